Background: an optimization exercise with open tools, aiming at small area. Do not read the settings as production practice. RTL that was checked went through simulation tests only; none was proved equivalent to the original. Runs are listed by start time; runs that overlapped did not see each other's results, and the first one shown may already differ from the original design. The series may have gaps, and a smaller design here may also do less where the tests do not look. For run 5, only the layout was checked, not whether the RTL still works. Power is estimated from default activity; no workload was simulated.

<file path="flow/design.v">
module exec_unit (
  input  logic        clk,
  input  logic        reset,
  input  logic        valid_in,
  input  logic [3:0]  Aluop,
  input  logic [1:0]  SHTOp,
  input  logic [31:0] srca,
  input  logic [31:0] srcb,
  input  logic [4:0]  shamt,
  input  logic        shvar,
  input  logic        mfhi,
  input  logic        mflo,
  output logic [31:0] result,
  output logic        valid_out,
  output logic        overflow,
  output logic        busy,
  output logic [31:0] hi,
  output logic [31:0] lo
);
  logic [31:0] r_result;    
  logic        r_valid_out;
  logic        r_overflow;
  logic        r_busy;
  logic [31:0] r_hi;
  logic [31:0] r_lo;
  logic [4:0]  r_count;
  logic        r_is_div;
  logic        r_signed;
  logic        r_neg_q;     
  logic        r_neg_r;     
  logic        w_acc;
  logic        w_is_md;
  logic        w_md_signed;
  logic        w_a_neg;      
  logic        w_sub;
  logic        w_last;
  assign w_acc       = valid_in && !r_busy;
  assign w_is_md     = !mfhi && !mflo && (SHTOp == 2'b00) &&
                       ((Aluop[3:1] == 3'b101) || (Aluop[3:1] == 3'b110));
  assign w_md_signed = !Aluop[0];
  assign w_a_neg     = Aluop[2] && w_md_signed && srca[31];
  assign w_sub       = !Aluop[2] && (Aluop[1] ^ Aluop[3]);
  assign w_last      = (r_count == 5'd31);
  logic [32:0] w_a;
  logic [32:0] w_braw;
  logic        w_ben;
  logic        w_binv;
  logic        w_cin;
  logic [32:0] w_b;
  logic [32:0] w_g;
  logic [32:0] w_p;
  logic [33:0] w_c;
  logic [32:0] w_s;
  logic        w_m_en;
  logic        w_m_inv;
  assign w_m_en  = r_is_div ? !w_last : r_lo[0];
  assign w_m_inv = r_is_div ? (!(r_signed && r_result[31]) ^ r_neg_r) : (r_signed && w_last);
  always_comb begin
    if (r_busy) begin
      w_a    = r_is_div ? {r_hi, r_lo[31] || w_last} : {r_signed && r_hi[31], r_hi};
      w_braw = {r_signed && r_result[31], r_result};
      w_ben  = w_m_en;
      w_binv = w_m_en && w_m_inv;
      w_cin  = w_m_en ? w_m_inv : (r_is_div && r_neg_r);
    end else begin
      w_a    = {Aluop[0] && srca[31], srca};
      w_braw = {Aluop[0] && srcb[31], srcb};
      w_ben  = !w_is_md;
      w_binv = w_is_md ? w_a_neg : w_sub;
      w_cin  = !w_is_md && w_sub;
    end
  end
  assign w_b = (w_braw & {33{w_ben}}) ^ {33{w_binv}};
  assign w_g = w_a & w_b;
  assign w_p = w_a ^ w_b;
  assign w_c[0] = w_cin;
  genvar k;
  for (k = 0; k < 8; k++) begin : g_cla
    logic [3:0] gg;
    logic [3:0] pp;
    logic       cg;
    assign gg = w_g[4*k +: 4];
    assign pp = w_p[4*k +: 4];
    assign cg = w_c[4*k];
    assign w_c[4*k+1] = gg[0] | (pp[0] & cg);
    assign w_c[4*k+2] = gg[1] | (pp[1] & gg[0]) | (pp[1] & pp[0] & cg);
    assign w_c[4*k+3] = gg[2] | (pp[2] & gg[1]) | (pp[2] & pp[1] & gg[0]) |
                        (pp[2] & pp[1] & pp[0] & cg);
    assign w_c[4*k+4] = gg[3] | (pp[3] & gg[2]) | (pp[3] & pp[2] & gg[1]) |
                        (pp[3] & pp[2] & pp[1] & gg[0]) | ((&pp) & cg);
  end
  assign w_c[33] = w_g[32] | (w_p[32] & w_c[32]);
  assign w_s = w_p ^ w_c[32:0];
  logic [4:0]  w_amt;
  logic        w_left;
  logic        w_fill;
  logic [4:0]  w_samt;
  logic [62:0] w_shx;
  logic [31:0] w_sh;
  assign w_amt  = shvar ? srca[4:0] : shamt;
  assign w_left = (SHTOp == 2'b01);
  assign w_fill = SHTOp[1] && SHTOp[0] && srcb[31];
  assign w_samt = w_left ? ~w_amt : w_amt;
  assign w_shx  = w_left ? {srcb, 31'd0} : {{31{w_fill}}, srcb};
  always_comb begin
    logic [62:0] t;
    t = w_shx;
    if (w_samt[4]) t = t >> 16;
    if (w_samt[3]) t = t >> 8;
    if (w_samt[2]) t = t >> 4;
    if (w_samt[1]) t = t >> 2;
    if (w_samt[0]) t = t >> 1;
    w_sh = t[31:0];
  end
  logic [31:0] w_result;
  logic        w_overflow;
  always_comb begin
    w_result   = 32'd0;
    w_overflow = 1'b0;
    if (mfhi) begin
      w_result = r_hi;
    end else if (mflo) begin
      w_result = r_lo;
    end else if (SHTOp != 2'b00) begin
      w_result = w_sh;
    end else begin
      case (Aluop)
        4'b0000, 4'b0010: w_result = w_s[31:0];
        4'b0001, 4'b0011: begin
          w_result   = w_s[31:0];
          w_overflow = w_s[32] ^ w_s[31];
        end
        4'b0100: w_result = w_g[31:0];
        4'b0101: w_result = w_g[31:0] | w_p[31:0];
        4'b0110: w_result = ~(w_g[31:0] | w_p[31:0]);
        4'b0111: w_result = w_p[31:0];
        4'b1000, 4'b1001: w_result = {31'd0, w_s[32]};
        4'b1110: w_result = {srcb[15:0], 16'h0000};
        4'b1111: w_result = 32'd0;
        default: w_result = srcb;    
      endcase
    end
  end
  logic        w_d_zero;
  logic        w_d_one;      
  logic        w_n31;        
  logic        w_q31;
  logic        w_rem1;
  logic        w_neg_q;
  logic [31:0] w_hi_init;
  logic [31:0] w_lo_init;
  assign w_d_zero  = (srcb == 32'd0);
  assign w_d_one   = srcb[0] && ((srcb[31:1] == 31'd0) ||
                                 (w_md_signed && (srcb[31:1] == {31{1'b1}})));
  assign w_n31     = w_s[31] ^ w_a_neg;
  assign w_q31     = w_d_zero || (w_n31 && w_d_one);
  assign w_rem1    = w_n31 && !w_d_one;
  assign w_neg_q   = w_md_signed && (srca[31] ^ srcb[31]) && !w_d_zero;
  assign w_hi_init = Aluop[2] ? {{31{w_a_neg}}, w_rem1 ^ w_a_neg} : 32'd0;
  assign w_lo_init = Aluop[2] ? {w_s[30:0], w_q31 ^ w_neg_q} : w_s[31:0];
  logic        w_q;
  logic        w_qins;
  logic [31:0] w_lo_inc;
  logic [31:0] w_step_hi;
  logic [31:0] w_step_lo;
  assign w_q    = w_s[32] ^ !r_neg_r;
  assign w_qins = w_q ^ r_neg_q;
  always_comb begin
    logic t;
    t = r_neg_q;
    for (int i = 0; i < 32; i++) begin
      w_lo_inc[i] = r_lo[i] ^ t;
      t = t & r_lo[i];
    end
  end
  always_comb begin
    if (r_is_div && !w_last) begin
      w_step_hi = w_q ? w_s[31:0] : w_a[31:0];
      w_step_lo = {r_lo[30:0], w_qins};
    end else begin
      w_step_hi = w_s[32:1];
      w_step_lo = r_is_div ? w_lo_inc : {w_s[0], r_lo[31:1]};
    end
  end
  always_ff @(posedge clk) begin
    if (reset) begin
      r_valid_out <= 1'b0;
      r_busy      <= 1'b0;
      r_hi        <= 32'd0;
      r_lo        <= 32'd0;
      r_count     <= 5'd0;
    end else begin
      r_valid_out <= w_acc && !w_is_md;
      if (r_busy) begin
        r_hi    <= w_step_hi;
        r_lo    <= w_step_lo;
        r_count <= r_count + 5'd1;
        if (w_last) r_busy <= 1'b0;
      end else if (w_acc && w_is_md) begin
        r_busy <= 1'b1;
        r_hi   <= w_hi_init;
        r_lo   <= w_lo_init;
      end
    end
  end
  always_ff @(posedge clk) begin
    r_overflow <= w_overflow;
    if (!r_busy) begin
      r_result <= w_result;
      r_is_div <= Aluop[2];
      r_signed <= w_md_signed;
      r_neg_q  <= w_neg_q;
      r_neg_r  <= w_a_neg;
    end
  end
  assign result    = r_result;
  assign valid_out = r_valid_out;
  assign overflow  = r_overflow;
  assign busy      = r_busy;
  assign hi        = r_hi;
  assign lo        = r_lo;
endmodule
</file>
<file path="flow/run.sh">
#!/bin/bash
# synth_recipe.tcl (not shown) runs the flow's synth.tcl, then flattens the netlist and writes it again
# the make line also repeats each setting of config.mk as NAME=value (left out here)
make -C /OpenROAD-flow-scripts/flow DESIGN_CONFIG=/design/flow/config.mk WORK_HOME=/design/flow/orfs CLKGATE_MAP_FILE= SYNTH_SCRIPT=/design/flow/synth_recipe.tcl finish
</file>
<file path="flow/config.mk">
export PLATFORM = sky130hd
export DESIGN_NAME = exec_unit
export DESIGN_NICKNAME = exec_unit
export VERILOG_FILES = /design/flow/design.v
export SDC_FILE = /design/flow/constraint.sdc
export NUM_CORES = 4
export LEC_CHECK = 0
export ABC_AREA = 1
export CAP_MARGIN = 20
export CORE_MARGIN = 2
export CORE_UTILIZATION = 40
export SLEW_MARGIN = 20
</file>
<file path="flow/constraint.sdc">
create_clock -name core_clock -period 8.0 [get_ports {clk}]
set_input_delay 1.6000 -clock core_clock [delete_from_list [all_inputs] [get_ports {clk}]]
set_output_delay 1.6000 -clock core_clock [all_outputs]
set_load 0.01 [all_outputs]
</file>
==> results of run 1 <==
## through the flow
stage	utilization, %	power (uW)	cells	setup slack, ns
2_1_floorplan	-	1437	2300	1.396
3_3_place_gp	47.06	1937	2840	0.1747
3_5_place_dp	47.06	1934	2840	0.2925
4_1_cts	47.91	2430	2856	0.6479
5_1_grt	47.96	2598	2857	0.1558
6_report	47.97	2489	2859	0.5179
## cells by family after synthesis
group / after synthesis / share of synthesized area [%]
AOI/OAI and AO/OA: 709 / 28.75
xor gates and xnor gates: 56 / 3.504
adders and majority gates: 106 / 9.903
buffers and inverters: 381 / 10.71
DFF: 108 / 18.02
muxes: 21 / 1.502
and+or+nand+nor: 919 / 27.61
## Yosys cell counts, types with 8 or more instances
library cell,number,area share (%)
o21ai_0,350,13
nand2_1,530,14
fa_1,8,1.1
mux2i_1,21,1.5
buf_1,16,0.43
o221ai_1,10,0.63
a21oi_1,151,5.4
buf_2,10,0.36
nand2_2,15,0.67
nor2_1,147,3.9
ha_1,98,8.8
dfxtp_1,72,10
nor4_1,19,0.85
nand3_1,173,6.2
a221oi_1,10,0.63
o211ai_1,67,3.6
edfxtp_1,36,7.7
o22ai_1,20,0.89
clkbuf_1,126,3.4
xnor2_1,9,0.56
a31oi_1,55,2.5
a2111oi_0,17,1.1
xor2_1,47,2.9
inv_1,213,5.7
nor3_1,14,0.50
## where the power goes
part | internal, uW | switching [uW] | total (uW)
Sequential | 590 | 30.9 | 621
Clock | 229 | 271 | 500
Combinational | 430 | 937 | 1370
Total | 1250 | 1240 | 2490
## how the worst min path moves through the flow
stage,from,endpoint,slack (ns),cells after the start
2_1_floorplan,r_count[3],r_count[3],0.49,2
3_3_place_gp,r_hi[31],r_hi[31],0.50,2
3_5_place_dp,r_hi[31],r_hi[31],0.50,2
4_1_cts,r_hi[31],r_hi[31],0.52,2
5_1_grt,r_hi[31],r_hi[31],0.56,2
6_report,r_hi[31],r_hi[31],0.52,2
## area by class of cell
type,instances,area [um^2]
multi-input cells,1811,10040
inverters,219,822.0
diodes,2,5.005
repair buffers,248,2312
well taps,455,569.3
clock inverters,5,53.80
fillers,3765,17970
flip-flops and latches,108,2526
clock buffers,11,242.7
## sequential cells by signal, indices dropped and copies added (netlist names), 5 cells and up
| name | flops |
|---|---|
| r_lo | 32 |
| r_hi | 32 |
| r_result | 32 |
| r_count | 5 |
## layer usage
layer / vias to the layer above / GRT usage, % / wire length, um
met1: 8233 / 57.30 / 31830
met5: - / 0 / 11
li1: 8083 / - / -
met4: 2 / 14.11 / 2678
met2: 1205 / 56.63 / 29860
met3: 125 / 10.87 / 9775
## worst min-delay path, cell delays in order (launching register included)
cell	delay, ns
dfxtp_1	0.34
nand2_1	0.07
a31oi_1	0.07
==> run summary, run 1 <==
#FFs+latches synth=108; Worst setup startpoint=SHTOp[0]; commonest non-fill, non-tap cell in the layout=nand2_1; vias after detailed routing=roughly 18000; worst-path maximum fanout=10; CP required=8.12 ns; clk buf depth=2; CTS root buf=clkbuf_16; Reg2Reg Capture Point=r_lo[31]; DRC Markers=0; Levels on crit path=36; Slew headroom=between 10% and 20%; crit path to=r_result[25]; FMAX=133.7 MHz; final wirelength=74150 um; post-route cell area=roughly 17000 um^2; Post-Syn Area=approximately 14000 um^2; Buf/Inv on CP=5; gr ovfl total=0; Core Rows=between 60 and 70; vias in the first global route=15940; initial DRC count=2750; crit path time final=7.482 ns; Final Setup Violations=0; Area Overhead vs Synth=18.38%; final hold vios=0; largest net degree at the start of global routing=just under 80; Final #Nets=2584; setup TNS=0 ns; DRT Pass-1 Iters=6; clock latency on the worst-skew pair=~0.4 ns; Reg clk slew, reported paths=approximately 0.09 ns; hpwl dp=around 57000 um; syn_area_per_cell=6.086 um^2; Worst Reg2Reg Path Length in Cells=36; CTS tree=done; r2r setup slk=1.07 ns; Slew Limit Fails=0; worst-margin pin slew=1.211 ns; final period utilization=roughly 94%; Hold WC Path Type=reg2reg; Core ar.=34540 um^2; Critical Path AT=7.61 ns; cell family with most CP delay=simple AND/OR/NAND/NOR gates; Slowest-stage cell, CP=a2111oi_0; Leak=0.006914 uW; pwr dens=approximately 150 nW/um^2; status=complete, no violations; die extent in y=191.1 um; reg2reg start=r_neg_q; GRT Util Overall=39.91%; full die area=36510 um^2; Post-CTS Resized=0; number of top-level pins=180; antenna-violating nets left=0; post-DR vias/cell=slightly above 6; initial antenna violation count=2; maxcap violations=0; CP max stage delay=~0.69 ns; crit start category=input port; Most used DFF post-synth=dfxtp_1; Chip Width=about 190 um; gp weighted congestion=between 1 and 1.5; Max rail drop VDD=0.1168 mV; drt wl/cell=25.94 um; Setup Skew=0.02070 ns; Ys Warns=1; CTS Buf Count=9; Worst path most repeated cell=nand2_2; I/O Buffers=179; cts hold-fix bufs=0; EDFF count, synth=36; post-synthesis sequential area ratio=18.02%; RSZ-0062 raised after global routing=false; Async S/R FF share, synth=0%; smallest hold slack=0.5186 ns; CP endpoint kind=register; Clock H-tree levels=3; TritonCTS sink count=108; Worst Setup Path Type=in2reg; placed cell area=between 15000 and 20000 um^2; fraction of layout cells with a size suffix above 1=under 10%; synthesized instance count=2300; Starting Density=approximately two fifths; Post-CTS Setup Bufs=0; synth unique cells=47; most frequent cells in the layout=nand2_1, o21ai_0, inv_1, clkdlybuf4s50_1, nand3_1; syn_nets=2487; global-route wire length before repair=between 100000 and 150000 um
==> run 2: changes to the inputs <==
==> flow/flow/run.sh (new file) <==
#!/bin/bash
# The standard layout (standard.sh: standard synthesis and ORFS
# through finish), except that the input and output port buffers that
# global placement inserts are the smallest buffer, buf_1, rather than the
# cell buffer_ports picks by default (clkdlybuf4s50_1, 10 um2 each).
set -euo pipefail
export BUFFER_PORTS_ARGS="-buffer_cell sky130_fd_sc_hd__buf_1"
bash standard.sh > standard_flow.log 2>&1
==> flow/standard.sh (new file) <==
#!/bin/bash
# synth_recipe.tcl (not shown) runs the flow's synth.tcl, then flattens the netlist and writes it again
# the make line also repeats each setting of config.mk as NAME=value (left out here)
make -C /OpenROAD-flow-scripts/flow DESIGN_CONFIG=/design/flow/config.mk WORK_HOME=/design/flow/orfs CLKGATE_MAP_FILE= SYNTH_SCRIPT=/design/flow/synth_recipe.tcl "${@:-finish}"
removed: flow/run.sh
==> run 2 against run 1 <==
Synthesized cell count unchanged. Synthesized area unchanged. Largest power group unchanged. Fmax up 3.7%. Critical path depth up 3. Design area down 6.9%. Worst hold slack better by 0.021 ns. Highest routed layer unchanged. Die area unchanged. Global-route usage down 0.40 points.
==> run summary, run 2 <==
post-synth top area share=around 14%; initial antenna violation count=2; hpwl dp=55940 um; CP endpoint kind=register; final hold vios=0; post-route cell area=15420 um^2; Core Rows=68; Setup Skew=0.02684 ns; EDFF count, synth=36; pwr dens=159.3 nW/um^2; Clock H-tree levels=3; cts hold-fix bufs=0; Hold Path Depth=2; CTS tree=done; synthesized instance count=2300; RSZ-0062 raised after global routing=false; most frequent cells in the layout=nand2_1, o21ai_0, inv_1, buf_1, nand3_1; crit path time final=7.215 ns; I/O Buffers=179; gp weighted congestion=1.030; CP required=around 8.2 ns; Reg clk slew, reported paths=around 0.10 ns; vias after detailed routing=17610; syn_nets=2487; Final WS setup=between 0.7 and 0.8 ns; CP max stage delay=0.50 ns; Max rail drop VDD=between 0.15 and 0.2 mV; synth unique cells=47; CTS Buf Count=9; Post-Syn Area=~14000 um^2; synth cell count leaders=nand2_1, o21ai_0, inv_1; clock latency on the worst-skew pair=0.42 ns; worst-path maximum fanout=12; post-DR vias/cell=6.184; vias in the first global route=roughly 16000; pre-CTS setup slack=0.5577 ns; area leader, netlist=nand2_1; Post-CTS Setup Bufs=0; FMAX=roughly 140 MHz; syn_area_per_cell=6.086 um^2; Hold WC Path Type=reg2reg; #FFs+latches synth=108; global-route wire length before repair=approximately 110000 um; clk buf depth=2; Slowest-stage cell, CP=nand2_1; non-filler cells, final=2847; Post-CTS Resized=0; Final Setup Violations=0; DRT Pass-1 Iters=6; biggest regs=r_hi (32), r_lo (32), r_result (32); CTS root buf=clkbuf_16; Slew headroom=a little over a quarter; initial DRC count=around 2400; post-synthesis sequential area ratio=18.02%; maxcap violations=0; die extent in y=191.1 um; Worst Setup Path Type=in2reg; Async S/R FF share, synth=0%; worst-margin pin slew=1.097 ns; Core ar.=34540 um^2; Worst path most repeated cell=nand2_2; Final #Nets=2574; DRC Markers=0; final period utilization=90.19%; full die area=36510 um^2; crit start category=input port; placed cell area=15100 um^2; setup TNS=0 ns; TritonCTS sink count=108; top-count cell post-synth=nand2_1; reg2reg start=r_neg_q; gr ovfl total=0; placed cell count=2831; Most used DFF post-synth=dfxtp_1; Starting Density=about two fifths; fraction of layout cells with a size suffix above 1=5.309%; Leak=0.006439 uW; largest net degree at the start of global routing=80; n_diodes=0; Critical Path AT=7.36 ns; antenna-violating nets left=0; Area Overhead vs Synth=10.15%; GRT Util Overall=between 30 and 40%; Slew Limit Fails=0; final wirelength=~74000 um; number of top-level pins=180; synth top area cells=nand2_1, o21ai_0, dfxtp_1, ha_1, edfxtp_1; hold_sp=r_count[3]; Worst setup startpoint=SHTOp[0]; Chip Width=191.1 um; status=complete, no violations; drt wl/cell=between 20 and 30 um; Worst Reg2Reg Path Length in Cells=36; Ys Warns=1; commonest non-fill, non-tap cell in the layout=nand2_1
## run 2: worst paths after layout
kind                                      to  slack (ns)
worst min-delay path              r_count[3]        0.54
worst max-delay path            r_result[29]        0.78
worst min register to register    r_count[3]        0.54
worst max register to register      r_lo[31]        1.11
## run 2: logic make-up (layout without fill, tap and decap cells)
family	after synthesis	in the layout	share of synthesized area, %
muxes	21	21	1.502
AOI/OAI and AO/OA	709	709	28.75
xor gates and xnor gates	56	56	3.504
DFF	108	108	18.02
and+or+nand+nor	919	919	27.61
adders and majority gates	106	106	9.903
buffers and inverters	381	473	10.71
## run 2: worst max-delay path: cells and delay by family
kind | cells | cell delay (ns)
compound gates | 10 | 1.51
xor+xnor | 2 | 0.37
fa+ha+maj | 2 | 0.79
buf+inv | 6 | 0.73
simple gates | 19 | 2.35
## run 2: final cells by class
type | instances | area (um^2)
clock buffer | 9 | 225.2
tap | 455 | 569.3
fill | 3846 | 19120
multi-input combinational | 1811 | 10050
timing repair buffer | 238 | 1131
sequential | 108 | 2526
inverter | 219 | 822.0
clock inverter | 7 | 92.59
## run 2: power by group
part	internal [uW]	switching (uW)
logic	371	936
clock network	253	281
registers	590	25.6
total	1210	1240
## run 2: layer usage
metal | vias up | part of all wire [%] | GRT usage [%]
li1 | 8066 | - | -
met4 | 2 | 3.7 | 13.93
met1 | 8295 | 44 | 57.35
met5 | - | 0.018 | 0
met2 | 1089 | 40 | 55.85
met3 | 153 | 12 | 10.08
## run 2: metrics by stage
stage               hold slack (ns)  util [%]  total power (uW)
finish                       0.5391     44.64              2457
global placement             0.5078     43.71              1876
detailed placement           0.5252     43.71              1873
global route                 0.5525     44.64              2567
floorplan                    0.4861         -              1437
CTS                          0.5394     44.63              2398
==> run 3: changes to the inputs <==
--- a/flow/design.v
+++ b/flow/design.v
@@ -56,19 +56,18 @@
   assign w_m_en  = r_is_div ? !w_last : r_lo[0];
   assign w_m_inv = r_is_div ? (!(r_signed && r_result[31]) ^ r_neg_r) : (r_signed && w_last);
-  always_comb begin
-    if (r_busy) begin
-      w_a    = r_is_div ? {r_hi, r_lo[31] || w_last} : {r_signed && r_hi[31], r_hi};
-      w_braw = {r_signed && r_result[31], r_result};
-      w_ben  = w_m_en;
-      w_binv = w_m_en && w_m_inv;
-      w_cin  = w_m_en ? w_m_inv : (r_is_div && r_neg_r);
-    end else begin
-      w_a    = {Aluop[0] && srca[31], srca};
-      w_braw = {Aluop[0] && srcb[31], srcb};
-      w_ben  = !w_is_md;
-      w_binv = w_is_md ? w_a_neg : w_sub;
-      w_cin  = !w_is_md && w_sub;
-    end
-  end
+  logic        w_a_idle;
+  logic        w_a_div;
+  logic        w_a_mul;
+  assign w_a_idle = !r_busy;
+  assign w_a_div  = r_busy && r_is_div;
+  assign w_a_mul  = r_busy && !r_is_div;
+  assign w_a    = ({33{w_a_idle}} & {Aluop[0] && srca[31], srca}) |
+                  ({33{w_a_div}}  & {r_hi, r_lo[31] || w_last}) |
+                  ({33{w_a_mul}}  & {r_signed && r_hi[31], r_hi});
+  assign w_braw = ({33{w_a_idle}} & {Aluop[0] && srcb[31], srcb}) |
+                  ({33{r_busy}}   & {r_signed && r_result[31], r_result});
+  assign w_ben  = r_busy ? w_m_en : !w_is_md;
+  assign w_binv = r_busy ? (w_m_en && w_m_inv) : (w_is_md ? w_a_neg : w_sub);
+  assign w_cin  = r_busy ? (w_m_en ? w_m_inv : (r_is_div && r_neg_r)) : (!w_is_md && w_sub);
   assign w_b = (w_braw & {33{w_ben}}) ^ {33{w_binv}};
   assign w_g = w_a & w_b;
@@ -92,54 +91,63 @@
   assign w_c[33] = w_g[32] | (w_p[32] & w_c[32]);
   assign w_s = w_p ^ w_c[32:0];
-  logic [4:0]  w_amt;
+  logic        w_alu;        
+  logic        w_op;         
+  logic        w_lui;
   logic        w_left;
   logic        w_fill;
-  logic [4:0]  w_samt;
-  logic [62:0] w_shx;
-  logic [31:0] w_sh;
-  assign w_amt  = shvar ? srca[4:0] : shamt;
-  assign w_left = (SHTOp == 2'b01);
+  logic [4:0]  w_amt;
+  logic [31:0] w_shin;
+  logic [31:0] w_shr;
+  logic [31:0] w_shl;
+  assign w_alu  = !mfhi && !mflo;
+  assign w_op   = w_alu && (SHTOp == 2'b00);
+  assign w_lui  = (Aluop == 4'b1110);
+  assign w_left = (SHTOp == 2'b01) || (SHTOp == 2'b00 && w_lui);
   assign w_fill = SHTOp[1] && SHTOp[0] && srcb[31];
-  assign w_samt = w_left ? ~w_amt : w_amt;
-  assign w_shx  = w_left ? {srcb, 31'd0} : {{31{w_fill}}, srcb};
+  assign w_amt  = (SHTOp == 2'b00) ? {w_lui, 4'b0000} : (shvar ? srca[4:0] : shamt);
   always_comb begin
-    logic [62:0] t;
-    t = w_shx;
-    if (w_samt[4]) t = t >> 16;
-    if (w_samt[3]) t = t >> 8;
-    if (w_samt[2]) t = t >> 4;
-    if (w_samt[1]) t = t >> 2;
-    if (w_samt[0]) t = t >> 1;
-    w_sh = t[31:0];
-  end
+    for (int i = 0; i < 32; i++) w_shin[i] = w_left ? srcb[31-i] : srcb[i];
+  end
+  always_comb begin
+    logic [31:0] t;
+    t = w_shin;
+    if (w_amt[4]) t = {{16{w_fill}}, t[31:16]};
+    if (w_amt[3]) t = {{8{w_fill}}, t[31:8]};
+    if (w_amt[2]) t = {{4{w_fill}}, t[31:4]};
+    if (w_amt[1]) t = {{2{w_fill}}, t[31:2]};
+    if (w_amt[0]) t = {w_fill, t[31:1]};
+    w_shr = t;
+    for (int i = 0; i < 32; i++) w_shl[i] = t[31-i];
+  end
+  logic        w_sel_hi;
+  logic        w_sel_lo;
+  logic        w_sel_shl;
+  logic        w_sel_shr;
+  logic        w_sel_sum;
+  logic        w_sel_g;
+  logic        w_sel_p;
+  logic        w_sel_n;
+  logic        w_sel_slt;
   logic [31:0] w_result;
   logic        w_overflow;
-  always_comb begin
-    w_result   = 32'd0;
-    w_overflow = 1'b0;
-    if (mfhi) begin
-      w_result = r_hi;
-    end else if (mflo) begin
-      w_result = r_lo;
-    end else if (SHTOp != 2'b00) begin
-      w_result = w_sh;
-    end else begin
-      case (Aluop)
-        4'b0000, 4'b0010: w_result = w_s[31:0];
-        4'b0001, 4'b0011: begin
-          w_result   = w_s[31:0];
-          w_overflow = w_s[32] ^ w_s[31];
-        end
-        4'b0100: w_result = w_g[31:0];
-        4'b0101: w_result = w_g[31:0] | w_p[31:0];
-        4'b0110: w_result = ~(w_g[31:0] | w_p[31:0]);
-        4'b0111: w_result = w_p[31:0];
-        4'b1000, 4'b1001: w_result = {31'd0, w_s[32]};
-        4'b1110: w_result = {srcb[15:0], 16'h0000};
-        4'b1111: w_result = 32'd0;
-        default: w_result = srcb;    
-      endcase
-    end
-  end
+  assign w_sel_hi  = mfhi;
+  assign w_sel_lo  = !mfhi && mflo;
+  assign w_sel_shl = w_alu && w_left;
+  assign w_sel_shr = w_alu && !w_left && ((SHTOp != 2'b00) || w_is_md);
+  assign w_sel_sum = w_op && (Aluop[3:2] == 2'b00);
+  assign w_sel_g   = w_op && (Aluop[3:1] == 3'b010);                       
+  assign w_sel_p   = w_op && (Aluop[3:2] == 2'b01) && Aluop[0];            
+  assign w_sel_n   = w_op && (Aluop == 4'b0110);                           
+  assign w_sel_slt = w_op && (Aluop[3:1] == 3'b100);
+  assign w_result = ({32{w_sel_hi}}  & r_hi) |
+                    ({32{w_sel_lo}}  & r_lo) |
+                    ({32{w_sel_shl}} & w_shl) |
+                    ({32{w_sel_shr}} & w_shr) |
+                    ({32{w_sel_sum}} & w_s[31:0]) |
+                    ({32{w_sel_g}}   & w_g[31:0]) |
+                    ({32{w_sel_p}}   & w_p[31:0]) |
+                    ({32{w_sel_n}}   & ~(w_g[31:0] | w_p[31:0])) |
+                    {31'd0, w_sel_slt && w_s[32]};
+  assign w_overflow = w_op && (Aluop[3:2] == 2'b00) && Aluop[0] && (w_s[32] ^ w_s[31]);
   logic        w_d_zero;
   logic        w_d_one;      
@@ -162,6 +170,15 @@
   logic        w_qins;
   logic [31:0] w_lo_inc;
-  logic [31:0] w_step_hi;
-  logic [31:0] w_step_lo;
+  logic        w_md_acc;
+  logic        w_s_hold;
+  logic        w_s_init;
+  logic        w_s_dq;
+  logic        w_s_dr;
+  logic        w_s_sh;
+  logic        w_s_dl;
+  logic        w_s_ml;
+  logic        w_s_fl;
+  logic [31:0] w_hi_d;
+  logic [31:0] w_lo_d;
   assign w_q    = w_s[32] ^ !r_neg_r;
   assign w_qins = w_q ^ r_neg_q;
@@ -174,33 +191,41 @@
     end
   end
-  always_comb begin
-    if (r_is_div && !w_last) begin
-      w_step_hi = w_q ? w_s[31:0] : w_a[31:0];
-      w_step_lo = {r_lo[30:0], w_qins};
-    end else begin
-      w_step_hi = w_s[32:1];
-      w_step_lo = r_is_div ? w_lo_inc : {w_s[0], r_lo[31:1]};
-    end
-  end
+  assign w_md_acc = w_acc && w_is_md;
+  assign w_s_hold = !reset && !r_busy && !w_md_acc;
+  assign w_s_init = !reset && !r_busy && w_md_acc;
+  assign w_s_dq   = !reset && w_a_div && !w_last && w_q;    
+  assign w_s_dr   = !reset && w_a_div && !w_last && !w_q;   
+  assign w_s_sh   = !reset && r_busy && (!r_is_div || w_last);
+  assign w_s_dl   = !reset && w_a_div && !w_last;
+  assign w_s_ml   = !reset && w_a_mul;
+  assign w_s_fl   = !reset && w_a_div && w_last;
+  assign w_hi_d = ({32{w_s_hold}} & r_hi) |
+                  ({32{w_s_init}} & w_hi_init) |
+                  ({32{w_s_dq}}   & w_s[31:0]) |
+                  ({32{w_s_dr}}   & {r_hi[30:0], r_lo[31]}) |
+                  ({32{w_s_sh}}   & w_s[32:1]);
+  assign w_lo_d = ({32{w_s_hold}} & r_lo) |
+                  ({32{w_s_init}} & w_lo_init) |
+                  ({32{w_s_dl}}   & {r_lo[30:0], w_qins}) |
+                  ({32{w_s_ml}}   & {w_s[0], r_lo[31:1]}) |
+                  ({32{w_s_fl}}   & w_lo_inc);
   always_ff @(posedge clk) begin
     if (reset) begin
       r_valid_out <= 1'b0;
       r_busy      <= 1'b0;
-      r_hi        <= 32'd0;
-      r_lo        <= 32'd0;
       r_count     <= 5'd0;
     end else begin
       r_valid_out <= w_acc && !w_is_md;
       if (r_busy) begin
-        r_hi    <= w_step_hi;
-        r_lo    <= w_step_lo;
         r_count <= r_count + 5'd1;
         if (w_last) r_busy <= 1'b0;
       end else if (w_acc && w_is_md) begin
         r_busy <= 1'b1;
-        r_hi   <= w_hi_init;
-        r_lo   <= w_lo_init;
       end
     end
+  end
+  always_ff @(posedge clk) begin
+    r_hi <= w_hi_d;
+    r_lo <= w_lo_d;
   end
   always_ff @(posedge clk) begin
==> run 3 against run 2 <==
Still clean. Die area decreased by 9.5%. Setup slack improved by 0.28 ns. Clock power decreased by about 10%. Routed wire length down 28%. Register-to-register slack worse by 0.04 ns. Clock skew down 0.010 ns. Sequential share of layout area up 1.7 points. Sequential power about the same. Critical path type is now reg2reg.
==> run summary, run 3 <==
syn_nets=2159; sink of the worst hold path=r_count[0]; reg2reg start=r_neg_q; post-synthesis sequential area ratio=between 10% and 20%; area leader, netlist=nand2_1; syn_area_per_cell=6.413 um^2; Core ar.=31310 um^2; CP required=a little over 8 ns; I/O Buffers=179; worst-path maximum fanout=3; Reg2Reg Capture Point=r_lo[30]; n_diodes=0; r2r setup slk=1.07 ns; Starting Density=approximately 40%; post-DR vias/cell=around 5.9; Post-CTS Resized=0; clock latency on the worst-skew pair=0.38 ns; Critical Path AT=between 7 and 8 ns; Worst path most repeated cell=ha_1; hpwl dp=41280 um; Util after Layout=44.57%; initial DRC count=1785; Final #Nets=2274; gp weighted congestion=0.9665; worst-margin pin slew=0.9613 ns; placed cell area=about 14000 um^2; Worst Reg2Reg Path Length in Cells=35; filler cell count=3409; Hold Path Depth=2; global-route wire length before repair=79810 um; Clock H-tree levels=3; clk buf depth=2; Worst Setup Path Type=reg2reg; full die area=around 33000 um^2; final wirelength=53010 um; antenna-violating nets left=0; TritonCTS sink count=108; commonest non-fill, non-tap cell in the layout=nand2_1; maxcap violations=0; Reg clk slew, reported paths=0.09 ns; Core Rows=65; Post-CTS Setup Bufs=0; GRT Util Overall=31.38%; compound-cell area share of the yosys netlist=a little over a quarter; Ys Warns=1; fraction of layout cells with a size suffix above 1=5.449%; Post-Syn Area=~13000 um^2; top-count cell post-synth=nand2_1; drt wl/cell=about 21 um; Slew headroom=approximately 36%; synth cell count leaders=nand2_1, inv_1, o21ai_0; initial antenna violation count=0; Final Setup Violations=0; Slew Limit Fails=0; final period utilization=86.65%; vias in the first global route=13470; post-synthesis adder-cell area fraction=10.96%; RSZ-0062 raised after global routing=false; gr ovfl total=0; setup TNS=0 ns; Async S/R FF share, synth=0%; biggest regs=r_hi (32), r_lo (32), r_result (32); synth top area cells=nand2_1, dfxtp_1, ha_1, inv_1, edfxtp_1; Chip Width=181.8 um; Slowest-stage cell, CP=edfxtp_1; area share of and/or/nand/nor cells after synthesis=roughly a quarter; cts hold-fix bufs=0; FMAX=144.3 MHz; Hold WC Path Type=reg2reg; DRC Markers=0; crit path time final=6.932 ns; most frequent cells in the layout=nand2_1, inv_1, o21ai_0, buf_1, nor2_1; die extent in y=181.8 um; CP endpoint kind=register; vias after detailed routing=14690; mux cell area share after synthesis=1.979%; CTS Buf Count=9; #FFs+latches synth=108; pwr dens=143.3 nW/um^2; synthesized instance count=1972; CTS root buf=clkbuf_16; Leak=0.006153 uW; EDFF count, synth=36; post-synth top area share=roughly an eighth; largest family of logic cells by synthesized area=compound AO/OA/AOI/OAI gates; Setup Skew=about 0.017 ns; DRT Pass-1 Iters=6; final hold vios=0; Most used DFF post-synth=dfxtp_1; number of top-level pins=180; synth unique cells=51; crit start category=register; largest net degree at the start of global routing=76; CTS tree=done; XOR/XNOR Fraction of Synth Area=3.671%; CP max stage delay=between 0.4 and 0.5 ns; post-route cell area=13960 um^2; status=complete, no violations; Area Overhead vs Synth=10.36%; hold_sp=r_count[0]; Max rail drop VDD=0.08503 mV
==> run 3: cell count changes in the layout (fill, tap and decap cells not counted), moves of 18 or more <==
| cell | before | now |
|---|---|---|
| nand3_1 | 172 | 52 |
| a21oi_1 | 151 | 123 |
| nand2_1 | 529 | 411 |
| o21ai_0 | 350 | 215 |
| o211ai_1 | 67 | 34 |
| a221oi_1 | 10 | 32 |
| o22ai_1 | 20 | 47 |
| buf_4 | 58 | 31 |
| a211oi_1 | 5 | 23 |
| a31oi_1 | 55 | 4 |
| inv_1 | 212 | 288 |
==> run 3: cells by family (layout without fill, tap and decap cells) <==
group,count (synthesis),in the layout
multiplexers,25,25
AO/OA/AOI/OAI,554,554
adder cells (fa/ha/maj),106,106
flip-flops,108,108
AND/OR/NAND/NOR,718,718
XOR/XNOR,53,53
buffers and inverters,408,528
==> run 3: worst max path at each step <==
stage,from,to,slack [ns],cells after the start
final,r_neg_q,r_lo[30],1.07,35
after global routing,r_neg_q,r_lo[31],0.76,34
after CTS,r_neg_q,r_lo[30],1.13,35
after detailed placement,SHTOp[0],r_result[28],1.03,34
after global placement,r_neg_q,r_lo[30],1.19,35
after floorplan,r_neg_q,r_lo[31],1.60,34
==> run 3: per-stage QoR <==
step	setup slack, ns	total power (uW)	hold slack, ns	std cells
floorplan	1.597	1206	0.4740	1972
global placement	1.190	1501	0.4719	2478
detailed placement	1.031	1503	0.4970	2478
CTS	1.133	1977	0.5115	2494
global route	0.7639	2106	0.5390	2494
finish	1.068	2000	0.5013	2494
==> run 3: layout make-up <==
cell class | count | area, um^2 | share of cell area, %
clock buffer | 11 | 242.7 | 1.739
clock inverter | 5 | 40.04 | 0.2869
inverter | 301 | 1135 | 8.132
multi-input combinational | 1456 | 8587 | 61.53
sequential | 108 | 2524 | 18.08
tap | 402 | 503.0 | 3.604
timing repair buffer | 211 | 924.6 | 6.625
==> run 3: where the power goes <==
part           total (uW)  switching [uW]  internal, uW
clock                 480             254           226
combinational         902             648           255
sequential            617            23.9           593
total                2000             926          1070
==> run 3: routing by layer <==
| layer | GRT usage (%) | routed length, um | up-vias |
|---|---|---|---|
| li1 | - | - | 6903 |
| met1 | 46.90 | 24670 | 6944 |
| met2 | 48.05 | 22610 | 775 |
| met3 | 3.430 | 4764 | 64 |
| met4 | 7.350 | 964 | 0 |
| met5 | 0 | 0 | - |
==> run 3: critical path: cells and delay by family, from the launching register on <==
kind	cells	cell delay (ns)
flip-flops	1	0.42
adder cells (fa/ha/maj)	31	5.81
AND/OR/NAND/NOR	1	0.07
AO/OA/AOI/OAI	3	0.47
==> run 4: changes to the inputs <==
--- a/flow/design.v
+++ b/flow/design.v
@@ -107,16 +107,15 @@
   assign w_amt  = (SHTOp == 2'b00) ? {w_lui, 4'b0000} : (shvar ? srca[4:0] : shamt);
   always_comb begin
-    for (int i = 0; i < 32; i++) w_shin[i] = w_left ? srcb[31-i] : srcb[i];
-  end
-  always_comb begin
-    logic [31:0] t;
-    t = w_shin;
-    if (w_amt[4]) t = {{16{w_fill}}, t[31:16]};
-    if (w_amt[3]) t = {{8{w_fill}}, t[31:8]};
-    if (w_amt[2]) t = {{4{w_fill}}, t[31:4]};
-    if (w_amt[1]) t = {{2{w_fill}}, t[31:2]};
-    if (w_amt[0]) t = {w_fill, t[31:1]};
-    w_shr = t;
-    for (int i = 0; i < 32; i++) w_shl[i] = t[31-i];
+    logic [62:0] t;
+    logic [4:0]  sa;
+    sa = w_left ? ~w_amt : w_amt;
+    t  = w_left ? {srcb, 31'd0} : {{31{w_fill}}, srcb};
+    if (sa[4]) t = t >> 16;
+    if (sa[3]) t = t >> 8;
+    if (sa[2]) t = t >> 4;
+    if (sa[1]) t = t >> 2;
+    if (sa[0]) t = t >> 1;
+    w_shr = t[31:0];
+    w_shl = 32'd0;
   end
   logic        w_sel_hi;
@@ -134,5 +133,5 @@
   assign w_sel_lo  = !mfhi && mflo;
   assign w_sel_shl = w_alu && w_left;
-  assign w_sel_shr = w_alu && !w_left && ((SHTOp != 2'b00) || w_is_md);
+  assign w_sel_shr = w_alu && (w_left || (SHTOp != 2'b00) || w_is_md);
   assign w_sel_sum = w_op && (Aluop[3:2] == 2'b00);
   assign w_sel_g   = w_op && (Aluop[3:1] == 3'b010);                       
@@ -145,7 +144,7 @@
                     ({32{w_sel_shr}} & w_shr) |
                     ({32{w_sel_sum}} & w_s[31:0]) |
-                    ({32{w_sel_g}}   & w_g[31:0]) |
-                    ({32{w_sel_p}}   & w_p[31:0]) |
-                    ({32{w_sel_n}}   & ~(w_g[31:0] | w_p[31:0])) |
+                    ({32{w_sel_g}}   & srca & srcb) |
+                    ({32{w_sel_p}}   & (srca ^ srcb)) |
+                    ({32{w_sel_n}}   & ~srca & ~srcb) |
                     {31'd0, w_sel_slt && w_s[32]};
   assign w_overflow = w_op && (Aluop[3:2] == 2'b00) && Aluop[0] && (w_s[32] ^ w_s[31]);
==> flow/flow/run.sh (replaced) <==
#!/bin/bash
# The standard layout (standard.sh: ORFS synthesis through finish)
# with two changes:
# - synthesis runs flow/synth.tcl, which is synth_recipe.tcl with an
#   area-oriented abc script for the combinational logic;
# - the port buffers that global placement inserts are buf_1, the smallest
#   buffer, instead of buffer_ports' default pick (clkdlybuf4s50_1).
# standard_flow.log in the work folder holds the whole make output; ORFS
# writes each tool's own log under orfs/logs/.
set -euo pipefail
W=$PWD
export BUFFER_PORTS_ARGS="-buffer_cell sky130_fd_sc_hd__buf_1"
export FLOW_SYNTH_TCL="$W/synth_recipe.tcl"
export MY_ABC_SCRIPT="$W/flow/abc_area.script"
bash standard.sh SYNTH_SCRIPT="$W/flow/synth.tcl" finish > "$W/standard_flow.log" 2>&1
==> flow/flow/abc_area.script (new file) <==
strash
dch
amap
topo
==> flow/flow/synth.tcl (new file) <==
# The standard synthesis script (synth_recipe.tcl, which sources ORFS's
# synth.tcl), with one change: the final abc technology mapping of the
# combinational logic runs flow/abc_area.script (area-oriented mapping with
# amap, no buffering or sizing: placement's repair_design and the timing
# repair steps buffer and size the netlist). Registers are untouched.
proc abc {args} {
  set i [lsearch -exact $args -script]
  if { $i >= 0 } { lset args [expr {$i + 1}] $::env(MY_ABC_SCRIPT) }
  puts "abc with flow/abc_area.script: $args"
  yosys abc {*}$args
}
source $::env(FLOW_SYNTH_TCL)
==> run 4 against run 3 <==
Critical path depth shrank 4. Design area shrank 7.7%. Die area shrank 14%. Sequential power is essentially flat. Routed wire length shrank 2.9%. Count of clock-buffer cells in the layout is the same. Still clean. Highest routed layer unchanged. Sequential share of layout area grew 1.5 points. Cell count shrank 19%. Setup slack lost 0.65 ns. Largest cell class unchanged.
==> run summary, run 4 <==
full die area=about 29000 um^2; most frequent cells in the layout=nor2_1, buf_1, clkinv_1, o22ai_1, nand2_1; crit start category=input port; vias after detailed routing=around 14000; gp weighted congestion=0.9891; number of top-level pins=180; Ys Warns=1; Post-Syn Area=between 10000 and 15000 um^2; Core Rows=60; worst-margin pin slew=1.056 ns; I/O Buffers=179; CP required=roughly 8.3 ns; Final #Nets=around 1800; DRC Markers=0; EDFF count, synth=36; area leader, netlist=dfxtp_1; die extent in y=168.8 um; synth top area cells=dfxtp_1, edfxtp_1, ha_1, nor2_1, o221ai_1; gr ovfl total=0; Buf/Inv on CP=4; CTS Buf Count=9; Slew headroom=roughly 30%; FMAX=131.8 MHz; setup TNS=0 ns; Critical Path AT=7.85 ns; initial DRC count=around 1700; Reg clk slew, reported paths=0.09 ns; post-DR vias/cell=6.852; filler cell count=2780; CP endpoint kind=register; worst-path maximum fanout=10; CTS tree=done; status=complete, no violations; Leak=roughly 0.0046 uW; GRT Util Overall=35.15%; drt wl/cell=25.38 um; clk buf depth=2; CP max stage delay=0.39 ns; biggest regs=r_hi (32), r_lo (32), r_result (32); Core ar.=about 27000 um^2; largest net degree at the start of global routing=64; clock latency on the worst-skew pair=0.39 ns; final hold vios=0; syn_nets=approximately 1600; Clock H-tree levels=3; final period utilization=94.81%; Worst path most repeated cell=nor2_1; maxcap violations=0; commonest non-fill, non-tap cell in the layout=nor2_1; Chip Width=roughly 170 um; Worst Setup Path Type=in2reg; syn_area_per_cell=7.580 um^2; cell family with most CP delay=compound AO/OA/AOI/OAI gates; post-synthesis sequential area ratio=between 20 and 25%; Starting Density=40.56%; pwr dens=approximately 150 nW/um^2; non-filler cells, final=2028; CTS root buf=clkbuf_16; synth cell count leaders=nor2_1, clkinv_1, o22ai_1; TritonCTS sink count=108; vias in the first global route=13010; Most used DFF post-synth=dfxtp_1; final wirelength=51470 um; n_diodes=0; cts hold-fix bufs=0; synth unique cells=45; Max rail drop VDD=0.09823 mV; hpwl dp=36190 um; Area Overhead vs Synth=18.46%; placed cell count=around 2000; antenna-violating nets left=0; post-synth top area share=13.26%; Slew Limit Fails=0; Slowest-stage cell, CP=a311oi_2; DRT Pass-1 Iters=7; synthesized instance count=1434; initial antenna violation count=0; fraction of layout cells with a size suffix above 1=approximately 5.8%; Setup Skew=approximately 0.020 ns; top-count cell post-synth=nor2_1; crit path time final=~7.6 ns; Async S/R FF share, synth=0%; Final Setup Violations=0; #FFs+latches synth=108; Hold WC Path Type=reg2reg; global-route wire length before repair=~78000 um
run 4: cells by family (layout without fill, tap and decap cells):
group | count (synthesis) | in the layout | share of synthesized area (%)
AND/OR/NAND/NOR | 416 | 416 | 16.15
flip-flops | 108 | 108 | 23.21
AO/OA/AOI/OAI | 670 | 670 | 45.84
adder cells (fa/ha/maj) | 74 | 74 | 9.071
buffers and inverters | 166 | 419 | 5.733
run 4: worst paths after layout:
kind / start / slack, ns / cells after the start / to
setup / recovery: Aluop[3] / 0.42 / 31 / r_lo[0]
hold / removal: r_count[3] / 0.47 / 2 / r_count[3]
setup reg to reg: r_lo[0] / 0.60 / 35 / r_lo[31]
hold reg to reg: r_count[3] / 0.47 / 2 / r_count[3]
run 4: report_power, final:
part | leakage, uW | switching, uW | internal [uW] | total, uW
Combinational | 0.00343 | 512 | 259 | 770
Clock | 0.000153 | 264 | 259 | 523
Sequential | 0.00101 | 19.6 | 594 | 614
Total | 0.00459 | 795 | 1110 | 1910
run 4: metal layers:
layer	vias up	share of wire (%)	track usage, %
li1	6329	-	-
met1	6530	43	48.89
met2	877	43	53.42
met3	160	9.5	5.541
met4	0	4.5	16.27
met5	-	0	0
run 4: repair_timing:
item | in CTS | in global routing
setup buffers | 0 | 2
gates resized for setup | 0 | 4
endpoints found under the setup margin | 0 | 34
run 4: cell type report:
type / count / area, um^2 / share of cell area (%)
multi-input cells: 1160 / 7866 / 61.09
flip-flops and latches: 108 / 2524 / 19.60
repair buffers: 237 / 1120 / 8.697
inverters: 166 / 629.4 / 4.888
well taps: 341 / 426.7 / 3.314
clock buffers: 11 / 242.7 / 1.885
clock inverters: 5 / 67.56 / 0.5247
run 4: metrics by stage:
step	instance area (um^2)	setup slack [ns]	hold WS [ns]	total power [uW]	util, %
detailed placement	12530	-0.1878	0.4577	1367	46.75
finish	12880	0.4156	0.4658	1907	48.04
global route	12880	-0.009927	0.5058	1995	48.04
floorplan	10920	0.05662	0.4299	1103	-
CTS	12840	0.1790	0.4688	1882	47.90
global placement	12530	-0.01855	0.4470	1365	46.75
run 4: worst min-delay path, delay by kind of cell, from the launching register on:
| kind | cells | cell delay (ns) |
|---|---|---|
| buf+inv | 1 | 0.05 |
| compound gates | 1 | 0.05 |
| flops | 1 | 0.32 |
==> run 5: changes to the inputs <==
--- a/flow/design.v
+++ b/flow/design.v
@@ -130,14 +130,15 @@
   logic [31:0] w_result;
   logic        w_overflow;
-  assign w_sel_hi  = mfhi;
-  assign w_sel_lo  = !mfhi && mflo;
-  assign w_sel_shl = w_alu && w_left;
-  assign w_sel_shr = w_alu && (w_left || (SHTOp != 2'b00) || w_is_md);
-  assign w_sel_sum = w_op && (Aluop[3:2] == 2'b00);
-  assign w_sel_g   = w_op && (Aluop[3:1] == 3'b010);                       
-  assign w_sel_p   = w_op && (Aluop[3:2] == 2'b01) && Aluop[0];            
-  assign w_sel_n   = w_op && (Aluop == 4'b0110);                           
-  assign w_sel_slt = w_op && (Aluop[3:1] == 3'b100);
-  assign w_result = ({32{w_sel_hi}}  & r_hi) |
+  assign w_sel_hi  = !r_busy && mfhi;
+  assign w_sel_lo  = !r_busy && !mfhi && mflo;
+  assign w_sel_shl = !r_busy && w_alu && w_left;
+  assign w_sel_shr = !r_busy && w_alu && (w_left || (SHTOp != 2'b00) || w_is_md);
+  assign w_sel_sum = !r_busy && w_op && (Aluop[3:2] == 2'b00);
+  assign w_sel_g   = !r_busy && w_op && (Aluop[3:1] == 3'b010);                       
+  assign w_sel_p   = !r_busy && w_op && (Aluop[3:2] == 2'b01) && Aluop[0];            
+  assign w_sel_n   = !r_busy && w_op && (Aluop == 4'b0110);                           
+  assign w_sel_slt = !r_busy && w_op && (Aluop[3:1] == 3'b100);
+  assign w_result = ({32{r_busy}} & r_result) |
+                    ({32{w_sel_hi}}  & r_hi) |
                     ({32{w_sel_lo}}  & r_lo) |
                     ({32{w_sel_shl}} & w_shl) |
@@ -230,11 +231,9 @@
   always_ff @(posedge clk) begin
     r_overflow <= w_overflow;
-    if (!r_busy) begin
-      r_result <= w_result;
-      r_is_div <= Aluop[2];
-      r_signed <= w_md_signed;
-      r_neg_q  <= w_neg_q;
-      r_neg_r  <= w_a_neg;
-    end
+    r_result <= w_result;
+    r_is_div <= (r_busy && r_is_div) || (!r_busy && Aluop[2]);
+    r_signed <= (r_busy && r_signed) || (!r_busy && w_md_signed);
+    r_neg_q  <= (r_busy && r_neg_q)  || (!r_busy && w_neg_q);
+    r_neg_r  <= (r_busy && r_neg_r)  || (!r_busy && w_a_neg);
   end
   assign result    = r_result;
==> run 5 against run 4 <==
Combinational power shrank 2%. Still clean on timing, DRC and antenna. Die area shrank 0.56%. Critical endpoint is now r_lo[31]. Sequential share of layout area shrank 2.5 points. Non-clock buffer count grew 13. Via count grew 1.4%. Largest power group unchanged. Global-route usage grew 0.26 points. Cell count grew 4.2%. Utilization grew 0.11 points. Register-to-register slack lost 0.09 ns. Clock skew shrank 0.0052 ns.
==> run summary, run 5 <==
status=complete, no violations; n_diodes=0; XOR/XNOR Fraction of Synth Area=0%; gp weighted congestion=1.008; syn_area_per_cell=around 7 um^2; Reg2Reg Capture Point=r_lo[31]; die extent in y=168.4 um; final period utilization=93.63%; Async S/R FF share, synth=0%; post-synth top area share=between 10% and 20%; DRT Pass-1 Iters=6; RSZ-0062 raised after global routing=false; I/O Buffers=179; Final Setup Violations=0; Slowest-stage cell, CP=a2111oi_0; Chip Width=roughly 170 um; Most used DFF post-synth=dfxtp_1; post-synthesis sequential area ratio=20.38%; drt wl/cell=24.38 um; biggest regs=r_hi (32), r_lo (32), r_result (32); area leader, netlist=dfxtp_1; Slew Limit Fails=0; maxcap violations=0; antenna-violating nets left=0; Max rail drop VDD=0.07366 mV; CTS Buf Count=9; largest net degree at the start of global routing=45; Critical Path AT=7.72 ns; fraction of layout cells with a size suffix above 1=~6.2%; Slew headroom=24.78%; combinational power share=41.8%; Setup Skew=approximately 0.015 ns; TritonCTS sink count=108; gr ovfl total=0; CP required=8.23 ns; synthesized instance count=1507; synth unique cells=45; most frequent cells in the layout=nor2_1, buf_1, clkinv_1, nand2_1, dfxtp_1; Hold Path Depth=1; Post-CTS Setup Bufs=0; Clock H-tree levels=3; FMAX=133.5 MHz; Clk network pwr share=between 20% and 30%; r2r setup slk=0.51 ns; global-route wire length before repair=78640 um; largest family of logic cells by synthesized area=compound AO/OA/AOI/OAI gates; Core ar.=26730 um^2; area share of and/or/nand/nor cells after synthesis=between 10% and 20%; synth top area cells=dfxtp_1, nor2_1, ha_1, o221ai_1, clkinv_1; Worst Reg2Reg Path Length in Cells=35; CTS tree=done; Worst Setup Path Type=reg2reg; Hold WC Path Type=reg2reg; number of top-level pins=between 150 and 200; synth cell count leaders=nor2_1, clkinv_1, nand2_1; clk buf depth=2; initial antenna violation count=0; cell family with most CP delay=adder cells; final hold vios=0; worst-path maximum fanout=3; crit start category=register; full die area=28350 um^2; post-DR vias/cell=between 6 and 7; clock latency on the worst-skew pair=approximately 0.38 ns; EDFF count, synth=4; Post-Syn Area=10810 um^2; setup TNS=0 ns; P_sw=about 770 uW; Reg clk slew, reported paths=approximately 0.09 ns; DRC Markers=0; top-count cell post-synth=nor2_1; hpwl dp=around 37000 um; #FFs+latches synth=~110; Worst path most repeated cell=ha_1; vias after detailed routing=~14000; Starting Density=between 40% and 50%; hold_sp=r_count[3]; compound-cell area share of the yosys netlist=between 40% and 50%; pwr dens=141.0 nW/um^2; smallest hold slack=0.4751 ns; post-synthesis adder-cell area fraction=a little under a tenth; initial DRC count=approximately 1800; commonest non-fill, non-tap cell in the layout=nor2_1; Ys Warns=1; worst-margin pin slew=around 1.1 ns; CTS root buf=clkbuf_16; vias in the first global route=13450; Core Rows=60; syn_nets=1662; Area Overhead vs Synth=19.08%; Sw Ratio=a little over two fifths; CP max stage delay=0.52 ns; GRT Util Overall=35.41%; sink of the worst hold path=r_count[3]; Leak=0.004582 uW; Buf/Inv on CP=0; Int Power=between 1000 and 1500 uW; sequential share of power=32.2%; CP endpoint kind=register; mux cell area share after synthesis=0%; Final #Nets=a little under 2000; final wirelength=approximately 52000 um; crit path time final=between 7 and 8 ns
## run 5: cell count changes after synthesis, sizes merged, moves of 8 or more
cell,previous run,this run
a2111oi,8,17
a21oi,61,82
a222oi,34,26
dfxtp,72,104
edfxtp,36,4
nor2,214,257
nor2b,11,19
nor3,46,72
nor4,12,21
o22ai,102,81
o311ai,4,16
o31ai,21,11
## run 5: cell type report
cell class,count,area (um^2)
Inverter,164,616.8
Timing Repair Buffer,250,1230
Sequential cell,108,2203
Tap cell,341,426.7
Multi-Input combinational cell,1235,8117
Clock inverter,4,32.53
Clock buffer,11,242.7
Fill cell,2803,13860
## run 5: how the worst max path moves through the flow
stage,start,end,cells past startpoint
2_1_floorplan,SHTOp[0],r_hi[10],26
3_3_place_gp,mfhi,r_hi[25],31
3_5_place_dp,mfhi,r_hi[7],32
4_1_cts,mfhi,r_hi[7],32
5_1_grt,mfhi,r_hi[7],32
6_report,register,r_lo[31],35
## run 5: power groups by stage
stage	registers, uW	clock network [uW]	logic [uW]
floorplan	600	0	460
global placement	595	0	732
detailed placement	595	0	734
CTS	583	477	738
global route	586	496	829
finish	584	473	758
## run 5: cells by family (layout without fill, tap and decap cells)
group,after synthesis,after routing
and+or+nand+nor,503,503
DFF,108,108
buffers and inverters,164,429
adders and majority gates,74,74
AOI/OAI and AO/OA,658,658
## run 5: metrics by stage
stage	total power, uW	cells	utilization [%]	area, um^2	setup WS, ns
3_5_place_dp	1329	2098	47.00	12560	-0.06786
2_1_floorplan	1059	1507	-	10840	0.02846
5_1_grt	1910	2113	48.15	12870	0.03324
3_3_place_gp	1327	2098	47.00	12560	-0.005396
4_1_cts	1798	2113	48.03	12840	0.2794
6_report	1815	2113	48.15	12870	0.5094
## run 5: repair_timing
action	CTS	global route
resized for setup	0	6
endpoints found under the hold margin	0	0
setup endpoints to repair	0	34
hold buffers	0	0
## run 5: routing by layer
metal | up-vias | track usage, % | part of all wire, %
li1 | 6534 | - | -
met1 | 6566 | 47.37 | 41
met2 | 842 | 56.66 | 45
met3 | 149 | 6.276 | 10
met4 | 0 | 13.91 | 4.1
met5 | - | 0 | 0
## run 5: worst register-to-register path, delay by kind of cell (launching register included)
| family | cells | cell delay (ns) |
|---|---|---|
| flops | 1 | 0.46 |
| compound gates | 3 | 0.78 |
| simple gates | 1 | 0.09 |
| fa+ha+maj | 31 | 6.03 |
==> run 6: changes to the inputs <==
--- a/flow/design.v
+++ b/flow/design.v
@@ -63,5 +63,5 @@
   assign w_a_mul  = r_busy && !r_is_div;
   assign w_a    = ({33{w_a_idle}} & {Aluop[0] && srca[31], srca}) |
-                  ({33{w_a_div}}  & {r_hi, r_lo[31] || w_last}) |
+                  ({33{w_a_div}}  & {r_hi, r_lo[30] || w_last}) |
                   ({33{w_a_mul}}  & {r_signed && r_hi[31], r_hi});
   assign w_braw = ({33{w_a_idle}} & {Aluop[0] && srcb[31], srcb}) |
@@ -97,7 +97,5 @@
   logic        w_fill;
   logic [4:0]  w_amt;
-  logic [31:0] w_shin;
   logic [31:0] w_shr;
-  logic [31:0] w_shl;
   assign w_alu  = !mfhi && !mflo;
   assign w_op   = w_alu && (SHTOp == 2'b00);
@@ -117,9 +115,7 @@
     if (sa[0]) t = t >> 1;
     w_shr = t[31:0];
-    w_shl = 32'd0;
   end
   logic        w_sel_hi;
   logic        w_sel_lo;
-  logic        w_sel_shl;
   logic        w_sel_shr;
   logic        w_sel_sum;
@@ -132,5 +128,4 @@
   assign w_sel_hi  = !r_busy && mfhi;
   assign w_sel_lo  = !r_busy && !mfhi && mflo;
-  assign w_sel_shl = !r_busy && w_alu && w_left;
   assign w_sel_shr = !r_busy && w_alu && (w_left || (SHTOp != 2'b00) || w_is_md);
   assign w_sel_sum = !r_busy && w_op && (Aluop[3:2] == 2'b00);
@@ -142,5 +137,4 @@
                     ({32{w_sel_hi}}  & r_hi) |
                     ({32{w_sel_lo}}  & r_lo) |
-                    ({32{w_sel_shl}} & w_shl) |
                     ({32{w_sel_shr}} & w_shr) |
                     ({32{w_sel_sum}} & w_s[31:0]) |
@@ -166,5 +160,5 @@
   assign w_neg_q   = w_md_signed && (srca[31] ^ srcb[31]) && !w_d_zero;
   assign w_hi_init = Aluop[2] ? {{31{w_a_neg}}, w_rem1 ^ w_a_neg} : 32'd0;
-  assign w_lo_init = Aluop[2] ? {w_s[30:0], w_q31 ^ w_neg_q} : w_s[31:0];
+  assign w_lo_init = {Aluop[2] ? (w_q31 ^ w_neg_q) : w_s[31], w_s[30:0]};
   logic        w_q;
   logic        w_qins;
@@ -185,5 +179,5 @@
   always_comb begin
     logic t;
-    t = r_neg_q;
+    t = r_neg_q && w_a_div && w_last;
     for (int i = 0; i < 32; i++) begin
       w_lo_inc[i] = r_lo[i] ^ t;
@@ -203,11 +197,10 @@
                   ({32{w_s_init}} & w_hi_init) |
                   ({32{w_s_dq}}   & w_s[31:0]) |
-                  ({32{w_s_dr}}   & {r_hi[30:0], r_lo[31]}) |
+                  ({32{w_s_dr}}   & {r_hi[30:0], r_lo[30]}) |
                   ({32{w_s_sh}}   & w_s[32:1]);
-  assign w_lo_d = ({32{w_s_hold}} & r_lo) |
+  assign w_lo_d = ({32{w_s_hold || w_s_fl}} & w_lo_inc) |
                   ({32{w_s_init}} & w_lo_init) |
-                  ({32{w_s_dl}}   & {r_lo[30:0], w_qins}) |
-                  ({32{w_s_ml}}   & {w_s[0], r_lo[31:1]}) |
-                  ({32{w_s_fl}}   & w_lo_inc);
+                  ({32{w_s_dl}}   & {r_lo[31], r_lo[29:0], w_qins}) |
+                  ({32{w_s_ml}}   & {w_s[0], r_lo[31:1]});
   always_ff @(posedge clk) begin
     if (reset) begin
@@ -232,8 +225,10 @@
     r_overflow <= w_overflow;
     r_result <= w_result;
-    r_is_div <= (r_busy && r_is_div) || (!r_busy && Aluop[2]);
-    r_signed <= (r_busy && r_signed) || (!r_busy && w_md_signed);
-    r_neg_q  <= (r_busy && r_neg_q)  || (!r_busy && w_neg_q);
-    r_neg_r  <= (r_busy && r_neg_r)  || (!r_busy && w_a_neg);
+    if (!r_busy) begin
+      r_is_div <= Aluop[2];
+      r_signed <= w_md_signed;
+      r_neg_q  <= w_neg_q;
+      r_neg_r  <= w_a_neg;
+    end
   end
   assign result    = r_result;
==> run 6 against run 5 <==
Synthesized cell count rose by 0.27%. Cell count increased by 1.4%. Count of clock-buffer cells in the layout is 1 lower. Die area fell by 2.2%. Largest cell class unchanged. Critical path type is now in2reg. Setup slack worse by 0.19 ns. Routed wire length is 1.2% higher. Clock skew fell by 0.0016 ns.
==> run summary, run 6 <==
Async S/R FF share, synth=0%; area leader, netlist=dfxtp_1; post-synth top area share=19.72%; synth cell count leaders=nor2_1, clkinv_1, o21ai_0; EDFF count, synth=4; Seq. cell area=2203 um^2; full die area=27720 um^2; post-synthesis sequential area ratio=20.85%; FMAX=130.1 MHz; number of top-level pins=180; largest family of logic cells by synthesized area=compound AO/OA/AOI/OAI gates; n_diodes=0; placed cell count=2126; Clock H-tree levels=3; hold_sp=r_count[3]; pwr dens=146.1 nW/um^2; top-count cell post-synth=nor2_1; die extent in y=about 170 um; commonest non-fill, non-tap cell in the layout=nor2_1; met2 WL=22750 um; clk buf depth=2; max layer used=met5; XOR/XNOR Fraction of Synth Area=0%; synth top area cells=dfxtp_1, nor2_1, ha_1, o221ai_1, o21ai_0; synthesized instance count=1511; r2r setup slk=0.40 ns; worst-margin pin slew=1.150 ns; sink of the worst hold path=r_count[3]; Slowest-stage cell, CP=a221o_1; area share of and/or/nand/nor cells after synthesis=18.39%; CP required=8.22 ns; sequential share of power=just over 30%; synth unique cells=46; crit path time final=about 7.7 ns; Worst Reg2Reg Path Length in Cells=40; syn_nets=~1700; routed wl met3=5541 um; Core Rows=59; compound-cell area share of the yosys netlist=45.64%; Hold WC Path Type=reg2reg; Post-Syn Area=10560 um^2; post-route cell area=13030 um^2; CP endpoint kind=register; GRT Util Overall=36.31%; clock latency on the worst-skew pair=0.37 ns; final hold vios=0; reg2reg start=r_count[0]; Critical Path AT=7.90 ns; Final Setup Violations=0; I/O Buffers=179; vias after detailed routing=approximately 14000; Int Power=~1100 uW; worst-path maximum fanout=10; initial antenna violation count=1; Leak=roughly 0.0048 uW; #FFs+latches synth=108; global-route wire length before repair=79130 um; Area Overhead vs Synth=23.34%; Ys Warns=1; RSZ-0062 raised after global routing=true; area of the multi-input gates=7988 um^2; Max rail drop VDD=0.07307 mV; maxcap violations=0; placed cell area=between 10000 and 15000 um^2; met1 wire length=about 22000 um; crit start category=input port; Chip Width=166.5 um; Slew Limit Fails=0; Reg clk slew, reported paths=0.08 ns; Reg2Reg Capture Point=r_lo[31]; Tot Pwr=approximately 1900 uW; filler cell count=2737; Final #Nets=1958; CP max stage delay=roughly 0.36 ns; Sw Ratio=between 40% and 50%; Most used DFF post-synth=dfxtp_1; Hold Path Depth=1; vias in the first global route=13270; Worst path most repeated cell=clkinv_2; post-DR vias/cell=6.579; syn_area_per_cell=6.989 um^2; status=complete, no violations; largest net degree at the start of global routing=53; TritonCTS sink count=108; P_sw=799.3 uW; CTS root buf=clkbuf_16; Clk network pwr share=25.4%; gp weighted congestion=between 0.9 and 1; Slew headroom=between 20% and 30%; hpwl dp=37260 um; Setup Skew=0.01301 ns; post-synthesis adder-cell area fraction=9.218%; mux cell area share after synthesis=0%; CTS tree=done; initial DRC count=1891; Core ar.=25980 um^2; biggest regs=r_hi (32), r_lo (32), r_result (32); DRT Pass-1 Iters=8; fraction of layout cells with a size suffix above 1=8.965%; DRC Markers=0; most frequent cells in the layout=nor2_1, buf_1, clkinv_1, o21ai_0, nand2_1; combinational power share=between 40% and 50%; final wirelength=52140 um; Starting Density=40.64%; gr ovfl total=0; CTS Buf Count=9; antenna-violating nets left=0; non-filler cells, final=2142; final period utilization=between 90 and 100%; Worst Setup Path Type=in2reg; drt wl/cell=24.34 um
run 6: cell count changes after synthesis, sizes merged, moves of 10 or more:
cell    change
a222oi     -24
a21oi      +34
o22ai      -18
o22a       +10
nor2       +13
nor3       -40
o221a      -27
o21ai      +46
o311ai     -11
nor2b      -10
a311oi     +14
nand2      +12
run 6: power groups by stage:
stage	logic, uW	registers [uW]	clock network, uW
floorplan	486	604	0
global placement	805	597	0
detailed placement	804	597	0
CTS	808	585	495
global route	910	588	508
finish	834	585	484
run 6: how the worst max path moves through the flow:
stage	start	to	slack [ns]
2_1_floorplan	Aluop[2]	r_lo[31]	0.01
3_3_place_gp	Aluop[3]	r_lo[31]	-0.13
3_5_place_dp	Aluop[3]	r_lo[31]	-0.23
4_1_cts	Aluop[3]	r_lo[31]	0.13
5_1_grt	Aluop[3]	r_lo[31]	-0.26
6_report	Aluop[3]	r_lo[31]	0.32
run 6: stage by stage:
step / hold WS (ns) / setup TNS (ns) / setup slack, ns / utilization, %
detailed placement: 0.4531 / -1.533 / -0.2264 / 48.74
global placement: 0.4423 / -0.1812 / -0.1347 / 48.74
finish: 0.4706 / 0 / 0.3157 / 50.13
floorplan: 0.4243 / 0 / 0.01273 / -
global route: 0.4908 / -0.7243 / -0.2640 / 50.13
CTS: 0.4647 / 0 / 0.1318 / 49.82
run 6: final cells by class:
class                   instances  area share [%]
clock buffers                  10           1.758
clock inverters                 4          0.3939
inverters                     166           4.909
multi-input cells            1237           61.33
flip-flops and latches        108           16.92
well taps                     335           3.218
repair buffers                282           11.48
run 6: critical path, delay by kind of cell:
kind / cells / cell delay, ns
fa+ha+maj: 1 / 0.29
compound gates: 19 / 3.80
simple gates: 7 / 0.88
buf+inv: 11 / 1.32
run 6: kinds of logic after synthesis:
group | Yosys count
compound gates | 692
simple gates | 472
fa+ha+maj | 73
buf+inv | 166
flops | 108
run 6: per-layer routing:
layer	vias up	GRT usage [%]
met5	-	0
met4	2	16.08
met3	146	5.870
met2	923	56.76
met1	6511	49.38
li1	6511	-
run 6: repair_timing:
action                                  4_1_cts  5_1_grt
setup buffers                                 0        2
hold buffers                                  0        0
resized for setup                             0        8
endpoints found under the setup margin        0       35
==> run 7: changes to the inputs <==
==> flow/flow/abc_area.script (replaced) <==
strash
dch
amap -F 4 -A 8
topo
==> run 7 against run 6 <==
First-iteration DRC count up 2.2%. Synthesized cell count down 9.5%. Synthesized area down 3.2%. Register-to-register slack worse by 0.098 ns. Clock power down 1%. Routed wire length down 2.4%. Still clean on timing, DRC and antenna. Die area down 3.1%.
==> run summary, run 7 <==
CTS tree=done; syn_nets=1521; clk buf depth=2; most frequent cells in the layout=o21ai_0, buf_1, clkinv_1, nor2_1, dfxtp_1; antenna-violating nets left=0; Core ar.=25110 um^2; largest net degree at the start of global routing=57; setup TNS=0 ns; Setup Skew=between 0.01 and 0.015 ns; area share of and/or/nand/nor cells after synthesis=10.59%; Post-Syn Area=10220 um^2; vias after detailed routing=13740; Clock H-tree levels=3; global-route wire length before repair=around 75000 um; Worst Setup Path Type=reg2reg; I/O Buffers=179; synth unique cells=42; crit start category=register; post-synthesis sequential area ratio=21.54%; top-count cell post-synth=o21ai_0; worst-path maximum fanout=4; Final Setup Violations=0; clock latency on the worst-skew pair=0.37 ns; compound-cell area share of the yosys netlist=52.22%; Final #Nets=1775; Max rail drop VDD=around 0.073 mV; Area Overhead vs Synth=19.83%; Slowest-stage cell, CP=dfxtp_1; post-synth top area share=20.36%; Critical Path AT=7.92 ns; Hold WC Path Type=reg2reg; synth top area cells=dfxtp_1, o21ai_0, ha_1, o221ai_1, clkinv_1; synth cell count leaders=o21ai_0, clkinv_1, nor2_1; cts hold-fix bufs=0; number of top-level pins=180; Leak=0.004264 uW; GRT Util Overall=36.58%; CTS Buf Count=9; final hold vios=0; commonest non-fill, non-tap cell in the layout=o21ai_0; final wirelength=50910 um; largest family of logic cells by synthesized area=compound AO/OA/AOI/OAI gates; post-DR vias/cell=7.030; Core Rows=58; n_diodes=0; Starting Density=40.72%; TritonCTS sink count=108; die extent in y=approximately 160 um; maxcap violations=0; CP endpoint kind=register; gr ovfl total=0; initial DRC count=1932; Async S/R FF share, synth=0%; Ys Warns=1; CTS root buf=clkbuf_16; DRT Pass-1 Iters=7; XOR/XNOR Fraction of Synth Area=0%; synthesized instance count=1367; crit path time final=7.698 ns; full die area=approximately 27000 um^2; pwr dens=150.8 nW/um^2; final period utilization=96.22%; drt wl/cell=26.04 um; vias in the first global route=12450; EDFF count, synth=4; biggest regs=r_hi (32), r_lo (32), r_result (32); Slew headroom=24.02%; mux cell area share after synthesis=0%; #FFs+latches synth=108; status=complete, no violations; DRC Markers=0; FMAX=about 130 MHz; fraction of layout cells with a size suffix above 1=around 6.3%; Worst path most repeated cell=ha_1; worst-margin pin slew=1.133 ns; Most used DFF post-synth=dfxtp_1; Chip Width=163.9 um; initial antenna violation count=0; area leader, netlist=dfxtp_1; hpwl dp=36130 um; Slew Limit Fails=0; CP required=roughly 8.2 ns; Tot Pwr=1847 uW; CP max stage delay=0.33 ns; gp weighted congestion=1.033; Reg clk slew, reported paths=0.09 ns; post-synthesis adder-cell area fraction=under 10%; syn_area_per_cell=7.479 um^2
-- run 7: metrics by stage --
step	instances	area (um^2)	setup slack (ns)	hold slack [ns]	util (%)
5_1_grt	1955	12250	-0.0002691	0.4962	48.79
4_1_cts	1950	12180	0.3699	0.4689	48.50
2_1_floorplan	1367	10260	0.01262	0.4243	-
3_3_place_gp	1935	11890	0.2683	0.4572	47.37
6_report	1955	12250	0.3024	0.4697	48.79
3_5_place_dp	1935	11890	0.02676	0.4568	47.37
-- run 7: kinds of logic after synthesis --
family / after synthesis
AND/OR/NAND/NOR: 256
AO/OA/AOI/OAI: 763
flip-flops: 108
adder cells (fa/ha/maj): 73
buffers and inverters: 167
-- run 7: power breakdown --
| group | switching (uW) | internal [uW] |
|---|---|---|
| Combinational | 513 | 268 |
| Clock | 234 | 243 |
| Sequential | 23.8 | 565 |
-- run 7: what timing repair did --
item | 4_1_cts | 5_1_grt
resized for setup | 0 | 8
hold endpoints to repair | 0 | 0
setup buffers | 0 | 3
endpoints found under the setup margin | 0 | 34
-- run 7: final timing paths --
check,slack (ns),depth (start not counted),startpoint,endpoint
worst min-delay path,0.47,1,r_count[3],r_count[3]
worst max-delay path,0.30,38,r_count[0],r_lo[30]
worst min register to register,0.47,1,r_count[3],r_count[3]
worst max register to register,0.30,38,r_count[0],r_lo[30]
-- run 7: layout make-up --
cell class                 count  area, um^2
timing repair buffer         242        1202
fill                        2673       12860
clock buffer                  11       232.7
multi-input combinational   1093        7517
clock inverter                 4       51.30
sequential                   108        2206
inverter                     167       628.1
tap                          330       412.9
-- run 7: per-layer routing --
| layer | routed length (um) | part of all wire, % | vias to the layer above | global-route usage (%) |
|---|---|---|---|---|
| met5 | 0 | 0 | - | 0 |
| met4 | 2777 | 5.5 | 0 | 19.02 |
| met3 | 5937 | 12 | 170 | 7.576 |
| met2 | 21950 | 43 | 950 | 56.17 |
| met1 | 20240 | 40 | 6436 | 48.29 |
| li1 | - | - | 6188 | - |
-- run 7: critical path: cells and delay by family, from the launching register on --
| family | cells | cell delay, ns |
|---|---|---|
| buffers and inverters | 1 | 0.09 |
| adder cells (fa/ha/maj) | 33 | 6.57 |
| AND/OR/NAND/NOR | 2 | 0.22 |
| flip-flops | 1 | 0.33 |
| AO/OA/AOI/OAI | 2 | 0.33 |
==> run 8: changes to the inputs <==
==> flow/flow/run.sh (replaced) <==
#!/bin/bash
# The standard layout (standard.sh: ORFS synthesis through finish)
# with three changes:
# - synthesis runs flow/synth.tcl, which is synth_recipe.tcl with an
#   area-oriented abc script for the combinational logic;
# - the port buffers that global placement inserts are buf_1, the smallest
#   buffer, instead of buffer_ports' default pick (clkdlybuf4s50_1);
# - after global routing, repair_timing's power recovery (RECOVER_POWER)
#   downsizes cells on paths that keep positive slack.
# standard_flow.log in the work folder holds the whole make output; ORFS
# writes each tool's own log under orfs/logs/.
set -euo pipefail
W=$PWD
export BUFFER_PORTS_ARGS="-buffer_cell sky130_fd_sc_hd__buf_1"
export FLOW_SYNTH_TCL="$W/synth_recipe.tcl"
export MY_ABC_SCRIPT="$W/flow/abc_area.script"
export RECOVER_POWER=100
bash standard.sh SYNTH_SCRIPT="$W/flow/synth.tcl" finish > "$W/standard_flow.log" 2>&1
==> run 8 against run 7 <==
The layout now fails its checks (capacitance limit, slew limit). Power shrank 0.15%. Fmax is 0.21% higher. Worst hold slack hardly changed. Register-to-register slack improved by 0.02 ns. Critical endpoint unchanged. Largest power group unchanged.
==> run summary, run 8 <==
hpwl dp=between 30000 and 40000 um; drt wl/cell=26.05 um; GR Layer Usage met3=7.576%; grt met1 use=48.29%; post-synth top area share=20.36%; CP required=8.23 ns; vias after detailed routing=around 14000; post-DR vias/cell=7.026; sequential share of power=between 30% and 40%; Slew Limit Fails=127; top-count cell post-synth=o21ai_0; worst-path maximum fanout=4; synth cell count leaders=o21ai_0, clkinv_1, nor2_1; most frequent cells in the layout=o21ai_0, buf_1, clkinv_1, nor2_1, dfxtp_1; TritonCTS sink count=around 110; Critical Path AT=7.91 ns; Hold WC Path Type=reg2reg; pwr dens=between 150 and 200 nW/um^2; met2 usage=a little under three fifths; antenna-violating nets left=0; initial DRC count=1851; CP endpoint kind=register; synth unique cells=between 40 and 50; I/O Buffers=179; gr ovfl total=0; crit start category=register; synth top area cells=dfxtp_1, o21ai_0, ha_1, o221ai_1, clkinv_1; Max rail drop VDD=~0.073 mV; clock latency on the worst-skew pair=0.37 ns; biggest regs=r_hi (32), r_lo (32), r_result (32); CTS root buf=clkbuf_16; Sw Ratio=41.74%; synthesized instance count=1367; area leader, netlist=dfxtp_1; Core ar.=25110 um^2; DRC Markers=0; Slew headroom=-65.42%; GRT Util Overall=a little over a third; final hold vios=0; setup TNS=0 ns; syn_area_per_cell=7.479 um^2; die extent in y=approximately 160 um; r2r setup slk=roughly 0.32 ns; Setup Skew=0.01546 ns; post-synthesis sequential area ratio=21.54%; #FFs+latches synth=108; crit path time final=about 7.7 ns; CP max stage delay=~0.33 ns; GRT busiest layer=met2; EDFF count, synth=4; Reg clk slew, reported paths=roughly 0.090 ns; fraction of layout cells with a size suffix above 1=5.723%; P_sw=769.7 uW; worst-margin pin slew=2.481 ns; placed cell area=between 10000 and 15000 um^2; gp weighted congestion=1.033; n_diodes=0; Final Setup Violations=0; CTS tree=done; CTS Buf Count=9; DRT Pass-1 Iters=9; maxcap violations=3; largest net degree at the start of global routing=57; Clk network pwr share=about a quarter; cts hold-fix bufs=0; RSZ-0062 raised after global routing=false; post-route cell area=between 10000 and 15000 um^2; initial antenna violation count=0; Async S/R FF share, synth=0%; Leak=roughly 0.0042 uW; Chip Width=163.9 um; Ys Warns=1; Worst path most repeated cell=ha_1; final wirelength=50920 um; syn_nets=1521; Area Overhead vs Synth=19.19%; Clock H-tree levels=3; FMAX=about 130 MHz; clk buf depth=2; number of top-level pins=180; Int Power=1074 uW; final period utilization=96.02%; Starting Density=40.72%; commonest non-fill, non-tap cell in the layout=o21ai_0; status=failed layout checks; Core Rows=slightly below 60; smallest hold slack=0.4699 ns; vias in the first global route=about 12000; combinational power share=42.3%; Slowest-stage cell, CP=dfxtp_1; Worst Setup Path Type=reg2reg; full die area=26850 um^2; Most used DFF post-synth=dfxtp_1; Final #Nets=1775; SO Faults=capacitance limit, slew limit; Post-Syn Area=10220 um^2; global-route wire length before repair=75000 um
run 8: final timing paths:
| check | start | end | cells past startpoint |
|---|---|---|---|
| worst max register to register | r_count[0] | r_lo[30] | 38 |
| worst min register to register | r_count[3] | r_count[3] | 1 |
| worst min-delay path | r_count[3] | r_count[3] | 1 |
| worst max-delay path | r_count[0] | r_lo[30] | 38 |
run 8: power groups by stage:
stage	combinational (uW)	sequential, uW	clock (uW)
floorplan	479	606	0
global placement	753	599	0
detailed placement	752	600	0
CTS	756	587	485
global route	845	591	500
finish	780	589	476
run 8: routing by layer:
layer / share of wire (%) / up-vias
met5: 0 / -
met4: 5.5 / 0
met2: 44 / 914
met3: 11 / 178
met1: 40 / 6451
li1: - / 6192
run 8: layout make-up:
class,count,area (um^2)
clock buffers,11,232.7
clock inverters,4,51.30
fillers,2682,12920
inverters,167,628.1
multi-input cells,1093,7511
flip-flops and latches,108,2202
well taps,330,412.9
repair buffers,242,1147
run 8: repair_timing:
item,in CTS,in global routing
gates resized for setup,0,8
endpoints found under the setup margin,0,34
setup buffers,0,3
run 8: worst max-delay path: cells and delay by family (launching register included):
kind	cells	cell delay, ns
adder cells (fa/ha/maj)	33	6.55
flip-flops	1	0.33
AO/OA/AOI/OAI	2	0.35
buffers and inverters	1	0.09
AND/OR/NAND/NOR	2	0.22
run 8: logic make-up (layout without fill, tap and decap cells):
kind of cell             after synthesis  count (layout)  synth area share (%)
flip-flops                           108             108                 21.54
AND/OR/NAND/NOR                      256             256                 10.59
buffers and inverters                167             424                 6.131
adder cells (fa/ha/maj)               73              73                 9.521
AO/OA/AOI/OAI                        763             764                 52.22
run 8: metrics by stage:
step	util (%)	total power [uW]	worst slack, ns	instances
6_report	48.53	1844	0.3182	1955
3_5_place_dp	47.37	1352	0.02676	1935
5_1_grt	48.53	1936	0.01376	1955
3_3_place_gp	47.37	1352	0.2683	1935
2_1_floorplan	-	1085	0.01262	1367
4_1_cts	48.50	1828	0.3699	1950

## afterwards: timing with drivers on the ports
Ports are ideal in the flow. The routed layouts listed here were re-timed in OpenROAD. Step 1 assumes that a clkbuf_16 drives the clock port and a buf_2 every other input. Step 2 moves the port delays by t, midway between the first and last clock arrival at a register: inputs arrive t later, outputs are due t later. That takes back most of the time a late clock gives input paths. Slacks: no drivers / after step 1 / after step 2; pairs: no drivers / after step 1.
| run | shift t [ns] | slack for setup (ns) | worst data-port slew with drivers (ns) | pins driven straight from the clock port |
|---|---|---|---|---|
| run 1 | 0.443 | 0.518 / 0.545 / 0.102 | 0.06 | 1 |
| run 2 | 0.459 | 0.785 / 0.816 / 0.357 | 0.06 | 1 |
| run 3 | 0.425 | 1.068 / 1.068 / 0.966 | 0.04 | 1 |
| run 4 | 0.428 | 0.416 / 0.441 / 0.013 | 0.04 | 1 |
| run 5 | 0.425 | 0.509 / 0.509 / 0.168 | 0.06 | 1 |
| run 6 | 0.416 | 0.316 / 0.344 / -0.072 | 0.06 | 1 |
| run 7 | 0.412 | 0.302 / 0.302 / 0.196 | 0.04 | 1 |
| run 8 | 0.412 | 0.318 / 0.318 / 0.011 | 0.04 | 1 |
Met with ideal ports but missed after step 2: setup timing in run 6. For run 2, which loses most, drivers alone change the setup slack by +0.031 ns; drivers and shift together by -0.428 ns.
